This is an optimization exercise on Yosys and OpenROAD, whose aim is small area and few clock cycles, not a production implementation. The RTL was checked by simulation tests, not by an equivalence proof against the original design. The runs stand in the order in which they began. Some may have run side by side, so a run need not build on the results above it, and the first need not be the original design. The series may have gaps, and a smaller design here may also do less where the tests do not look. Power is estimated from default activity; no workload was simulated.

`constraint.sdc`:
```
create_clock -name core_clock -period 5.5 [get_ports {i_clk}]
set_input_delay 1.1000 -clock core_clock [delete_from_list [all_inputs] [get_ports {i_clk}]]
set_output_delay 1.1000 -clock core_clock [all_outputs]
set_load 0.01 [all_outputs]
```
`design.v`:
```
package spq_pkg;
    localparam int DEPTH = 16;
    localparam int KEY_W = 16;
    localparam int TAG_W = 16;
    localparam int CNT_W = $clog2(DEPTH + 1);
    localparam logic [1:0] OP_INSERT = 2'd0;
    localparam logic [1:0] OP_REMOVE = 2'd1;
    localparam logic [1:0] OP_FIND   = 2'd2;
    localparam logic [1:0] OP_HEAD   = 2'd3;
    localparam logic [1:0] ST_OK        = 2'd0;
    localparam logic [1:0] ST_NOT_FOUND = 2'd1;
    localparam logic [1:0] ST_FULL      = 2'd2;
    localparam logic [1:0] ST_EMPTY     = 2'd3;
    typedef struct packed {
        logic             valid;
        logic [KEY_W-1:0] key;
        logic [TAG_W-1:0] tag;
    } t_entry;
    typedef struct packed {
        logic             ins_en;
        logic             rem_en;
        logic [KEY_W-1:0] key;
        logic [TAG_W-1:0] tag;
    } t_cmd;
    typedef struct packed {
        t_entry           entry;
        logic             ins_flag;
        logic             seen;
        logic [KEY_W-1:0] sel_key;
        logic [TAG_W-1:0] sel_tag;
    } t_link;
endpackage
module spq_cell (
    input  logic            i_clk,
    input  logic            i_rst_n,
    input  spq_pkg::t_cmd   i_cmd,
    input  spq_pkg::t_link  i_left,
    input  spq_pkg::t_entry i_right,
    output spq_pkg::t_link  o_link
);
    spq_pkg::t_entry r_entry;
    spq_pkg::t_entry n_entry;
    logic            w_ins_flag;
    logic            w_match;
    logic            w_through;
    logic            w_hit;
    always_comb begin
        w_ins_flag = !r_entry.valid || (i_cmd.key > r_entry.key);
        w_match    = r_entry.valid && (r_entry.tag == i_cmd.tag);
        w_through  = i_left.seen || w_match;
        w_hit      = w_match && !i_left.seen;
        n_entry = r_entry;
        if (i_cmd.ins_en && w_ins_flag) begin
            if (i_left.ins_flag) begin
                n_entry = i_left.entry;
            end else begin
                n_entry.valid = 1'b1;
                n_entry.key   = i_cmd.key;
                n_entry.tag   = i_cmd.tag;
            end
        end else if (i_cmd.rem_en && w_through) begin
            n_entry = i_right;
        end
        o_link.entry    = r_entry;
        o_link.ins_flag = w_ins_flag;
        o_link.seen     = w_through;
        o_link.sel_key  = i_left.sel_key | (w_hit ? r_entry.key : '0);
        o_link.sel_tag  = i_left.sel_tag | (w_hit ? r_entry.tag : '0);
    end
    always_ff @(posedge i_clk) begin
        r_entry.key <= n_entry.key;
        r_entry.tag <= n_entry.tag;
        if (!i_rst_n) begin
            r_entry.valid <= 1'b0;
        end else begin
            r_entry.valid <= n_entry.valid;
        end
    end
endmodule
module sorted_priority_queue_top (
    input  logic        i_clk,
    input  logic        i_rst_n,
    input  logic        s_axis_tvalid,
    output logic        s_axis_tready,
    input  logic [31:0] s_axis_tdata,   
    input  logic [1:0]  s_axis_tuser,   
    output logic        m_axis_tvalid,
    input  logic        m_axis_tready,
    output logic [39:0] m_axis_tdata,   
    output logic [1:0]  m_axis_tuser    
);
    localparam int DEPTH = spq_pkg::DEPTH;
    localparam int KEY_W = spq_pkg::KEY_W;
    localparam int TAG_W = spq_pkg::TAG_W;
    localparam int CNT_W = spq_pkg::CNT_W;
    spq_pkg::t_cmd  w_cmd;
    localparam int ENTRY_W = 1 + KEY_W + TAG_W;            
    localparam int LINK_W  = ENTRY_W + 2 + KEY_W + TAG_W;  
    logic [DEPTH*LINK_W-1:0]  w_link;
    logic [DEPTH*LINK_W-1:0]  w_left;
    logic [DEPTH*ENTRY_W-1:0] w_right;
    spq_pkg::t_link  w_first;
    spq_pkg::t_link  w_last;
    logic             w_fire;
    logic [1:0]       w_op;
    logic             w_full;
    logic             w_found;
    logic [1:0]       w_status;
    logic [KEY_W-1:0] w_res_key;
    logic [TAG_W-1:0] w_res_tag;
    logic [CNT_W-1:0] r_count;
    logic [CNT_W-1:0] n_count;
    logic             r_out_valid;
    logic [1:0]       r_status;
    logic [KEY_W-1:0] r_key;
    logic [TAG_W-1:0] r_tag;
    logic [CNT_W-1:0] r_out_count;
    assign s_axis_tready = !r_out_valid || m_axis_tready;
    assign w_fire        = s_axis_tvalid && s_axis_tready;
    assign w_op          = s_axis_tuser;
    assign w_full        = (r_count == CNT_W'(DEPTH));
    assign w_found       = w_last.seen;
    always_comb begin
        w_cmd.key    = s_axis_tdata[KEY_W-1:0];
        w_cmd.tag    = s_axis_tdata[KEY_W +: TAG_W];
        w_cmd.ins_en = w_fire && (w_op == spq_pkg::OP_INSERT) && !w_full;
        w_cmd.rem_en = w_fire && (w_op == spq_pkg::OP_REMOVE) && w_found;
    end
    assign w_first = w_link[0 +: LINK_W];
    assign w_last  = w_link[(DEPTH-1)*LINK_W +: LINK_W];
    genvar gi;
    generate
        for (gi = 0; gi < DEPTH; gi++) begin : g_cell
            if (gi == 0) begin : g_first
                assign w_left[gi*LINK_W +: LINK_W] = '0;
            end else begin : g_mid
                assign w_left[gi*LINK_W +: LINK_W] = w_link[(gi-1)*LINK_W +: LINK_W];
            end
            if (gi == DEPTH - 1) begin : g_last
                assign w_right[gi*ENTRY_W +: ENTRY_W] = '0;
            end else begin : g_inner
                spq_pkg::t_link w_next;
                assign w_next      = w_link[(gi+1)*LINK_W +: LINK_W];
                assign w_right[gi*ENTRY_W +: ENTRY_W] = w_next.entry;
            end
            spq_cell u_cell (
                .i_clk   (i_clk),
                .i_rst_n (i_rst_n),
                .i_cmd   (w_cmd),
                .i_left  (w_left[gi*LINK_W +: LINK_W]),
                .i_right (w_right[gi*ENTRY_W +: ENTRY_W]),
                .o_link  (w_link[gi*LINK_W +: LINK_W])
            );
        end
    endgenerate
    always_comb begin
        n_count   = r_count;
        w_status  = spq_pkg::ST_OK;
        w_res_key = '0;
        w_res_tag = '0;
        case (w_op)
            spq_pkg::OP_INSERT: begin
                if (w_full) begin
                    w_status = spq_pkg::ST_FULL;
                end else begin
                    n_count = r_count + CNT_W'(1);
                end
            end
            spq_pkg::OP_REMOVE: begin
                if (w_found) begin
                    n_count   = r_count - CNT_W'(1);
                    w_res_key = w_last.sel_key;
                    w_res_tag = w_last.sel_tag;
                end else begin
                    w_status = spq_pkg::ST_NOT_FOUND;
                end
            end
            spq_pkg::OP_FIND: begin
                if (w_found) begin
                    w_res_key = w_last.sel_key;
                    w_res_tag = w_last.sel_tag;
                end else begin
                    w_status = spq_pkg::ST_NOT_FOUND;
                end
            end
            default: begin
                if (r_count == '0) begin
                    w_status = spq_pkg::ST_EMPTY;
                end else begin
                    w_res_key = w_first.entry.key;
                    w_res_tag = w_first.entry.tag;
                end
            end
        endcase
    end
    always_ff @(posedge i_clk) begin
        if (w_fire) begin
            r_status    <= w_status;
            r_key       <= w_res_key;
            r_tag       <= w_res_tag;
            r_out_count <= n_count;
        end
        if (!i_rst_n) begin
            r_count     <= '0;
            r_out_valid <= 1'b0;
        end else begin
            if (w_fire) begin
                r_count <= n_count;
            end
            if (w_fire) begin
                r_out_valid <= 1'b1;
            end else if (m_axis_tready) begin
                r_out_valid <= 1'b0;
            end
        end
    end
    assign m_axis_tvalid = r_out_valid;
    assign m_axis_tuser  = r_status;
    assign m_axis_tdata  = {(40 - KEY_W - TAG_W - CNT_W)'(0), r_out_count, r_tag, r_key};
endmodule
```
`config.mk`:
```
export PLATFORM = sky130hd
export DESIGN_NAME = sorted_priority_queue_top
export DESIGN_NICKNAME = sorted_priority_queue_top
export VERILOG_FILES = /design/flow/design.v
export SDC_FILE = /design/flow/constraint.sdc
export NUM_CORES = 4
export LEC_CHECK = 0
export CAP_MARGIN = 20
export CORE_MARGIN = 2
export CORE_UTILIZATION = 40
export SLEW_MARGIN = 20
```
`run.sh`:
```
#!/bin/bash
# synth_recipe.tcl (not shown) runs the flow's synth.tcl, then flattens the netlist and writes it again
# the make line also repeats each setting of config.mk as NAME=value (left out here)
make -C /OpenROAD-flow-scripts/flow DESIGN_CONFIG=/design/flow/config.mk WORK_HOME=/design/flow/orfs CLKGATE_MAP_FILE= SYNTH_SCRIPT=/design/flow/synth_recipe.tcl finish
```
==> flow_summary.toml, run 1 <==
[synthesis]
ys_async_sr_fraction_pct = 0
postSynthAreaPerCell_um2 = 9.25
synth.yosys.warnings = 2
netlist-cell-type-count = 106
ys_dominant_reg_cell = "sky130_fd_sc_hd__edfxtp_1"
postSynthCellCount = 4645
synth_edf_count = 551
synth_seq_cells = 573
yosysSeqAreaShare_pct = 39.5
synth.cell_area_um2 = 43000

[detailed_routing]
viasPerCell = 6.00
wl_per_cell_um = 25.1
drt-total-wl_um = 153000
detail_route.drc_violations = 0
detailedRoute.firstPassIterationCount = 8
vias = 36600
detail_route.iter0.violations = 4217
drtAntennaViolNets = 0

[clocking]
cts_post_setup_buffers_inserted = 0
post_cts.resized_instances = 0
clk_pin_slew_ns = 0.06
clock_path_buffers = 3
cts_tree = "done"
worst_skew_pair.late_latency_ns = 0.64
ctsHtreeMaxLevel = 3
cts_buffers = 70
tritoncts_num_sinks = 573
cts_hold_buffers = 0
cts.root.buffer_cell = "sky130_fd_sc_hd__clkbuf_16"

[timing]
final.setup.worst_slack_ns = 0.945
grt_setup_unrepaired = "false"
fmax_mhz = 220
final_hold_viol_count = 0
min_period_ns = 4.55
max-slew-margin-rel_pct = 28.4
worst_hold_slack_ns = 0.531
fin_tns_setup_ns = 0
fin_worst_skew_ns = 0.0318
layout_worst_path_cycle_share_pct = 82.8
actual_slew_at_the_worst_max_slew_pin_ns = 1.07
setup_viol = 0
final_max_slew_viol_count = 0

[placement]
place_congestion = 0.972
port_buffers = 78
detailed_place_hpwl_um = 118000
dp.cells = 5964
dp_slack_ns = 0.329

[finish]
finish.net_count = 4934
drive_gt1_share_pct = 9.17
nFillCells = 10200
seq_area_um2 = 17000
layoutNonFillerInstCount = 6094
syn_to_final_growth_pct = 11.4
multiInputGateArea_um2 = 23700

[die]
die_height_um = 332
die_area_um2 = 110000
die-width_um = 332
coreArea_um2 = 107000
num_rows = 120
pin_count = 82
initial_core_utilization_pct = 40.2

[global_routing]
gr-usage-all-layers_pct = 27.0
grt_pass1_vias = 35000
grt_start_max_net_pins = 68
grt_pass1_wl_um = 227000
grt_antenna_before_repair = 4
grt-ovfl-total = 0

[hold_path]
worstHoldPathType = "register to register"

[job]
timing.max_cap.violations = 0

[setup_path]
kind_of_launch_point_of_the_worst_setup_path = "primary input"
type_of_the_worst_setup_path = "primary input to register"
timing.critical_path.arrival_ns = 4.88
timing.critical_path.required_ns = 5.83
highest_net_fanout_along_the_worst_path = 19
cp-end-kind = "register"
reg2reg_slack_ns = 1.27

[pwr]
leakagePower_nw = 19.4
ir_drop_v = 0.000186
power_density_relative_to_cell_area_nw_per_um2 = 235

[run_status]
outcome = "finished clean"
==> sequential cells by signal (all words and copies together), names as in the netlist <==
name,cells
g_cell.u_cell.r_entry,528
r_key,16
r_tag,16
r_count,5
r_out_count,5
r_status,2
r_out_valid,1
==> area by class of cell <==
type	instances	area share [%]
inverters	287	2.25
multi-input cells	3459	49.5
repair buffers	244	4.43
diodes	3	0.0157
flip-flops and latches	573	35.5
clock buffers	101	4.12
clock inverters	24	0.504
well taps	1403	3.67
==> layer usage <==
layer	vias up	wire length (um)	share of wire, %	GRT usage, %
met5	-	27	0.018	0
met4	4	4610	3.0	8.75
met3	246	13000	8.5	4.10
met2	1694	68100	45	42.1
met1	17700	67300	44	38.2
li1	17000	-	-	-
==> worst max-delay path: stages <==
cell and delay [ns]:
sky130_fd_sc_hd__buf_2 0.53, sky130_fd_sc_hd__buf_4 0.26, sky130_fd_sc_hd__xnor2_1 0.20, sky130_fd_sc_hd__nand4_1 0.23, sky130_fd_sc_hd__or4_1 0.94, sky130_fd_sc_hd__buf_4 0.37, sky130_fd_sc_hd__o211ai_1 0.42, sky130_fd_sc_hd__o221ai_1 0.21
sky130_fd_sc_hd__a2111oi_0 0.47, sky130_fd_sc_hd__a22oi_1 0.13
==> kinds of logic (layout without fill, tap and decap cells) <==
family / Yosys count / count (layout) / synth area share [%]
AND/OR/NAND/NOR: 1381 / 1381 / 14.9
flip-flops: 573 / 573 / 39.5
XOR/XNOR: 257 / 257 / 5.24
multiplexers: 367 / 367 / 8.61
buffers and inverters: 615 / 656 / 6.03
AO/OA/AOI/OAI: 1190 / 1190 / 18.1
other: 1 / 6 / 0.00873
adder cells (fa/ha/maj): 261 / 261 / 7.60
==> where the power goes <==
group          switching, W  internal, W  leakage [nW]
logic              0.000945     0.000552          13.0
registers          0.000177      0.00494          5.27
clock network       0.00196      0.00268          1.08
total               0.00309      0.00818          19.4
==> per-stage QoR <==
step	power [W]	utilization, %	cell area, um^2
2_1_floorplan	0.00610	-	43000
3_3_place_gp	0.00665	42.7	45600
3_5_place_dp	0.00668	42.7	45600
4_1_cts	0.0113	44.8	47800
5_1_grt	0.0116	44.9	47900
6_report	0.0113	44.9	47900
==> cell usage after synthesis (all sizes together) (20+ instances only) <==
cell type	instances	area, um^2
nand2	581	2180
edfxtp	551	16500
nor2	401	1510
mux2i	347	3470
a21oi	342	1740
o21ai	321	1610
inv	285	1070
ha	261	3270
clkbuf	225	845
xor2	132	1160
xnor2	125	1090
buf	103	668
nand4	87	557
a31oi	85	532
a221o	60	601
nor4	60	394
a21o	55	413
nand3	46	235
o211ai	42	315
o21a	41	308
or4	36	278
a211oi	35	318
a22o	35	307
nor3	35	206
a22oi	34	255
dfxtp	22	440
nand2b	22	138
mux2	20	225
==> cell usage in the layout (no fill, tap or decap), drive strengths merged, types with 18 or more instances in the layout <==
master / synthesis / routed
clkdlybuf4s50: 0 / 54
nor2: 401 / 401
nand4: 87 / 87
a22oi: 34 / 34
nand2: 581 / 581
o22ai: 19 / 19
ha: 261 / 261
buf: 103 / 190
a221o: 60 / 60
xnor2: 125 / 125
xor2: 132 / 132
nor2b: 19 / 19
mux2i: 347 / 347
o211ai: 42 / 42
nor3: 35 / 35
a21oi: 342 / 342
a22o: 35 / 35
inv: 285 / 290
a2111oi: 19 / 19
clkbuf: 225 / 101
nor4: 60 / 60
a31oi: 85 / 85
nand2b: 22 / 22
o21ai: 321 / 321
edfxtp: 551 / 551
dfxtp: 22 / 22
a21o: 55 / 55
o21a: 41 / 41
or4: 36 / 36
a211oi: 35 / 35
nand3: 46 / 46
mux2: 20 / 20
o221ai: 18 / 18
==> worst paths after layout <==
kind                                               from                       end  cells past startpoint
setup / recovery                       s_axis_tdata[30]       r_key[15]$_DFFE_PP_                     10
setup reg to reg  g_cell[0].u_cell.r_entry[3]$_DFFE_PP_       r_key[15]$_DFFE_PP_                     11
hold / removal                 r_out_valid$_SDFFE_PN0P_  r_out_valid$_SDFFE_PN0P_                      2
hold reg to reg                r_out_valid$_SDFFE_PN0P_  r_out_valid$_SDFFE_PN0P_                      2
Testbench counts, summed over its fixed seeds: cycles 24,008.
==> run 2, diff against run 1 <==
==> design.v (replaced) <==
package spq_pkg;
    localparam int DEPTH = 16;
    localparam int KEY_W = 16;
    localparam int TAG_W = 16;
    localparam int CNT_W = $clog2(DEPTH + 1);
    localparam logic [1:0] OP_INSERT = 2'd0;
    localparam logic [1:0] OP_REMOVE = 2'd1;
    localparam logic [1:0] OP_FIND   = 2'd2;
    localparam logic [1:0] OP_HEAD   = 2'd3;
    localparam logic [1:0] ST_OK        = 2'd0;
    localparam logic [1:0] ST_NOT_FOUND = 2'd1;
    localparam logic [1:0] ST_FULL      = 2'd2;
    localparam logic [1:0] ST_EMPTY     = 2'd3;
    typedef struct packed {
        logic             valid;
        logic [KEY_W-1:0] key;
        logic [TAG_W-1:0] tag;
    } t_entry;
    typedef struct packed {
        logic             ins_en;
        logic             rem_en;
        logic [KEY_W-1:0] key;
        logic [TAG_W-1:0] tag;
    } t_cmd;
    typedef struct packed {
        t_entry           entry;
        logic             ins_flag;
        logic             seen;
        logic [KEY_W-1:0] sel_key;
        logic [TAG_W-1:0] sel_tag;
    } t_link;
endpackage
module spq_cell (
    input  logic                      i_clk,
    input  logic                      i_rst_n,
    input  logic [spq_pkg::KEY_W-1:0] i_key,
    input  logic [spq_pkg::TAG_W-1:0] i_tag,
    input  logic                      i_wr,    
    input  logic                      i_clr,   
    output logic                      o_valid,
    output logic                      o_gt,    
    output logic                      o_eq,    
    output logic [spq_pkg::KEY_W-1:0] o_key,
    output logic [spq_pkg::TAG_W-1:0] o_tag
);
    logic                      r_valid;
    logic [spq_pkg::KEY_W-1:0] r_key;
    logic [spq_pkg::TAG_W-1:0] r_tag;
    assign o_valid = r_valid;
    assign o_key   = r_key;
    assign o_tag   = r_tag;
    assign o_eq    = i_tag == r_tag;
    always_comb begin
        logic g;
        g = 1'b0;
        for (int b = 0; b < spq_pkg::KEY_W; b++) begin
            g = (i_key[b] & !r_key[b]) | (i_key[b] & g) | (!r_key[b] & g);
        end
        o_gt = g;
    end
    always_ff @(posedge i_clk) begin
        if (i_wr) begin
            r_key <= i_key;
            r_tag <= i_tag;
        end
        if (!i_rst_n) begin
            r_valid <= 1'b0;
        end else if (i_wr) begin
            r_valid <= 1'b1;
        end else if (i_clr) begin
            r_valid <= 1'b0;
        end
    end
endmodule
module sorted_priority_queue_top (
    input  logic        i_clk,
    input  logic        i_rst_n,
    input  logic        s_axis_tvalid,
    output logic        s_axis_tready,
    input  logic [31:0] s_axis_tdata,   
    input  logic [1:0]  s_axis_tuser,   
    output logic        m_axis_tvalid,
    input  logic        m_axis_tready,
    output logic [39:0] m_axis_tdata,   
    output logic [1:0]  m_axis_tuser    
);
    localparam int DEPTH = spq_pkg::DEPTH;
    localparam int KEY_W = spq_pkg::KEY_W;
    localparam int TAG_W = spq_pkg::TAG_W;
    localparam int CNT_W = spq_pkg::CNT_W;
    logic [KEY_W-1:0] w_key;
    logic [TAG_W-1:0] w_tag;
    logic [1:0]       w_op;
    logic             w_fire;
    logic             w_full;
    logic [DEPTH-1:0] w_valid;
    logic [DEPTH-1:0] w_gt;
    logic [DEPTH-1:0] w_eq;
    logic [KEY_W-1:0] w_skey [DEPTH];
    logic [TAG_W-1:0] w_stag [DEPTH];
    logic [DEPTH-1:0] w_cand;
    logic [DEPTH-1:0] w_sel;
    logic             w_found;
    logic [DEPTH-1:0] w_free;
    logic             w_ins;
    logic             w_rem;
    logic [1:0]       w_status;
    logic             w_res;
    logic [DEPTH-1:0] r_before [DEPTH];   
    logic [CNT_W-1:0] r_count;
    logic             r_out_valid;
    logic [1:0]       r_status;
    logic [DEPTH-1:0] r_sel;
    assign s_axis_tready = !r_out_valid || m_axis_tready;
    assign w_fire        = s_axis_tvalid && s_axis_tready;
    assign w_op          = s_axis_tuser;
    assign w_key         = s_axis_tdata[KEY_W-1:0];
    assign w_tag         = s_axis_tdata[KEY_W +: TAG_W];
    assign w_full        = r_count[CNT_W-1];
    always_comb begin
        for (int i = 0; i < DEPTH; i++) begin
            w_cand[i] = w_valid[i] && ((w_op == spq_pkg::OP_HEAD) || w_eq[i]);
        end
    end
    always_comb begin
        for (int i = 0; i < DEPTH; i++) begin
            logic behind;
            behind = 1'b0;
            for (int j = 0; j < DEPTH; j++) begin
                if (j < i)      behind = behind | (w_cand[j] & r_before[j][i]);
                else if (j > i) behind = behind | (w_cand[j] & !r_before[i][j]);
            end
            w_sel[i] = w_cand[i] & !behind;
        end
        w_found = |w_cand;
    end
    always_comb begin
        logic taken;
        taken = 1'b0;
        for (int i = 0; i < DEPTH; i++) begin
            w_free[i] = !w_valid[i] && !taken;
            taken     = taken | !w_valid[i];
        end
    end
    assign w_ins = w_fire && (w_op == spq_pkg::OP_INSERT) && !w_full;
    assign w_rem = w_fire && (w_op == spq_pkg::OP_REMOVE) && w_found;
    genvar gi, gj;
    generate
        for (gi = 0; gi < DEPTH; gi++) begin : g_cell
            spq_cell u_cell (
                .i_clk   (i_clk),
                .i_rst_n (i_rst_n),
                .i_key   (w_key),
                .i_tag   (w_tag),
                .i_wr    (w_ins && w_free[gi]),
                .i_clr   (w_rem && w_sel[gi]),
                .o_valid (w_valid[gi]),
                .o_gt    (w_gt[gi]),
                .o_eq    (w_eq[gi]),
                .o_key   (w_skey[gi]),
                .o_tag   (w_stag[gi])
            );
        end
        for (gi = 0; gi < DEPTH; gi++) begin : g_row
            for (gj = gi + 1; gj < DEPTH; gj++) begin : g_col
                always_ff @(posedge i_clk) begin
                    if (w_ins && w_free[gi]) begin
                        r_before[gi][gj] <= w_gt[gj];
                    end else if (w_ins && w_free[gj]) begin
                        r_before[gi][gj] <= !w_gt[gi];
                    end
                end
            end
        end
    endgenerate
    always_comb begin
        w_status = spq_pkg::ST_OK;
        w_res    = 1'b0;
        case (w_op)
            spq_pkg::OP_INSERT: if (w_full) w_status = spq_pkg::ST_FULL;
            spq_pkg::OP_HEAD: begin
                if (w_found) w_res = 1'b1;
                else         w_status = spq_pkg::ST_EMPTY;
            end
            default: begin
                if (w_found) w_res = 1'b1;
                else         w_status = spq_pkg::ST_NOT_FOUND;
            end
        endcase
    end
    always_ff @(posedge i_clk) begin
        if (w_fire) begin
            r_status <= w_status;
            r_sel    <= w_res ? w_sel : '0;
        end
        if (!i_rst_n) begin
            r_count     <= '0;
            r_out_valid <= 1'b0;
        end else begin
            if (w_ins) begin
                r_count <= r_count + CNT_W'(1);
            end else if (w_rem) begin
                r_count <= r_count - CNT_W'(1);
            end
            if (w_fire) begin
                r_out_valid <= 1'b1;
            end else if (m_axis_tready) begin
                r_out_valid <= 1'b0;
            end
        end
    end
    logic [KEY_W-1:0] w_res_key;
    logic [TAG_W-1:0] w_res_tag;
    always_comb begin
        w_res_key = '0;
        w_res_tag = '0;
        for (int i = 0; i < DEPTH; i++) begin
            w_res_key = w_res_key | (r_sel[i] ? w_skey[i] : '0);
            w_res_tag = w_res_tag | (r_sel[i] ? w_stag[i] : '0);
        end
    end
    assign m_axis_tvalid = r_out_valid;
    assign m_axis_tuser  = r_status;
    assign m_axis_tdata  = {(40 - KEY_W - TAG_W - CNT_W)'(0), r_count, w_res_tag, w_res_key};
endmodule
==> run 2 against run 1 <==
Still clean on timing, DRC and antenna. Highest routed layer unchanged. Sequential power up 11%. Routed wire length is 13% lower. Synthesized cell count shrank 40%. Sequential share of layout area rose by 16 points. Worst setup slack worse by 0.21 ns.
==> flow_summary.toml, run 2 <==
[run_status]
outcome = "finished clean"

[detailed_routing]
viasPerCell = 6.60
drt-total-wl_um = 133000
wl_per_cell_um = 33.0
drtAntennaViolNets = 0
vias = 26600
detailedRoute.firstPassIterationCount = 8
detail_route.drc_violations = 0
detail_route.iter0.violations = 4530

[placement]
port_buffers = 78
detailed_place_hpwl_um = 90200
place_congestion = 1.02
dp_slack_ns = 0.285
dp.cells = 3893

[setup_path]
crit_path_cell_trace = "clkdlybuf4s50_1 > buf_12 > xnor2_1 > nand4_1 > nor4_1 > o21a_1 > buf_4 > o21ai_0 > a221o_1 > a2111oi_0 > nand4_1 > o21ai_0 > a21boi_0"
crit_path_max_delay_family = "compound AO/OA/AOI/OAI gates"
highest_net_fanout_along_the_worst_path = 23
timing.critical_path.arrival_ns = 5.27
depth_of_the_worst_register_to_register_path = 11
crit_path_max_incr_delay_ns = 0.75
timing.critical_path.required_ns = 6.00
regToRegStartpoint = "g_cell[7].u_cell.r_tag[6]$_DFFE_PP_"
timing.critical_path.buf_inv = 3
reg2reg_slack_ns = 1.58
worstReg2RegEnd = "g_cell[7].u_cell.r_valid$_SDFFE_PN0P_"
critical_path.slowest_cell = "sky130_fd_sc_hd__clkdlybuf4s50_1"
type_of_the_worst_setup_path = "primary input to register"
kind_of_launch_point_of_the_worst_setup_path = "primary input"
cp-end-kind = "register"

[pwr]
power_density_relative_to_cell_area_nw_per_um2 = 300
leakagePower_nw = 13.5
ir_drop_v = 0.000253
power_w = 0.0116

[synthesis]
ys_dominant_reg_cell = "sky130_fd_sc_hd__edfxtp_1"
yosysSeqAreaShare_pct = 59.2
postSynthAreaPerCell_um2 = 12.2
yosys.area.top_type = "sky130_fd_sc_hd__edfxtp_1"
synth_edf_count = 650
synthTopCellsByCount = "sky130_fd_sc_hd__edfxtp_1 (650), sky130_fd_sc_hd__xnor2_1 (242), sky130_fd_sc_hd__nand2_1 (211), sky130_fd_sc_hd__a221oi_1 (152), sky130_fd_sc_hd__a22o_1 (143)"
ys_async_sr_fraction_pct = 0
synth_largest_type_area_fraction_pct = 57.9
synth_most_common_cell = "sky130_fd_sc_hd__edfxtp_1"
synth.yosys.warnings = 6
synth_seq_cells = 672
synth.cell_area_um2 = 33700
netlist-cell-type-count = 89
synth.top_cells.by_area = "sky130_fd_sc_hd__edfxtp_1 (58%), sky130_fd_sc_hd__xnor2_1 (6.3%), sky130_fd_sc_hd__a221oi_1 (3.9%), sky130_fd_sc_hd__a22o_1 (3.7%), sky130_fd_sc_hd__nand2_1 (2.3%)"
postSynthCellCount = 2770

[timing]
fin_worst_skew_ns = 0.0265
fmax_mhz = 210
min_period_ns = 4.77
fin_tns_setup_ns = 0
layout_worst_path_cycle_share_pct = 86.7
grt_setup_unrepaired = "false"
setup_viol = 0
actual_slew_at_the_worst_max_slew_pin_ns = 1.16
final_hold_viol_count = 0
final_max_slew_viol_count = 0
worst_hold_slack_ns = 0.512
final.setup.worst_slack_ns = 0.734
max-slew-margin-rel_pct = 23.0

[global_routing]
grt_antenna_before_repair = 2
grt-ovfl-total = 0
grt_pass1_vias = 25900
grt_start_max_net_pins = 48
gr-usage-all-layers_pct = 30.5
grt_pass1_wl_um = 190000

[finish]
finish.net_count = 2938
syn_to_final_growth_pct = 14.9
layoutNonFillerInstCount = 4033
drive_gt1_share_pct = 10.7
reg.largest.list = "g_cell.u_cell.r_key: 256 flops, g_cell.u_cell.r_tag: 256 flops, r_before: 120 flops"
final_cell_mix = "sky130_fd_sc_hd__edfxtp_1 (650), sky130_fd_sc_hd__xnor2_1 (242), sky130_fd_sc_hd__nand2_1 (211), sky130_fd_sc_hd__a221oi_1 (152), sky130_fd_sc_hd__buf_4 (148)"
num_antenna_cells = 0
final_common_cell = "sky130_fd_sc_hd__edfxtp_1"

[clocking]
clk_pin_slew_ns = 0.06
worst_skew_pair.late_latency_ns = 0.65
ctsHtreeMaxLevel = 3
tritoncts_num_sinks = 672
clock_path_buffers = 3
cts_post_setup_buffers_inserted = 0
cts.root.buffer_cell = "sky130_fd_sc_hd__clkbuf_16"
post_cts.resized_instances = 0
cts_tree = "done"
cts_hold_buffers = 0
cts_buffers = 77

[hold_path]
worstHoldPathType = "register to register"
hold_path.startpoint = "g_cell[9].u_cell.r_valid$_SDFFE_PN0P_"
min_delay_worst_endpoint = "g_cell[9].u_cell.r_valid$_SDFFE_PN0P_"
worstHoldPathCells = 2

[die]
initial_core_utilization_pct = 40.4
coreArea_um2 = 83600
die-width_um = 294
die_area_um2 = 86600
die_height_um = 294
num_rows = 106
pin_count = 82

[job]
timing.max_cap.violations = 0
## run 2: cell count changes after synthesis, sizes merged, moves of 210 or more
cell	previous run	this run
a21oi	342	125
ha	261	6
mux2i	347	25
nand2	581	212
nor2	401	95
o21ai	321	111
## run 2: tightest hold or removal path: stages, from the launching register on
cell and delay, ns:
sky130_fd_sc_hd__dfxtp_1 0.34, sky130_fd_sc_hd__nand2_1 0.07, sky130_fd_sc_hd__a21boi_1 0.05
## run 2: how the worst max path moves through the flow
stage / start / to / slack, ns / depth (start not counted)
2_1_floorplan: m_axis_tready / r_before[13][15]$_DFFE_PP_ / 0.72 / 12
3_3_place_gp: s_axis_tdata[27] / g_cell[7].u_cell.r_valid$_SDFFE_PN0P_ / 0.29 / 13
3_5_place_dp: s_axis_tdata[27] / g_cell[7].u_cell.r_valid$_SDFFE_PN0P_ / 0.28 / 13
4_1_cts: s_axis_tdata[27] / g_cell[7].u_cell.r_valid$_SDFFE_PN0P_ / 0.94 / 13
5_1_grt: s_axis_tdata[27] / g_cell[7].u_cell.r_valid$_SDFFE_PN0P_ / 0.64 / 13
6_report: s_axis_tdata[27] / g_cell[7].u_cell.r_valid$_SDFFE_PN0P_ / 0.73 / 13
## run 2: report_power, final
group	leakage, nW	internal [W]	switching, W
clock	1.16	0.00282	0.00220
combinational	6.29	0.000317	0.000604
sequential	6.04	0.00564	0.0000411
## run 2: routing by layer
metal	track usage, %	vias up	wire length [um]
li1	-	11100	-
met1	41.9	13200	52700
met2	46.3	1901	59000
met3	5.84	411	14300
met4	14.6	4	7290
met5	0	-	30
## run 2: kinds of logic (layout without fill, tap and decap cells)
| logic type | count (synthesis) | count (layout) | share of synthesized area, % |
|---|---|---|---|
| muxes | 26 | 26 | 0.776 |
| buffers and inverters | 315 | 496 | 4.19 |
| DFF | 672 | 672 | 59.2 |
| adders and majority gates | 61 | 61 | 1.89 |
| and+or+nand+nor | 611 | 611 | 9.08 |
| xor gates and xnor gates | 259 | 259 | 6.73 |
| AOI/OAI and AO/OA | 825 | 825 | 18.1 |
| other | 1 | 3 | 0.0111 |
## run 2: area by class of cell
class	instances	area, um^2
inverters	115	434
clock buffers	88	1970
fillers	7421	44800
repair buffers	242	2210
multi-input cells	1785	12400
well taps	1080	1350
flip-flops and latches	672	20000
clock inverters	51	444
## run 2: through the flow
stage	utilization (%)	cell area (um^2)
after CTS	46.3	38700
after floorplan	-	33700
after detailed placement	43.4	36300
after global placement	43.4	36300
final	46.4	38700
after global routing	46.4	38700
Testbench counts for the RTL of run 2, summed over its fixed seeds: cycles 24,008.
==> run 3, diff against run 2 <==
--- a/config.mk
+++ b/config.mk
@@ -9,3 +9,3 @@
 export CORE_MARGIN = 2
-export CORE_UTILIZATION = 40
+export CORE_UTILIZATION = 65
 export SLEW_MARGIN = 20
==> run 3 against run 2 <==
Synthesized cell count did not move. Maximum frequency fell by 2.2%. Critical path depth fell by 1. Synthesized area did not move. Combinational power fell by 3.1%. Clock-buffer cell count rose by 3. Clock power barely moved. Routed wire length fell by 8.0%. Non-clock buffer count fell by 17. Flip-flop and latch count did not move. Cell count fell by 11%. Via count rose by 3.0%.
==> flow_summary.toml, run 3 <==
[placement]
detailed_place_hpwl_um = 81400
port_buffers = 78
place_area_um2 = 35600
place_congestion = 1.07
dp.cells = 3475

[detailed_routing]
wl_per_cell_um = 34.0
met1Wirelength_um = 41400
detailedRoute.firstPassIterationCount = 7
met2_wirelength_um = 52700
detail_route.iter0.violations = 5381
detail_route.drc_violations = 0
viasPerCell = 7.61
vias = 27400
met3WireLength_um = 19500
highest_layer = "met5"
drtAntennaViolNets = 0
drt-total-wl_um = 123000

[die]
die-width_um = 232
die_height_um = 232
pin_count = 82
die_area_um2 = 53700
initial_core_utilization_pct = 65.7
coreArea_um2 = 51300
num_rows = 83

[synthesis]
synth_largest_type_area_fraction_pct = 57.9
yosys.area.top_type = "sky130_fd_sc_hd__edfxtp_1"
synth.top_cells.by_area = "sky130_fd_sc_hd__edfxtp_1 (58%), sky130_fd_sc_hd__xnor2_1 (6.3%), sky130_fd_sc_hd__a221oi_1 (3.9%), sky130_fd_sc_hd__a22o_1 (3.7%), sky130_fd_sc_hd__nand2_1 (2.3%)"
ys_async_sr_fraction_pct = 0
netlist-cell-type-count = 89
synth_most_common_cell = "sky130_fd_sc_hd__edfxtp_1"
synthTopCellsByCount = "sky130_fd_sc_hd__edfxtp_1 (650), sky130_fd_sc_hd__xnor2_1 (242), sky130_fd_sc_hd__nand2_1 (211), sky130_fd_sc_hd__a221oi_1 (152), sky130_fd_sc_hd__a22o_1 (143)"
postSynthAreaPerCell_um2 = 12.2
synth_edf_count = 650
synth.cell_area_um2 = 33700
yosysSeqAreaShare_pct = 59.2
ys_dominant_reg_cell = "sky130_fd_sc_hd__edfxtp_1"
synth.yosys.warnings = 6
postSynthCellCount = 2770
synth_seq_cells = 672

[finish]
seq_area_um2 = 20000
nFillCells = 3381
finish.net_count = 2915
final_common_cell = "sky130_fd_sc_hd__edfxtp_1"
multiInputGateArea_um2 = 12400
final_cell_mix = "sky130_fd_sc_hd__edfxtp_1 (650), sky130_fd_sc_hd__xnor2_1 (242), sky130_fd_sc_hd__nand2_1 (211), sky130_fd_sc_hd__a221oi_1 (152), sky130_fd_sc_hd__a22o_1 (143)"
drive_gt1_share_pct = 10.1
fin_area_um2 = 38100
reg.largest.list = "g_cell.u_cell.r_key: 256 flops, g_cell.u_cell.r_tag: 256 flops, r_before: 120 flops"
layoutNonFillerInstCount = 3604
syn_to_final_growth_pct = 12.8

[pwr]
ir_drop_v = 0.000298
power_density_relative_to_cell_area_nw_per_um2 = 304
leakagePower_nw = 13.4

[setup_path]
kind_of_launch_point_of_the_worst_setup_path = "primary input"
highest_net_fanout_along_the_worst_path = 11
type_of_the_worst_setup_path = "primary input to register"
regToRegStartpoint = "g_cell[7].u_cell.r_tag[7]$_DFFE_PP_"
reg2reg_slack_ns = 1.53
timing.critical_path.required_ns = 5.93
timing.critical_path.arrival_ns = 5.31
cp-end-kind = "register"
startpoint = "s_axis_tdata[22]"

[timing]
max-slew-margin-rel_pct = 14.5
layout_worst_path_cycle_share_pct = 88.6
grt_setup_unrepaired = "false"
final_hold_viol_count = 0
fin_worst_skew_ns = 0.0233
setup_viol = 0
fin_tns_setup_ns = 0
final_max_slew_viol_count = 0
actual_slew_at_the_worst_max_slew_pin_ns = 1.28
fmax_mhz = 205
min_period_ns = 4.87

[run_status]
outcome = "finished clean"

[global_routing]
grt-ovfl-total = 0
grt_antenna_before_repair = 6
grt_start_max_net_pins = 47
grt_pass1_vias = 25900
gr-usage-all-layers_pct = 45.6
grt_pass1_wl_um = 176000

[clocking]
cts_buffers = 71
cts.root.buffer_cell = "sky130_fd_sc_hd__clkbuf_16"
tritoncts_num_sinks = 672
cts_post_setup_buffers_inserted = 0
ctsHtreeMaxLevel = 3
cts_tree = "done"
clk_pin_slew_ns = 0.06
cts_hold_buffers = 0
post_cts.resized_instances = 0
clock_path_buffers = 3
worst_skew_pair.late_latency_ns = 0.63

[job]
timing.max_cap.violations = 0

[hold_path]
worstHoldPathType = "register to register"
hold_path.startpoint = "g_cell[9].u_cell.r_valid$_SDFFE_PN0P_"
## run 3: metrics by stage
| stage | hold slack, ns | setup slack [ns] | power (W) | util (%) |
|---|---|---|---|---|
| after detailed placement | 0.487 | 0.273 | 0.00663 | 69.5 |
| after CTS | 0.495 | 0.852 | 0.0115 | 74.1 |
| after global routing | 0.533 | 0.623 | 0.0118 | 74.2 |
| final | 0.504 | 0.625 | 0.0116 | 74.2 |
| after floorplan | 0.466 | 0.719 | 0.00626 | - |
| after global placement | 0.484 | 0.259 | 0.00661 | 69.4 |
## run 3: worst paths after layout
kind	endpoint	depth (start not counted)
max	g_cell[7].u_cell.r_valid$_SDFFE_PN0P_	12
max reg2reg	g_cell[7].u_cell.r_valid$_SDFFE_PN0P_	11
min reg2reg	g_cell[9].u_cell.r_valid$_SDFFE_PN0P_	2
min	g_cell[9].u_cell.r_valid$_SDFFE_PN0P_	2
## run 3: power by group
| part | total [W] | switching (W) | internal, W | leakage, nW |
|---|---|---|---|---|
| Sequential | 0.00569 | 0.0000484 | 0.00564 | 6.04 |
| Combinational | 0.000892 | 0.000583 | 0.000309 | 6.17 |
| Clock | 0.00499 | 0.00204 | 0.00295 | 1.16 |
| Total | 0.0116 | 0.00267 | 0.00890 | 13.4 |
## run 3: cells by family (layout without fill, tap and decap cells)
family / Yosys count / in the layout / share of synthesized area, %
AOI/OAI and AO/OA: 825 / 825 / 18.1
xor gates and xnor gates: 259 / 259 / 6.73
adders and majority gates: 61 / 61 / 1.89
buffers and inverters: 315 / 466 / 4.19
DFF: 672 / 672 / 59.2
muxes: 26 / 26 / 0.776
other: 1 / 4 / 0.0111
and+or+nand+nor: 611 / 611 / 9.08
## run 3: cell type report
cell class / count / area share (%)
antenna: 1 / 0.00658
multi-input combinational: 1785 / 32.5
tap: 680 / 2.24
clock inverter: 35 / 1.08
timing repair buffer: 225 / 5.41
inverter: 115 / 1.13
sequential: 672 / 52.5
clock buffer: 91 / 5.17
## run 3: layer usage
layer | GRT usage (%) | vias up
met5 | 0 | -
met4 | 26.2 | 10
met3 | 13.1 | 633
met2 | 66.7 | 2760
met1 | 61.3 | 13000
li1 | - | 11000
## run 3: critical path, cell delays in order
cell	delay, ns
sky130_fd_sc_hd__clkdlybuf4s50_1	0.72
sky130_fd_sc_hd__xnor2_1	0.48
sky130_fd_sc_hd__nand4_1	0.29
sky130_fd_sc_hd__nor4_1	0.55
sky130_fd_sc_hd__o21a_1	0.18
sky130_fd_sc_hd__buf_4	0.21
sky130_fd_sc_hd__o21ai_0	0.21
sky130_fd_sc_hd__a221o_1	0.32
sky130_fd_sc_hd__a2111oi_0	0.50
sky130_fd_sc_hd__nand4_1	0.37
sky130_fd_sc_hd__o21ai_0	0.25
sky130_fd_sc_hd__a21boi_0	0.11
==> run 4, diff against run 3 <==
--- a/config.mk
+++ b/config.mk
@@ -9,3 +9,5 @@
 export CORE_MARGIN = 2
-export CORE_UTILIZATION = 65
+export CORE_UTILIZATION = 40
+export CTS_BUF_LIST = sky130_fd_sc_hd__clkbuf_4
+export CTS_CLUSTER_SIZE = 20
 export SLEW_MARGIN = 20
==> run 4 against run 3 <==
Sequential share of layout area down 0.80 points. Synthesized cell count stayed put. Clock-buffer cell count increased by 175. Core utilization is 28 points lower. Register-to-register slack better by 0.16 ns. Power is 3.5% lower. Via count decreased by 0.24%. Routed wire length up 9.6%. Maximum frequency is 1.3% lower. Synthesized area unchanged. Final area up 1.5%. Die area is 61% higher. Largest power group unchanged. Highest routed layer unchanged.
==> flow_summary.toml, run 4 <==
[clocking]
cts_hold_buffers = 0
ctsHtreeMaxLevel = 4
cts_post_setup_buffers_inserted = 0
worst_skew_pair.late_latency_ns = 1.07
clock_path_buffers = 3
post_cts.resized_instances = 0
clk_pin_slew_ns = 0.08
cts_buffers = 181
cts_tree = "done"
tritoncts_num_sinks = 672
cts.root.buffer_cell = "sky130_fd_sc_hd__clkbuf_4"

[setup_path]
cp-end-kind = "output pin"
crit_path_max_delay_family = "buffers and inverters"
kind_of_launch_point_of_the_worst_setup_path = "register"
regToRegStartpoint = "g_cell[7].u_cell.r_tag[6]$_DFFE_PP_"
highest_net_fanout_along_the_worst_path = 17
timing.critical_path.buf_inv = 2
timing.critical_path.required_ns = 4.40
crit_path_cell_trace = "buf_4 > a22o_1 > a221oi_1 > nand4_1 > clkdlybuf4s50_1"
reg2reg_slack_ns = 1.69
crit_path_max_incr_delay_ns = 0.85
type_of_the_worst_setup_path = "register to output pin"
worstReg2RegEnd = "g_cell[7].u_cell.r_valid$_SDFFE_PN0P_"
critical_path.slowest_cell = "sky130_fd_sc_hd__edfxtp_1"
timing.critical_path.arrival_ns = 3.84
depth_of_the_worst_register_to_register_path = 11

[hold_path]
min_delay_worst_endpoint = "g_cell[9].u_cell.r_valid$_SDFFE_PN0P_"
worstHoldPathCells = 2
hold_path.startpoint = "g_cell[9].u_cell.r_valid$_SDFFE_PN0P_"
worstHoldPathType = "register to register"

[die]
pin_count = 82
die_height_um = 294
die-width_um = 294
initial_core_utilization_pct = 40.4
coreArea_um2 = 83600
num_rows = 106
die_area_um2 = 86600

[synthesis]
ys_dominant_reg_cell = "sky130_fd_sc_hd__edfxtp_1"
yosys.area.top_type = "sky130_fd_sc_hd__edfxtp_1"
netlist-cell-type-count = 89
synth.cell_area_um2 = 33700
postSynthCellCount = 2770
synth_most_common_cell = "sky130_fd_sc_hd__edfxtp_1"
synth_largest_type_area_fraction_pct = 57.9
synthTopCellsByCount = "sky130_fd_sc_hd__edfxtp_1 (650), sky130_fd_sc_hd__xnor2_1 (242), sky130_fd_sc_hd__nand2_1 (211), sky130_fd_sc_hd__a221oi_1 (152), sky130_fd_sc_hd__a22o_1 (143)"
ys_async_sr_fraction_pct = 0
synth.top_cells.by_area = "sky130_fd_sc_hd__edfxtp_1 (58%), sky130_fd_sc_hd__xnor2_1 (6.3%), sky130_fd_sc_hd__a221oi_1 (3.9%), sky130_fd_sc_hd__a22o_1 (3.7%), sky130_fd_sc_hd__nand2_1 (2.3%)"
synth.yosys.warnings = 6
synth_edf_count = 650
synth_seq_cells = 672
yosysSeqAreaShare_pct = 59.2
postSynthAreaPerCell_um2 = 12.2

[timing]
actual_slew_at_the_worst_max_slew_pin_ns = 1.18
fin_worst_skew_ns = 0.0709
max-slew-margin-rel_pct = 21.2
min_period_ns = 4.94
fmax_mhz = 202
setup_viol = 0
final_hold_viol_count = 0
final_max_slew_viol_count = 0
grt_setup_unrepaired = "false"
fin_tns_setup_ns = 0
layout_worst_path_cycle_share_pct = 89.8

[pwr]
ir_drop_v = 0.000202
power_density_relative_to_cell_area_nw_per_um2 = 289
leakagePower_nw = 13.7

[detailed_routing]
wl_per_cell_um = 31.9
drtAntennaViolNets = 0
viasPerCell = 6.49
vias = 27300
detail_route.drc_violations = 0
drt-total-wl_um = 134000
detail_route.iter0.violations = 4386
detailedRoute.firstPassIterationCount = 6

[finish]
syn_to_final_growth_pct = 14.6
nFillCells = 7573
fin_area_um2 = 38600
finish.net_count = 3042
reg.largest.list = "g_cell.u_cell.r_key: 256 flops, g_cell.u_cell.r_tag: 256 flops, r_before: 120 flops"
final_cell_mix = "sky130_fd_sc_hd__edfxtp_1 (650), sky130_fd_sc_hd__clkbuf_4 (266), sky130_fd_sc_hd__xnor2_1 (242), sky130_fd_sc_hd__nand2_1 (211), sky130_fd_sc_hd__a221oi_1 (152)"
seq_area_um2 = 20000
drive_gt1_share_pct = 15.9
final_common_cell = "sky130_fd_sc_hd__edfxtp_1"
multiInputGateArea_um2 = 12400

[placement]
port_buffers = 78
detailed_place_hpwl_um = 90200
place_congestion = 1.02
place_area_um2 = 36300

[global_routing]
grt_pass1_vias = 26900
top_usage_layer = "met2"
gr-usage-all-layers_pct = 30.8
groute.layer.met3.usage_pct = 7.35
grt_pass1_wl_um = 192000
global_route.usage.met1_pct = 41.4
grt_antenna_before_repair = 3
grt-ovfl-total = 0
grt_start_max_net_pins = 48
use_met2_pct = 46.8

[job]
timing.max_cap.violations = 0

[run_status]
outcome = "finished clean"
==> run 4: cell counts after synthesis <==
No cell type changed its count.
==> run 4: cell families after synthesis <==
logic type               synth area share [%]
AND/OR/NAND/NOR                          9.08
flip-flops                               59.2
multiplexers                            0.776
adder cells (fa/ha/maj)                  1.89
other                                  0.0111
AO/OA/AOI/OAI                            18.1
XOR/XNOR                                 6.73
buffers and inverters                    4.19
==> run 4: area by class of cell <==
cell class	count	area share [%]
Sequential cell	672	51.7
Inverter	115	1.12
Timing Repair Buffer	242	5.73
Tap cell	1080	3.50
Antenna cell	5	0.0324
Clock inverter	50	0.780
Multi-Input combinational cell	1785	32.0
Clock buffer	266	5.17
==> run 4: report_power, final <==
part / leakage, nW / switching, W / internal, W
Combinational: 6.29 / 0.000601 / 0.000317
Sequential: 6.04 / 0.0000414 / 0.00564
Clock: 1.37 / 0.00222 / 0.00235
==> run 4: routing by layer <==
layer  vias up  wire length [um]
met3       414             14900
met5         -                29
met2      1979             59900
met4         4              6650
met1     13600             52800
li1      11400                 -
==> run 4: worst register-to-register path, cell delays in order (launching register included) <==
cell and delay (ns):
sky130_fd_sc_hd__edfxtp_1 0.44, sky130_fd_sc_hd__xnor2_1 0.34, sky130_fd_sc_hd__nand4_1 0.36, sky130_fd_sc_hd__nor4_1 0.71
sky130_fd_sc_hd__o21a_1 0.19, sky130_fd_sc_hd__buf_4 0.20, sky130_fd_sc_hd__o21ai_0 0.12, sky130_fd_sc_hd__a221o_1 0.33
sky130_fd_sc_hd__a2111oi_0 0.43, sky130_fd_sc_hd__nand4_1 0.25, sky130_fd_sc_hd__o21ai_0 0.18, sky130_fd_sc_hd__a21boi_0 0.10
==> run 4: worst max-delay path by stage <==
stage | start | to | slack, ns | cells past startpoint
finish | r_sel[12]$_SDFFCE_PN0P_ | m_axis_tdata[21] | 0.56 | 5
global route | r_sel[12]$_SDFFCE_PN0P_ | m_axis_tdata[21] | 0.62 | 5
CTS | r_sel[7]$_SDFFCE_PN0P_ | m_axis_tdata[14] | 0.53 | 5
detailed placement | s_axis_tdata[27] | g_cell[7].u_cell.r_valid$_SDFFE_PN0P_ | 0.28 | 13
global placement | s_axis_tdata[27] | g_cell[7].u_cell.r_valid$_SDFFE_PN0P_ | 0.29 | 13
floorplan | m_axis_tready | r_before[13][15]$_DFFE_PP_ | 0.72 | 12
==> run 4: per-stage QoR <==
| step | setup slack [ns] | hold WS, ns | utilization, % | total power (W) | std cells |
|---|---|---|---|---|---|
| after global routing | 0.617 | 0.554 | 46.2 | 0.0115 | 4212 |
| after floorplan | 0.719 | 0.466 | - | 0.00626 | 2772 |
| after CTS | 0.532 | 0.508 | 46.2 | 0.0112 | 4209 |
| after detailed placement | 0.285 | 0.497 | 43.4 | 0.00668 | 3893 |
| final | 0.559 | 0.511 | 46.2 | 0.0112 | 4215 |
| after global placement | 0.289 | 0.492 | 43.4 | 0.00667 | 3892 |
==> run 5, diff against run 4 <==
--- a/design.v
+++ b/design.v
@@ -112,3 +112,5 @@
     logic [1:0]       r_status;
-    logic [DEPTH-1:0] r_sel;
+    logic             r_hit;
+    logic [3:0]       r_idx;
+    logic [3:0]       w_idx;
     assign s_axis_tready = !r_out_valid || m_axis_tready;
@@ -193,3 +195,4 @@
             r_status <= w_status;
-            r_sel    <= w_res ? w_sel : '0;
+            r_hit    <= w_res;
+            r_idx    <= w_idx;
         end
@@ -211,2 +214,8 @@
     end
+    always_comb begin
+        w_idx = '0;
+        for (int i = 0; i < DEPTH; i++) begin
+            w_idx = w_idx | (w_sel[i] ? 4'(i) : 4'd0);
+        end
+    end
     logic [KEY_W-1:0] w_res_key;
@@ -217,4 +226,6 @@
         for (int i = 0; i < DEPTH; i++) begin
-            w_res_key = w_res_key | (r_sel[i] ? w_skey[i] : '0);
-            w_res_tag = w_res_tag | (r_sel[i] ? w_stag[i] : '0);
+            if (r_hit && r_idx == 4'(i)) begin
+                w_res_key = w_res_key | w_skey[i];
+                w_res_tag = w_res_tag | w_stag[i];
+            end
         end
--- a/config.mk
+++ b/config.mk
@@ -7,7 +7,5 @@
 export LEC_CHECK = 0
-export CAP_MARGIN = 20
+export CAP_MARGIN = 0
 export CORE_MARGIN = 2
-export CORE_UTILIZATION = 40
-export CTS_BUF_LIST = sky130_fd_sc_hd__clkbuf_4
-export CTS_CLUSTER_SIZE = 20
-export SLEW_MARGIN = 20
+export CORE_UTILIZATION = 50
+export SLEW_MARGIN = 0
==> run 5 against run 4 <==
Highest routed layer unchanged. Worst setup slack worse by 0.069 ns. First-iteration DRC count down 11%. Clock-buffer cell count down 168. Clock power up about 10%. Critical endpoint unchanged. Non-clock buffer count up 13. Synthesized area down 1.0%. Routed wire length down 9.0%. Sequential share of layout area down 0.50 points. Critical path depth up 2. Sequential power down 2%. Still clean. Global-route usage up 4.0 points. Largest cell class unchanged. Synthesized cell count up 0.90%.
==> flow_summary.toml, run 5 <==
[clocking]
ctsHtreeMaxLevel = 3
cts_buffers = 76
tritoncts_num_sinks = 661
cts.root.buffer_cell = "sky130_fd_sc_hd__clkbuf_16"
cts_tree = "done"
cts_post_setup_buffers_inserted = 0
worst_skew_pair.late_latency_ns = 0.62
cts_hold_buffers = 0
clk_pin_slew_ns = 0.06
clock_path_buffers = 3
post_cts.resized_instances = 0

[run_status]
outcome = "finished clean"

[global_routing]
grt_start_max_net_pins = 42
gr-usage-all-layers_pct = 34.9
grt_pass1_vias = 25400
grt_pass1_wl_um = 177000
grt_antenna_before_repair = 1
grt-ovfl-total = 0

[timing]
final_max_slew_viol_count = 0
actual_slew_at_the_worst_max_slew_pin_ns = 1.20
grt_setup_unrepaired = "false"
min_period_ns = 5.01
final_hold_viol_count = 0
max-slew-margin-rel_pct = 19.3
fin_worst_skew_ns = 0.0248
worst_hold_slack_ns = 0.500
layout_worst_path_cycle_share_pct = 91.1
setup_viol = 0
fin_tns_setup_ns = 0
fmax_mhz = 200

[setup_path]
cp-endpoint = "m_axis_tdata[21]"
kind_of_launch_point_of_the_worst_setup_path = "register"
timing.critical_path.buf_inv = 2
crit_path_max_incr_delay_ns = 0.78
timing.critical_path.arrival_ns = 3.91
regToRegStartpoint = "r_out_valid$_SDFFE_PN0P_"
type_of_the_worst_setup_path = "register to output pin"
cp-end-kind = "output pin"
crit_path_cell_trace = "or3b_2 > nor3_2 > buf_4 > a22o_1 > a221oi_1 > nand4_1 > clkdlybuf4s50_1"
critical_path_cell_count = 7
timing.critical_path.required_ns = 4.40
startpoint = "r_idx[0]$_DFFE_PP_"
depth_of_the_worst_register_to_register_path = 11
reg2reg_slack_ns = 1.44
worstReg2RegEnd = "g_cell[13].u_cell.r_tag[10]$_DFFE_PP_"
highest_net_fanout_along_the_worst_path = 12
critical_path.slowest_cell = "sky130_fd_sc_hd__nor3_2"
crit_path_max_delay_family = "simple AND/OR/NAND/NOR gates"

[finish]
finish.net_count = 2972
syn_to_final_growth_pct = 14.9
drive_gt1_share_pct = 12.3
num_antenna_cells = 0
final_common_cell = "sky130_fd_sc_hd__edfxtp_1"
reg.largest.list = "g_cell.u_cell.r_key: 256 flops, g_cell.u_cell.r_tag: 256 flops, r_before: 120 flops"
fin_area_um2 = 38400
final_cell_mix = "sky130_fd_sc_hd__edfxtp_1 (639), sky130_fd_sc_hd__xnor2_1 (258), sky130_fd_sc_hd__nand2_1 (234), sky130_fd_sc_hd__buf_4 (166), sky130_fd_sc_hd__a221oi_1 (150)"

[placement]
place_area_um2 = 36000
detailed_place_hpwl_um = 85400
place_congestion = 0.976
port_buffers = 78

[synthesis]
synth_seq_cells = 661
synth.cell_area_um2 = 33400
synth.yosys.warnings = 6
synth.top_cells.by_area = "sky130_fd_sc_hd__edfxtp_1 (57%), sky130_fd_sc_hd__xnor2_1 (6.8%), sky130_fd_sc_hd__a221oi_1 (3.9%), sky130_fd_sc_hd__a22o_1 (3.6%), sky130_fd_sc_hd__nand2_1 (2.6%)"
netlist-cell-type-count = 85
yosysSeqAreaShare_pct = 58.8
postSynthCellCount = 2795
postSynthAreaPerCell_um2 = 11.9
ys_async_sr_fraction_pct = 0
ys_dominant_reg_cell = "sky130_fd_sc_hd__edfxtp_1"
synth_most_common_cell = "sky130_fd_sc_hd__edfxtp_1"
synth_edf_count = 639
yosys.area.top_type = "sky130_fd_sc_hd__edfxtp_1"
synthTopCellsByCount = "sky130_fd_sc_hd__edfxtp_1 (639), sky130_fd_sc_hd__xnor2_1 (258), sky130_fd_sc_hd__nand2_1 (234), sky130_fd_sc_hd__clkbuf_1 (158), sky130_fd_sc_hd__a221oi_1 (150)"
synth_largest_type_area_fraction_pct = 57.5

[pwr]
power_density_relative_to_cell_area_nw_per_um2 = 298
leakagePower_nw = 13.3
power_w = 0.0114
ir_drop_v = 0.000294

[detailed_routing]
wl_per_cell_um = 31.8
drtAntennaViolNets = 0
detail_route.drc_violations = 0
drt-total-wl_um = 122000
detail_route.iter0.violations = 3911
detailedRoute.firstPassIterationCount = 9
viasPerCell = 6.77
vias = 26000

[job]
timing.max_cap.violations = 0

[die]
die_height_um = 262
die_area_um2 = 68800
coreArea_um2 = 66000
num_rows = 94
die-width_um = 262
pin_count = 82
initial_core_utilization_pct = 50.6

[hold_path]
worstHoldPathType = "register to register"
run 5: logic make-up after synthesis:
group / after synthesis / synth area share [%]
compound gates: 844 / 18.5
flops: 661 / 58.8
simple gates: 640 / 9.51
buf+inv: 305 / 3.73
xor+xnor: 259 / 6.80
fa+ha+maj: 65 / 2.10
mux: 20 / 0.600
other cells: 1 / 0.0112
run 5: worst min-delay path by stage:
stage	endpoint	start	slack, ns	depth (start not counted)
finish	g_cell[15].u_cell.r_valid$_SDFFE_PN0P_	g_cell[15].u_cell.r_valid$_SDFFE_PN0P_	0.50	2
CTS	g_cell[15].u_cell.r_valid$_SDFFE_PN0P_	g_cell[15].u_cell.r_valid$_SDFFE_PN0P_	0.50	2
global placement	g_cell[15].u_cell.r_valid$_SDFFE_PN0P_	g_cell[15].u_cell.r_valid$_SDFFE_PN0P_	0.48	2
global route	g_cell[15].u_cell.r_valid$_SDFFE_PN0P_	g_cell[15].u_cell.r_valid$_SDFFE_PN0P_	0.52	2
floorplan	g_cell[15].u_cell.r_valid$_SDFFE_PN0P_	g_cell[15].u_cell.r_valid$_SDFFE_PN0P_	0.45	2
detailed placement	g_cell[15].u_cell.r_valid$_SDFFE_PN0P_	g_cell[15].u_cell.r_valid$_SDFFE_PN0P_	0.49	2
run 5: area by class of cell:
cell class | instances | area [um^2]
Fill cell | 5421 | 27600
Sequential cell | 661 | 19600
Multi-Input combinational cell | 1831 | 12600
Timing Repair Buffer | 255 | 2230
Clock buffer | 98 | 2090
Tap cell | 864 | 1080
Inverter | 102 | 383
Clock inverter | 33 | 322
run 5: layer usage:
layer	part of all wire [%]	global-route usage, %
met1	41	49.7
met2	45	53.7
met3	9.9	6.26
met4	3.6	12.7
met5	0.011	0
run 5: report_power, final:
| group | leakage (nW) | internal (W) | switching [W] |
|---|---|---|---|
| Clock | 1.19 | 0.00295 | 0.00209 |
| Sequential | 5.93 | 0.00554 | 0.0000178 |
| Combinational | 6.18 | 0.000306 | 0.000529 |
run 5: per-stage QoR:
stage	utilization, %	worst slack [ns]	instances
detailed placement	54.5	0.140	3713
CTS	58.1	0.479	3844
finish	58.1	0.490	3844
global route	58.1	0.382	3844
floorplan	-	0.488	2797
global placement	54.5	-0.0269	3713
run 5: worst min-delay path: stages, from the launching register on:
cell and delay, ns:
sky130_fd_sc_hd__dfxtp_1 0.32, sky130_fd_sc_hd__nand2_1 0.05, sky130_fd_sc_hd__a21boi_0 0.07
Testbench counts for the RTL of run 5, summed over its fixed seeds: cycles 24,008.
==> run 6, diff against run 5 <==
--- a/config.mk
+++ b/config.mk
@@ -9,3 +9,4 @@
 export CORE_MARGIN = 2
-export CORE_UTILIZATION = 50
+export CORE_UTILIZATION = 40
+export GPL_TIMING_DRIVEN = 0
 export SLEW_MARGIN = 0
==> run 6 against run 5 <==
Now fails the layout checks on negative setup slack. Maximum frequency fell by 10%. Worst setup slack got worse by 0.58 ns. Routed wire length rose by 16%. Die area rose by 25%. Cell count rose by 6.5%. Sequential power barely moved. Combinational power rose by 3.0%. First-iteration DRC count rose by 7.0%. Worst hold slack improved by 0.0085 ns. Critical path type is now primary input to register. Largest cell class unchanged.
==> flow_summary.toml, run 6 <==
[clocking]
clk_pin_slew_ns = 0.05
cts_post_setup_buffers_inserted = 0
clock_path_buffers = 3
worst_skew_pair.late_latency_ns = 0.64
cts_hold_buffers = 0
cts.root.buffer_cell = "sky130_fd_sc_hd__clkbuf_16"
tritoncts_num_sinks = 661
cts_buffers = 75
cts_tree = "done"
ctsHtreeMaxLevel = 3

[detailed_routing]
drtAntennaViolNets = 0
detail_route.iter0.violations = 4186
wl_per_cell_um = 34.8
detailedRoute.firstPassIterationCount = 6
vias = 27300
detail_route.drc_violations = 0
drt-total-wl_um = 142000
viasPerCell = 6.66

[synthesis]
yosys.area.top_type = "sky130_fd_sc_hd__edfxtp_1"
synth_edf_count = 639
ys_dominant_reg_cell = "sky130_fd_sc_hd__edfxtp_1"
synthTopCellsByCount = "sky130_fd_sc_hd__edfxtp_1 (639), sky130_fd_sc_hd__xnor2_1 (258), sky130_fd_sc_hd__nand2_1 (234), sky130_fd_sc_hd__clkbuf_1 (158), sky130_fd_sc_hd__a221oi_1 (150)"
synth.yosys.warnings = 6
synth_most_common_cell = "sky130_fd_sc_hd__edfxtp_1"
yosysSeqAreaShare_pct = 58.8
postSynthCellCount = 2795
netlist-cell-type-count = 85
postSynthAreaPerCell_um2 = 11.9
synth_largest_type_area_fraction_pct = 57.5
synth.top_cells.by_area = "sky130_fd_sc_hd__edfxtp_1 (57%), sky130_fd_sc_hd__xnor2_1 (6.8%), sky130_fd_sc_hd__a221oi_1 (3.9%), sky130_fd_sc_hd__a22o_1 (3.6%), sky130_fd_sc_hd__nand2_1 (2.6%)"
synth_seq_cells = 661
ys_async_sr_fraction_pct = 0
synth.cell_area_um2 = 33400

[setup_path]
timing.critical_path.arrival_ns = 6.04
timing.critical_path.required_ns = 5.95
depth_of_the_worst_register_to_register_path = 13
type_of_the_worst_setup_path = "primary input to register"
crit_path_max_incr_delay_ns = 0.81
kind_of_launch_point_of_the_worst_setup_path = "primary input"
worstReg2RegEnd = "g_cell[15].u_cell.r_key[10]$_DFFE_PP_"
crit_path_cell_trace = "clkdlybuf4s50_1 > clkbuf_1 > buf_2 > xnor2_1 > nand4_1 > nor4_2 > o21a_1 > clkbuf_2 > o21ai_0 > nor4_1 > nand4_1 > nor2b_1 > nand4b_1"
regToRegStartpoint = "r_out_valid$_SDFFE_PN0P_"
reg2reg_slack_ns = 0.80
cp-end-kind = "register"
highest_net_fanout_along_the_worst_path = 17
critPathMostFrequentCell = "sky130_fd_sc_hd__nand4_1"
critical_path.slowest_cell = "sky130_fd_sc_hd__clkdlybuf4s50_1"

[global_routing]
gr-usage-all-layers_pct = 32.5
grt_antenna_before_repair = 2
grt_pass1_vias = 26100
grt_pass1_wl_um = 198000
grt-ovfl-total = 0
grt_start_max_net_pins = 42

[die]
die_area_um2 = 85800
num_rows = 105
coreArea_um2 = 82400
initial_core_utilization_pct = 40.5
pin_count = 82
die_height_um = 293
die-width_um = 293

[pwr]
total_internal_power_w = 0.00871
leakagePower_nw = 13.2
pwr-share-comb_pct = 7.5
power.clock.fraction_pct = 44.1
net-switching-power_w = 0.00277
ir_drop_v = 0.000271
switching_share_pct = 24.1
sequentialPowerShare_pct = 48.5
power_density_relative_to_cell_area_nw_per_um2 = 298

[finish]
layoutNonFillerInstCount = 4095
finish.net_count = 3009
reg.largest.list = "g_cell.u_cell.r_key: 256 flops, g_cell.u_cell.r_tag: 256 flops, r_before: 120 flops"
syn_to_final_growth_pct = 15.3
nFillCells = 7438
num_antenna_cells = 0
fin_area_um2 = 38500
final_core_utilization_pct = 46.7
final_cell_mix = "sky130_fd_sc_hd__edfxtp_1 (639), sky130_fd_sc_hd__xnor2_1 (258), sky130_fd_sc_hd__nand2_1 (234), sky130_fd_sc_hd__clkbuf_1 (150), sky130_fd_sc_hd__a221oi_1 (150)"
drive_gt1_share_pct = 9.12
final_common_cell = "sky130_fd_sc_hd__edfxtp_1"

[hold_path]
worstHoldPathType = "register to register"
hold_path.startpoint = "g_cell[15].u_cell.r_valid$_SDFFE_PN0P_"
min_delay_worst_endpoint = "g_cell[15].u_cell.r_valid$_SDFFE_PN0P_"
worstHoldPathCells = 2

[job]
timing.max_cap.violations = 0

[timing]
setup_viol = 3
final_hold_viol_count = 0
max-slew-margin-rel_pct = 3.60
layout_worst_path_cycle_share_pct = 102
actual_slew_at_the_worst_max_slew_pin_ns = 1.45
min_period_ns = 5.59
grt_setup_unrepaired = "false"
worst_hold_slack_ns = 0.509
final.setup.worst_slack_ns = -0.0918
fmax_mhz = 179
final_max_slew_viol_count = 0
fin_worst_skew_ns = 0.0324

[placement]
place_congestion = 0.997
detailed_place_hpwl_um = 102000
dp_slack_ns = -1.26
place_area_um2 = 35800
dp.cells = 3959
port_buffers = 78

[run_status]
so_faults = "negative setup slack"
outcome = "finished with violations"
[run 6: changes by cell type in the layout (fill, tap and decap cells not counted), sizes merged]
cell	delta
clkbuf	+150
buf	-121
dlymetal6s2s	+19
clkdlybuf4s50	-17
clkinv	+8
inv	+5
clkdlybuf4s15	+1
[run 6: worst max-delay path by stage]
stage | startpoint | endpoint | slack, ns | depth (start not counted)
detailed placement | s_axis_tdata[18] | r_idx[1]$_DFFE_PP_ | -1.26 | 14
CTS | s_axis_tdata[20] | r_idx[2]$_DFFE_PP_ | 0.0003 | 13
global placement | m_axis_tready | g_cell[15].u_cell.r_key[4]$_DFFE_PP_ | -2.07 | 13
global route | s_axis_tdata[21] | r_idx[2]$_DFFE_PP_ | 0.007 | 13
floorplan | m_axis_tready | g_cell[15].u_cell.r_key[0]$_DFFE_PP_ | 0.49 | 12
finish | s_axis_tdata[21] | r_idx[2]$_DFFE_PP_ | -0.09 | 13
[run 6: final cells by class]
class	count	area, um^2	share of cell area, %
flip-flops and latches	661	19600	51.0
inverters	102	385	1.00
multi-input cells	1831	12700	33.0
repair buffers	92	1130	2.95
clock buffers	92	2000	5.20
clock inverters	46	409	1.06
plain buffers	201	885	2.30
well taps	1070	1340	3.48
[run 6: routing by layer]
metal	track usage, %	part of all wire (%)
met5	0	0.0063
met4	15.4	5.3
met3	6.06	10
met2	50.1	44
met1	44.4	40
[run 6: power groups by stage]
stage	Sequential [W]	Combinational, W	Clock [W]
after floorplan	0.00566	0.000450	0
after global placement	0.00567	0.000822	0
after detailed placement	0.00567	0.000832	0
after CTS	0.00556	0.000838	0.00510
after global routing	0.00556	0.000899	0.00529
final	0.00556	0.000860	0.00506
[run 6: kinds of logic after synthesis]
logic type,after synthesis,share of synthesized area [%]
AOI/OAI and AO/OA,844,18.5
xor gates and xnor gates,259,6.80
muxes,20,0.600
adders and majority gates,65,2.10
buffers and inverters,305,3.73
other,1,0.0112
DFF,661,58.8
and+or+nand+nor,640,9.51
[run 6: metrics by stage]
step                total power, W  TNS [ns]
floorplan                  0.00611         0
global placement           0.00649   -656.22
detailed placement         0.00650   -196.08
CTS                         0.0115         0
global route                0.0117         0
finish                      0.0115    -0.140
[run 6: repair_timing]
item                       in CTS  in global routing
gates resized for setup        32                 58
setup endpoints to repair     154                179
cloned                          0                  0
[run 6: worst max-delay path: cells and delay by family]
kind / cells / cell delay, ns
buffers and inverters: 4 / 1.97
AOI/OAI and AO/OA: 2 / 0.59
xor gates and xnor gates: 1 / 0.36
and+or+nand+nor: 6 / 2.02
==> run 7, diff against run 6 <==
==> flow/run.sh (new file) <==
#!/bin/bash
# Own layout flow: the standard flow (standard.sh) with two changes.
#  - Synthesis maps the logic with flow/area.abc, an area-oriented ABC
#    script, through flow/synth.tcl, which otherwise runs synth_recipe.tcl
#    unchanged (same registers, flattening and renaming).
#  - Ports are buffered with sky130_fd_sc_hd__buf_1 cells.
# Every step's full output is in orfs/logs/; make's own output is in
# own_flow_make.log and the DEF export's in own_flow_def.log.
set -euo pipefail
W="$PWD"
export FLOW_WORK="$W"
export MY_ABC_SCRIPT="$W/flow/area.abc"
sed -e "s#\(SYNTH_SCRIPT=\)[^ ]*/synth_recipe\.tcl#\1$W/flow/synth.tcl#" \
    -e "s#CLKGATE_MAP_FILE= #CLKGATE_MAP_FILE= 'BUFFER_PORTS_ARGS=-buffer_cell sky130_fd_sc_hd__buf_1' #" \
    -e "s#^\(\s*openroad .*\)\$#\1 > $W/own_flow_def.log 2>\&1#" \
    standard.sh > "$W/own_standard.sh"
grep -q "SYNTH_SCRIPT=$W/flow/synth.tcl" "$W/own_standard.sh"
grep -q "BUFFER_PORTS_ARGS" "$W/own_standard.sh"
bash "$W/own_standard.sh" finish > "$W/own_flow_make.log" 2>&1
test -s "$W/out/final.def"
==> flow/area.abc (new file) <==
strash
&get -n
&fraig -x
&put
dc2
strash
&get -n
&dch -f
&nf -R 1000 {D}
&put
dnsize {D}
==> flow/synth.tcl (new file) <==
# The standard synthesis (synth_recipe.tcl), with one change: the logic is
# mapped with the ABC script named by MY_ABC_SCRIPT (an area-oriented mapping)
# in place of ORFS's speed script. Registers, flattening and renaming are
# untouched.
proc abc {args} {
  set i [lsearch -exact $args -script]
  if {$i >= 0} { set args [lreplace $args $i [expr {$i + 1}]] }
  set i [lsearch -exact $args -D]
  if {$i >= 0} { set args [lreplace $args $i [expr {$i + 1}]] }
  lappend args -script $::env(MY_ABC_SCRIPT) -D 4000
  puts "own flow abc: $args"
  yosys abc {*}$args
}
source $::env(FLOW_WORK)/synth_recipe.tcl
==> standard.sh (new file) <==
#!/bin/bash
# synth_recipe.tcl (not shown) runs the flow's synth.tcl, then flattens the netlist and writes it again
# the make line also repeats each setting of config.mk as NAME=value (left out here)
make -C /OpenROAD-flow-scripts/flow DESIGN_CONFIG=/design/flow/config.mk WORK_HOME=/design/flow/orfs CLKGATE_MAP_FILE= SYNTH_SCRIPT=/design/flow/synth_recipe.tcl "${@:-finish}"
--- a/config.mk
+++ b/config.mk
@@ -10,3 +10,5 @@
 export CORE_UTILIZATION = 40
-export GPL_TIMING_DRIVEN = 0
+export CTS_BUF_LIST = sky130_fd_sc_hd__clkbuf_16
+export CTS_CLUSTER_DIAMETER = 100
+export CTS_CLUSTER_SIZE = 20
 export SLEW_MARGIN = 0
removed: run.sh
==> run 7 against run 6 <==
Power down 18%. Routed wire length down 20%. Sequential power about the same. Core utilization down 1.4 points. Highest routed layer is now met4. Flip-flop and latch count unchanged. Combinational power down 23%. The run now finishes clean. Clock-buffer cell count down 51. Die area down 8.4%. Register-to-register slack better by 0.68 ns. Non-clock buffer count down 88. Synthesized area down 8.5%.
==> flow_summary.toml, run 7 <==
[setup_path]
timing.critical_path.buf_inv = 2
highest_net_fanout_along_the_worst_path = 29
kind_of_launch_point_of_the_worst_setup_path = "register"
type_of_the_worst_setup_path = "register to output pin"
cp-end-kind = "output pin"
crit_path_cell_trace = "or3b_1 > nor3b_2 > buf_12 > a22o_1 > a221oi_1 > and4_1 > nand3_1 > buf_1"
critical_path.slowest_cell = "sky130_fd_sc_hd__nor3b_2"
timing.critical_path.arrival_ns = 3.54
crit_path_max_incr_delay_ns = 0.67
crit_path_max_delay_family = "simple AND/OR/NAND/NOR gates"
timing.critical_path.required_ns = 4.40

[global_routing]
grt_antenna_before_repair = 0
grt_pass1_vias = 23300
grt_pass1_wl_um = 164000
grt_start_max_net_pins = 34
gr-usage-all-layers_pct = 28.3
grt-ovfl-total = 0

[timing]
final_hold_viol_count = 0
max-slew-margin-rel_pct = 12.5
fmax_mhz = 216
fin_tns_setup_ns = 0
final_max_slew_viol_count = 0
fin_worst_skew_ns = 0.0495
setup_viol = 0
actual_slew_at_the_worst_max_slew_pin_ns = 1.31
min_period_ns = 4.64
layout_worst_path_cycle_share_pct = 84.3
grt_setup_unrepaired = "false"

[clocking]
worst_skew_pair.late_latency_ns = 0.63
post_cts.resized_instances = 0
ctsHtreeMaxLevel = 2
clock_path_buffers = 3
cts_post_setup_buffers_inserted = 0
clk_pin_slew_ns = 0.09
tritoncts_num_sinks = 661
cts.root.buffer_cell = "sky130_fd_sc_hd__clkbuf_16"
cts_tree = "done"
cts_hold_buffers = 0
cts_buffers = 40

[die]
die_height_um = 280
pin_count = 82
initial_core_utilization_pct = 40.3
die-width_um = 280
die_area_um2 = 78600
num_rows = 101
coreArea_um2 = 75800

[placement]
detailed_place_hpwl_um = 76800
dp.cells = 3501
place_congestion = 0.984
port_buffers = 78

[run_status]
outcome = "finished clean"

[finish]
final_common_cell = "sky130_fd_sc_hd__edfxtp_1"
layoutNonFillerInstCount = 3562
finish.net_count = 2610
reg.largest.list = "g_cell.u_cell.r_key: 256 flops, g_cell.u_cell.r_tag: 256 flops, r_before: 120 flops"
nFillCells = 6876
final_cell_mix = "sky130_fd_sc_hd__edfxtp_1 (639), sky130_fd_sc_hd__nand2_1 (247), sky130_fd_sc_hd__o21ai_0 (168), sky130_fd_sc_hd__o22ai_1 (141), sky130_fd_sc_hd__a222oi_1 (129)"
syn_to_final_growth_pct = 12.4
drive_gt1_share_pct = 8.24
num_antenna_cells = 0

[synthesis]
ys_async_sr_fraction_pct = 0
synth.yosys.warnings = 6
postSynthAreaPerCell_um2 = 13.2
synth_most_common_cell = "sky130_fd_sc_hd__edfxtp_1"
yosys.area.top_type = "sky130_fd_sc_hd__edfxtp_1"
synth_seq_cells = 661
postSynthCellCount = 2320
synth_largest_type_area_fraction_pct = 62.8
netlist-cell-type-count = 56
yosysSeqAreaShare_pct = 64.2
synthTopCellsByCount = "sky130_fd_sc_hd__edfxtp_1 (639), sky130_fd_sc_hd__nand2_1 (247), sky130_fd_sc_hd__o21ai_0 (173), sky130_fd_sc_hd__o22ai_1 (141), sky130_fd_sc_hd__a222oi_1 (129)"
synth.top_cells.by_area = "sky130_fd_sc_hd__edfxtp_1 (63%), sky130_fd_sc_hd__a222oi_1 (4.2%), sky130_fd_sc_hd__xor2_1 (3.5%), sky130_fd_sc_hd__xnor2_1 (3.4%), sky130_fd_sc_hd__nand2_1 (3.0%)"
synth_edf_count = 639
synth.cell_area_um2 = 30600
ys_dominant_reg_cell = "sky130_fd_sc_hd__edfxtp_1"

[detailed_routing]
detail_route.iter0.violations = 4971
detail_route.drc_violations = 0
detailedRoute.firstPassIterationCount = 9
drtAntennaViolNets = 0
wl_per_cell_um = 32.0
drt-total-wl_um = 114000
viasPerCell = 6.84
vias = 24400

[pwr]
power_density_relative_to_cell_area_nw_per_um2 = 274
power_w = 0.00940
leakagePower_nw = 11.4
ir_drop_v = 0.000217

[hold_path]
worstHoldPathType = "register to register"

[job]
timing.max_cap.violations = 0
## run 7: cell count changes in the layout (fill, tap and decap cells not counted), moves of 71 or more
cell and delta:
sky130_fd_sc_hd__a221oi_1 -81, sky130_fd_sc_hd__a222oi_1 +125, sky130_fd_sc_hd__a21oi_1 -87, sky130_fd_sc_hd__inv_1 -71, sky130_fd_sc_hd__xor2_1 +120, sky130_fd_sc_hd__a22oi_1 +75
sky130_fd_sc_hd__xnor2_1 -139, sky130_fd_sc_hd__buf_4 +120, sky130_fd_sc_hd__a22o_1 -125, sky130_fd_sc_hd__o22ai_1 +89, sky130_fd_sc_hd__clkbuf_1 -150
## run 7: metal layers
metal	track usage, %	up-vias	share of wire [%]
li1	-	10200	-
met1	40.5	12200	40
met2	44.7	1776	46
met3	4.69	207	12
met4	7.75	0	2.9
met5	0	-	0
## run 7: power by group
| part | total [W] | switching, W | internal [W] |
|---|---|---|---|
| logic | 0.000663 | 0.000457 | 0.000206 |
| clock network | 0.00318 | 0.00176 | 0.00142 |
| registers | 0.00555 | 0.0000193 | 0.00553 |
| total | 0.00940 | 0.00224 | 0.00716 |
## run 7: kinds of logic (layout without fill, tap and decap cells)
group           after synthesis  count (layout)  share of synthesized area (%)
compound gates              826             826                           19.6
xor+xnor                    240             240                           6.88
fa+ha+maj                     7               7                          0.311
buf+inv                      62             324                          0.811
flops                       661             661                           64.2
mux                           2               2                         0.0655
other cells                   1               3                         0.0123
simple gates                521             521                           8.03
## run 7: per-stage QoR
stage                     hold slack (ns)  utilization, %  worst slack, ns  instance area (um^2)
final                               0.524            45.3            0.863                 34300
after global placement              0.498            43.7            0.560                 33200
after global routing                0.561            45.3            0.751                 34300
after detailed placement            0.510            43.7            0.582                 33200
after CTS                           0.526            45.3            0.881                 34300
after floorplan                     0.462               -            0.981                 30600
## run 7: layout make-up
class,instances,area (um^2),share of cell area (%)
inverters,58,218,0.634
repair buffers,205,1290,3.74
well taps,978,1220,3.56
multi-input cells,1599,10800,31.4
clock buffers,41,1030,2.99
clock inverters,20,165,0.481
flip-flops and latches,661,19600,57.1
## run 7: final timing paths
| kind | startpoint | endpoint | slack (ns) | cells past startpoint |
|---|---|---|---|---|
| setup reg to reg | r_out_valid$_SDFFE_PN0P_ | g_cell[14].u_cell.r_key[11]$_DFFE_PP_ | 1.48 | 9 |
| hold / removal | g_cell[14].u_cell.r_valid$_SDFFE_PN0P_ | g_cell[14].u_cell.r_valid$_SDFFE_PN0P_ | 0.52 | 2 |
| hold reg to reg | g_cell[14].u_cell.r_valid$_SDFFE_PN0P_ | g_cell[14].u_cell.r_valid$_SDFFE_PN0P_ | 0.52 | 2 |
| setup / recovery | r_idx[3]$_DFFE_PP_ | m_axis_tdata[17] | 0.86 | 8 |
## run 7: worst reg2reg max path: cells and delay by family, from the launching register on
kind,cells,cell delay [ns]
flip-flops,1,0.32
AND/OR/NAND/NOR,7,2.48
buffers and inverters,2,0.83
==> run 8, diff against run 7 <==
--- a/config.mk
+++ b/config.mk
@@ -12,3 +12,3 @@
 export CTS_CLUSTER_DIAMETER = 100
-export CTS_CLUSTER_SIZE = 20
+export CTS_CLUSTER_SIZE = 26
 export SLEW_MARGIN = 0
==> run 8 against run 7 <==
Combinational power about the same. Die area unchanged. Still clean. Register-to-register slack worse by 0.02 ns. Clock skew down 0.010 ns. Maximum frequency down 0.26%. Critical path depth unchanged.
==> flow_summary.toml, run 8 <==
[setup_path]
cp-end-kind = "output pin"
timing.critical_path.arrival_ns = 3.55
timing.critical_path.required_ns = 4.40
highest_net_fanout_along_the_worst_path = 29
type_of_the_worst_setup_path = "register to output pin"
kind_of_launch_point_of_the_worst_setup_path = "register"

[finish]
drive_gt1_share_pct = 8.19
final_common_cell = "sky130_fd_sc_hd__edfxtp_1"
nFillCells = 6878
num_antenna_cells = 0
final_cell_mix = "sky130_fd_sc_hd__edfxtp_1 (639), sky130_fd_sc_hd__nand2_1 (247), sky130_fd_sc_hd__o21ai_0 (168), sky130_fd_sc_hd__o22ai_1 (141), sky130_fd_sc_hd__a222oi_1 (129)"
final_core_utilization_pct = 45.1
finish.net_count = 2604
reg.largest.list = "g_cell.u_cell.r_key: 256 flops, g_cell.u_cell.r_tag: 256 flops, r_before: 120 flops"
syn_to_final_growth_pct = 11.9

[global_routing]
grt_pass1_vias = 23100
grt_pass1_wl_um = 163000
grt_start_max_net_pins = 34
gr-usage-all-layers_pct = 28.3
grt-ovfl-total = 0
grt_antenna_before_repair = 1

[synthesis]
synth_seq_cells = 661
postSynthAreaPerCell_um2 = 13.2
netlist-cell-type-count = 56
synth.top_cells.by_area = "sky130_fd_sc_hd__edfxtp_1 (63%), sky130_fd_sc_hd__a222oi_1 (4.2%), sky130_fd_sc_hd__xor2_1 (3.5%), sky130_fd_sc_hd__xnor2_1 (3.4%), sky130_fd_sc_hd__nand2_1 (3.0%)"
synth.yosys.warnings = 6
yosysSeqAreaShare_pct = 64.2
yosys.area.top_type = "sky130_fd_sc_hd__edfxtp_1"
synth_largest_type_area_fraction_pct = 62.8
synth.cell_area_um2 = 30600
synthTopCellsByCount = "sky130_fd_sc_hd__edfxtp_1 (639), sky130_fd_sc_hd__nand2_1 (247), sky130_fd_sc_hd__o21ai_0 (173), sky130_fd_sc_hd__o22ai_1 (141), sky130_fd_sc_hd__a222oi_1 (129)"
ys_async_sr_fraction_pct = 0
postSynthCellCount = 2320
synth_edf_count = 639
ys_dominant_reg_cell = "sky130_fd_sc_hd__edfxtp_1"
synth_most_common_cell = "sky130_fd_sc_hd__edfxtp_1"

[die]
coreArea_um2 = 75800
die-width_um = 280
num_rows = 101
initial_core_utilization_pct = 40.3
die_area_um2 = 78600
die_height_um = 280
pin_count = 82

[clocking]
worst_skew_pair.late_latency_ns = 0.62
tritoncts_num_sinks = 661
post_cts.resized_instances = 0
cts_post_setup_buffers_inserted = 0
clk_pin_slew_ns = 0.10
cts_hold_buffers = 0
ctsHtreeMaxLevel = 2
clock_path_buffers = 3
cts_buffers = 34
cts.root.buffer_cell = "sky130_fd_sc_hd__clkbuf_16"
cts_tree = "done"

[detailed_routing]
vias = 24300
detail_route.iter0.violations = 4783
detailedRoute.firstPassIterationCount = 8
drt-total-wl_um = 113000
wl_per_cell_um = 31.9
viasPerCell = 6.84
detail_route.drc_violations = 0
drtAntennaViolNets = 0

[pwr]
leakagePower_nw = 11.3
power_density_relative_to_cell_area_nw_per_um2 = 268
ir_drop_v = 0.000201

[hold_path]
worstHoldPathType = "register to register"

[timing]
max-slew-margin-rel_pct = 17.1
min_period_ns = 4.65
fin_tns_setup_ns = 0
fmax_mhz = 215
setup_viol = 0
actual_slew_at_the_worst_max_slew_pin_ns = 1.24
final_hold_viol_count = 0
fin_worst_skew_ns = 0.0390
layout_worst_path_cycle_share_pct = 84.5
grt_setup_unrepaired = "false"
final_max_slew_viol_count = 0

[job]
timing.max_cap.violations = 0

[placement]
port_buffers = 78
place_congestion = 0.984
detailed_place_hpwl_um = 76800

[run_status]
outcome = "finished clean"
## run 8: layout make-up
type                    instances  area [um^2]  area share, %
clock buffers                  35          876           2.56
flip-flops and latches        661        19600           57.4
inverters                      58          218          0.637
repair buffers                205         1290           3.76
multi-input cells            1599        10800           31.6
well taps                     978         1220           3.58
clock inverters                17          168          0.490
## run 8: through the flow
step	std cells	hold WS (ns)	total power [W]	area, um^2	setup slack, ns
after floorplan	2322	0.462	0.00598	30600	0.981
after CTS	3553	0.527	0.00918	34200	0.907
after detailed placement	3501	0.510	0.00632	33200	0.582
after global routing	3553	0.562	0.00940	34200	0.830
after global placement	3501	0.498	0.00630	33200	0.560
final	3553	0.525	0.00918	34200	0.851
## run 8: metal layers
metal | up-vias | wire length (um) | GRT usage [%]
met5 | - | 13 | 0
met4 | 2 | 3320 | 7.35
met3 | 205 | 12600 | 4.31
met2 | 1720 | 51600 | 44.7
met1 | 12200 | 45800 | 40.8
li1 | 10100 | - | -
## run 8: worst paths after layout
check,from,to,slack [ns],cells after the start
max,r_idx[3]$_DFFE_PP_,m_axis_tdata[17],0.85,8
min,g_cell[14].u_cell.r_valid$_SDFFE_PN0P_,g_cell[14].u_cell.r_valid$_SDFFE_PN0P_,0.53,2
max reg2reg,r_out_valid$_SDFFE_PN0P_,g_cell[14].u_cell.r_key[9]$_DFFE_PP_,1.46,9
min reg2reg,g_cell[14].u_cell.r_valid$_SDFFE_PN0P_,g_cell[14].u_cell.r_valid$_SDFFE_PN0P_,0.53,2
## run 8: critical path, stage by stage (launching register included)
cell	delay (ns)
sky130_fd_sc_hd__edfxtp_1	0.46
sky130_fd_sc_hd__or3b_1	0.54
sky130_fd_sc_hd__nor3b_2	0.72
sky130_fd_sc_hd__buf_12	0.33
sky130_fd_sc_hd__a22o_1	0.18
sky130_fd_sc_hd__a221oi_1	0.06
sky130_fd_sc_hd__and4_1	0.26
sky130_fd_sc_hd__nand3_1	0.18
sky130_fd_sc_hd__buf_1	0.20
## run 8: logic make-up (layout without fill, tap and decap cells)
logic type,after synthesis,after routing,synth area share (%)
AOI/OAI and AO/OA,826,826,19.6
xor gates and xnor gates,240,240,6.88
adders and majority gates,7,7,0.311
buffers and inverters,62,315,0.811
DFF,661,661,64.2
muxes,2,2,0.0655
other,1,3,0.0123
and+or+nand+nor,521,521,8.03
## run 8: power by group
part | internal [W] | switching (W)
combinational | 0.000206 | 0.000456
sequential | 0.00553 | 0.0000195
clock | 0.00121 | 0.00175
==> run 9, diff against run 8 <==
--- a/config.mk
+++ b/config.mk
@@ -11,4 +11,4 @@
 export CTS_BUF_LIST = sky130_fd_sc_hd__clkbuf_16
-export CTS_CLUSTER_DIAMETER = 100
-export CTS_CLUSTER_SIZE = 26
+export CTS_CLUSTER_DIAMETER = 90
+export CTS_CLUSTER_SIZE = 28
 export SLEW_MARGIN = 0
==> run 9 against run 8 <==
Still clean. Final area hardly changed. Sequential share of layout area is essentially flat. Synthesized area stayed put. Critical path depth unchanged. Cell count about the same. Synthesized cell count stayed put. Highest routed layer is now met4.
==> flow_summary.toml, run 9 <==
[die]
num_rows = 101
die-width_um = 280
die_height_um = 280
coreArea_um2 = 75800
initial_core_utilization_pct = 40.3
die_area_um2 = 78600
pin_count = 82

[timing]
fin_tns_setup_ns = 0
fmax_mhz = 218
fin_worst_skew_ns = 0.0427
setup_viol = 0
layout_worst_path_cycle_share_pct = 83.4
actual_slew_at_the_worst_max_slew_pin_ns = 1.29
final_max_slew_viol_count = 0
grt_setup_unrepaired = "false"
min_period_ns = 4.59
final_hold_viol_count = 0
final.setup.worst_slack_ns = 0.914
max-slew-margin-rel_pct = 14.0

[finish]
drive_gt1_share_pct = 8.27
num_antenna_cells = 0
final_cell_mix = "sky130_fd_sc_hd__edfxtp_1 (639), sky130_fd_sc_hd__nand2_1 (247), sky130_fd_sc_hd__o21ai_0 (168), sky130_fd_sc_hd__o22ai_1 (141), sky130_fd_sc_hd__a222oi_1 (129)"
finish.net_count = 2604
final_common_cell = "sky130_fd_sc_hd__edfxtp_1"
reg.largest.list = "g_cell.u_cell.r_key: 256 flops, g_cell.u_cell.r_tag: 256 flops, r_before: 120 flops"
syn_to_final_growth_pct = 11.9

[synthesis]
synth_largest_type_area_fraction_pct = 62.8
yosys.area.top_type = "sky130_fd_sc_hd__edfxtp_1"
synth.yosys.warnings = 6
synth_edf_count = 639
postSynthCellCount = 2320
netlist-cell-type-count = 56
ys_async_sr_fraction_pct = 0
ys_dominant_reg_cell = "sky130_fd_sc_hd__edfxtp_1"
yosysSeqAreaShare_pct = 64.2
synth.cell_area_um2 = 30600
synth.top_cells.by_area = "sky130_fd_sc_hd__edfxtp_1 (63%), sky130_fd_sc_hd__a222oi_1 (4.2%), sky130_fd_sc_hd__xor2_1 (3.5%), sky130_fd_sc_hd__xnor2_1 (3.4%), sky130_fd_sc_hd__nand2_1 (3.0%)"
synth_most_common_cell = "sky130_fd_sc_hd__edfxtp_1"
synthTopCellsByCount = "sky130_fd_sc_hd__edfxtp_1 (639), sky130_fd_sc_hd__nand2_1 (247), sky130_fd_sc_hd__o21ai_0 (173), sky130_fd_sc_hd__o22ai_1 (141), sky130_fd_sc_hd__a222oi_1 (129)"
postSynthAreaPerCell_um2 = 13.2
synth_seq_cells = 661

[clocking]
cts.root.buffer_cell = "sky130_fd_sc_hd__clkbuf_16"
ctsHtreeMaxLevel = 2
tritoncts_num_sinks = 661
cts_post_setup_buffers_inserted = 0
cts_buffers = 34
cts_hold_buffers = 0
clock_path_buffers = 3
worst_skew_pair.late_latency_ns = 0.61
post_cts.resized_instances = 0
clk_pin_slew_ns = 0.09
cts_tree = "done"

[setup_path]
cp-end-kind = "output pin"
kind_of_launch_point_of_the_worst_setup_path = "register"
type_of_the_worst_setup_path = "register to output pin"
timing.critical_path.required_ns = 4.40
critical_path.slowest_cell = "sky130_fd_sc_hd__nor3b_2"
timing.critical_path.arrival_ns = 3.49
crit_path_cell_trace = "or3b_1 > nor3b_2 > buf_12 > a22o_1 > a221oi_1 > and4_1 > nand3_1 > buf_1"
reg2reg_slack_ns = 1.46
regToRegStartpoint = "g_cell[8].u_cell.r_tag[15]$_DFFE_PP_"
highest_net_fanout_along_the_worst_path = 29
startpoint = "r_idx[3]$_DFFE_PP_"
crit_path_max_incr_delay_ns = 0.68

[run_status]
outcome = "finished clean"

[detailed_routing]
viasPerCell = 6.84
wl_per_cell_um = 31.9
drtAntennaViolNets = 0
detailedRoute.firstPassIterationCount = 10
drt-total-wl_um = 113000
detail_route.iter0.violations = 4848
vias = 24300
detail_route.drc_violations = 0

[hold_path]
worstHoldPathType = "register to register"
hold_path.startpoint = "g_cell[14].u_cell.r_valid$_SDFFE_PN0P_"

[global_routing]
grt_pass1_wl_um = 163000
grt-ovfl-total = 0
gr-usage-all-layers_pct = 28.3
grt_start_max_net_pins = 34
grt_antenna_before_repair = 0
grt_pass1_vias = 23100

[pwr]
power_w = 0.00914
ir_drop_v = 0.000213
leakagePower_nw = 11.3
power_density_relative_to_cell_area_nw_per_um2 = 268

[placement]
port_buffers = 78
detailed_place_hpwl_um = 76800
dp_slack_ns = 0.582
place_congestion = 0.984

[job]
timing.max_cap.violations = 0
[run 9: routing by layer]
| metal | up-vias | GRT usage (%) | share of wire [%] |
|---|---|---|---|
| met5 | - | 0 | 0 |
| met4 | 0 | 7.65 | 2.9 |
| met3 | 197 | 4.24 | 11 |
| met2 | 1766 | 44.6 | 45 |
| met1 | 12200 | 40.7 | 40 |
| li1 | 10100 | - | - |
[run 9: cell families (layout without fill, tap and decap cells)]
logic type | Yosys count | after routing | synth area share [%]
buffers and inverters | 62 | 316 | 0.811
AOI/OAI and AO/OA | 826 | 826 | 19.6
DFF | 661 | 661 | 64.2
other | 1 | 3 | 0.0123
muxes | 2 | 2 | 0.0655
and+or+nand+nor | 521 | 521 | 8.03
xor gates and xnor gates | 240 | 240 | 6.88
adders and majority gates | 7 | 7 | 0.311
[run 9: where the power goes]
group | switching [W] | internal, W
combinational | 0.000455 | 0.000206
clock | 0.00173 | 0.00120
sequential | 0.0000194 | 0.00553
[run 9: stage by stage]
| step | area (um^2) | std cells | util, % | hold slack (ns) |
|---|---|---|---|---|
| final | 34200 | 3554 | 45.1 | 0.524 |
| after CTS | 34200 | 3554 | 45.1 | 0.526 |
| after global routing | 34200 | 3554 | 45.1 | 0.561 |
| after detailed placement | 33200 | 3501 | 43.7 | 0.510 |
| after floorplan | 30600 | 2322 | - | 0.462 |
| after global placement | 33200 | 3501 | 43.7 | 0.498 |
[run 9: area by class of cell]
cell class	count	area [um^2]
clock buffers	35	876
clock inverters	18	139
fillers	6896	41600
inverters	58	218
multi-input cells	1599	10800
flip-flops and latches	661	19600
well taps	978	1220
repair buffers	205	1290
[run 9: final timing paths]
| check | to | cells past startpoint |
|---|---|---|
| max | m_axis_tdata[17] | 8 |
| min reg2reg | g_cell[14].u_cell.r_valid$_SDFFE_PN0P_ | 2 |
| min | g_cell[14].u_cell.r_valid$_SDFFE_PN0P_ | 2 |
| max reg2reg | r_idx[2]$_DFFE_PP_ | 10 |
[run 9: worst max-delay path, delay by kind of cell (launching register included)]
| kind | cells | cell delay (ns) |
|---|---|---|
| flops | 1 | 0.45 |
| buf+inv | 2 | 0.53 |
| compound gates | 2 | 0.24 |
| simple gates | 4 | 1.65 |
==> run 10, diff against run 9 <==
--- a/config.mk
+++ b/config.mk
@@ -9,6 +9,6 @@
 export CORE_MARGIN = 2
-export CORE_UTILIZATION = 40
+export CORE_UTILIZATION = 55
 export CTS_BUF_LIST = sky130_fd_sc_hd__clkbuf_16
-export CTS_CLUSTER_DIAMETER = 90
-export CTS_CLUSTER_SIZE = 28
+export CTS_CLUSTER_DIAMETER = 100
+export CTS_CLUSTER_SIZE = 26
 export SLEW_MARGIN = 0
==> run 10 against run 9 <==
Clock power shrank 5%. Cell count decreased by 6.4%. Still clean on timing, DRC and antenna. Worst setup slack got worse by 0.25 ns. Routed wire length decreased by 2.3%. Synthesized cell count unchanged. Final area is 0.89% lower. Maximum frequency decreased by 5.1%. Flip-flop and latch count did not move. Highest routed layer unchanged. Synthesized area did not move.
==> flow_summary.toml, run 10 <==
[synthesis]
synth.yosys.warnings = 6
synthTopCellsByCount = "sky130_fd_sc_hd__edfxtp_1 (639), sky130_fd_sc_hd__nand2_1 (247), sky130_fd_sc_hd__o21ai_0 (173), sky130_fd_sc_hd__o22ai_1 (141), sky130_fd_sc_hd__a222oi_1 (129)"
postSynthAreaPerCell_um2 = 13.2
yosysSeqAreaShare_pct = 64.2
postSynthCellCount = 2320
synth_seq_cells = 661
ys_dominant_reg_cell = "sky130_fd_sc_hd__edfxtp_1"
synth_largest_type_area_fraction_pct = 62.8
netlist-cell-type-count = 56
synth.cell_area_um2 = 30600
synth_edf_count = 639
ys_async_sr_fraction_pct = 0
yosys.area.top_type = "sky130_fd_sc_hd__edfxtp_1"
synth_most_common_cell = "sky130_fd_sc_hd__edfxtp_1"
synth.top_cells.by_area = "sky130_fd_sc_hd__edfxtp_1 (63%), sky130_fd_sc_hd__a222oi_1 (4.2%), sky130_fd_sc_hd__xor2_1 (3.5%), sky130_fd_sc_hd__xnor2_1 (3.4%), sky130_fd_sc_hd__nand2_1 (3.0%)"

[timing]
grt_setup_unrepaired = "false"
final.setup.worst_slack_ns = 0.668
final_hold_viol_count = 0
actual_slew_at_the_worst_max_slew_pin_ns = 1.26
layout_worst_path_cycle_share_pct = 87.9
final_max_slew_viol_count = 0
fin_tns_setup_ns = 0
max-slew-margin-rel_pct = 15.6
setup_viol = 0
min_period_ns = 4.83
fin_worst_skew_ns = 0.0203
fmax_mhz = 207

[finish]
drive_gt1_share_pct = 8.30
nFillCells = 4346
num_antenna_cells = 0
syn_to_final_growth_pct = 10.9
finish.net_count = 2608
final_cell_mix = "sky130_fd_sc_hd__edfxtp_1 (639), sky130_fd_sc_hd__nand2_1 (247), sky130_fd_sc_hd__o21ai_0 (168), sky130_fd_sc_hd__o22ai_1 (141), sky130_fd_sc_hd__buf_4 (130)"
reg.largest.list = "g_cell.u_cell.r_key: 256 flops, g_cell.u_cell.r_tag: 256 flops, r_before: 120 flops"
final_core_utilization_pct = 61.6
final_common_cell = "sky130_fd_sc_hd__edfxtp_1"

[global_routing]
gr-usage-all-layers_pct = 37.9
grt_start_max_net_pins = 34
grt_antenna_before_repair = 0
grt_pass1_wl_um = 158000
grt-ovfl-total = 0
grt_pass1_vias = 23000

[clocking]
clk_pin_slew_ns = 0.10
ctsHtreeMaxLevel = 1
cts_buffers = 31
cts.root.buffer_cell = "sky130_fd_sc_hd__clkbuf_16"
post_cts.resized_instances = 0
tritoncts_num_sinks = 661
cts_post_setup_buffers_inserted = 0
cts_hold_buffers = 0
cts_tree = "done"
worst_skew_pair.late_latency_ns = 0.66
clock_path_buffers = 3

[die]
num_rows = 86
die-width_um = 240
pin_count = 82
die_height_um = 240
coreArea_um2 = 55000
initial_core_utilization_pct = 55.6
die_area_um2 = 57400

[setup_path]
type_of_the_worst_setup_path = "primary input to register"
depth_of_the_worst_register_to_register_path = 16
highest_net_fanout_along_the_worst_path = 17
timing.critical_path.buf_inv = 3
critical_path_cell_count = 17
crit_path_cell_trace = "buf_1 > clkinv_1 > buf_4 > a221oi_1 > o21ai_0 > a21oi_1 > nor2_1 > a221oi_1 > nor2_1 > a221oi_1 > nor2_1 > a221oi_1 > nor2_1 > o22ai_1 > o21ai_0 > o211ai_1 > o21ai_0"
crit_path_max_delay_family = "compound AO/OA/AOI/OAI gates"
crit_path_max_incr_delay_ns = 0.50
timing.critical_path.required_ns = 5.86
critical_path.slowest_cell = "sky130_fd_sc_hd__o211ai_1"
timing.critical_path.arrival_ns = 5.19
cp-end-kind = "register"
kind_of_launch_point_of_the_worst_setup_path = "primary input"

[detailed_routing]
detail_route.iter0.violations = 5235
detailedRoute.firstPassIterationCount = 9
drt-total-wl_um = 111000
vias = 24400
detail_route.drc_violations = 0
drtAntennaViolNets = 0
wl_per_cell_um = 33.3
viasPerCell = 7.34

[hold_path]
worstHoldPathCells = 2
worstHoldPathType = "register to register"

[pwr]
power_w = 0.00898
power_density_relative_to_cell_area_nw_per_um2 = 265
ir_drop_v = 0.000327
leakagePower_nw = 11.3

[job]
timing.max_cap.violations = 0

[placement]
dp_slack_ns = 0.142
port_buffers = 78
detailed_place_hpwl_um = 75800
place_congestion = 1.04

[run_status]
outcome = "finished clean"
run 10: power by group:
group / switching, W / total (W) / internal [W]
registers: 0.0000195 / 0.00555 / 0.00553
logic: 0.000450 / 0.000661 / 0.000212
clock network: 0.00166 / 0.00277 / 0.00110
run 10: cells by family after synthesis:
family	synth area share [%]
buffers and inverters	0.811
and+or+nand+nor	8.03
adders and majority gates	0.311
xor gates and xnor gates	6.88
other	0.0123
AOI/OAI and AO/OA	19.6
DFF	64.2
muxes	0.0655
run 10: worst paths after layout:
| path | from | end | slack [ns] |
|---|---|---|---|
| min reg2reg | g_cell[15].u_cell.r_valid$_SDFFE_PN0P_ | g_cell[15].u_cell.r_valid$_SDFFE_PN0P_ | 0.52 |
| max | s_axis_tdata[3] | r_before[0][3]$_DFFE_PP_ | 0.67 |
| min | g_cell[15].u_cell.r_valid$_SDFFE_PN0P_ | g_cell[15].u_cell.r_valid$_SDFFE_PN0P_ | 0.52 |
| max reg2reg | g_cell[0].u_cell.r_key[1]$_DFFE_PP_ | r_before[0][3]$_DFFE_PP_ | 1.36 |
run 10: layout make-up:
type	instances	area (um^2)	share of cell area (%)
Inverter	58	218	0.643
Sequential cell	661	19600	58.0
Tap cell	748	936	2.76
Multi-Input combinational cell	1599	10800	31.9
Timing Repair Buffer	212	1370	4.03
Clock buffer	31	776	2.29
Clock inverter	16	151	0.447
run 10: routing by layer:
metal,vias up,part of all wire [%],track usage (%)
met5,-,0,0
met4,0,3.7,12.2
met3,264,13,7.02
met2,1976,45,58.1
met1,12000,38,55.0
li1,10100,-,-
run 10: through the flow:
step	area, um^2	hold WS, ns	cells
2_1_floorplan	30600	0.462	2322
3_3_place_gp	32900	0.496	3278
3_5_place_dp	32900	0.499	3278
4_1_cts	33900	0.513	3325
5_1_grt	33900	0.546	3325
6_report	33900	0.521	3325
run 10: worst reg2reg max path: cells and delay by family (launching register included):
family	cells	cell delay, ns
DFF	1	0.44
and+or+nand+nor	4	0.44
AOI/OAI and AO/OA	12	2.96
==> run 11, diff against run 10 <==
--- a/flow/area.abc
+++ b/flow/area.abc
@@ -8,2 +8,7 @@
 &dch -f
+&if -a -K 6
+&put
+strash
+&get -n
+&dch -f
 &nf -R 1000 {D}
==> run 11 against run 10 <==
Clock power shrank 4%. Synthesized cell count shrank 2.3%. Non-clock buffer count grew 14. Final area shrank 0.42%. Sequential power is essentially flat. Largest power group unchanged. Largest cell class unchanged. Critical path type is now register to output pin. Cell count shrank 2.6%. Clock skew grew 0.019 ns. Worst hold slack gained 0.010 ns. Synthesized area shrank 0.36%.
==> flow_summary.toml, run 11 <==
[run_status]
outcome = "finished clean"

[setup_path]
crit_path_max_incr_delay_ns = 1.10
critical_path.slowest_cell = "sky130_fd_sc_hd__nor2_4"
timing.critical_path.arrival_ns = 3.66
startpoint = "r_idx[0]$_DFFE_PP_"
type_of_the_worst_setup_path = "register to output pin"
regToRegStartpoint = "g_cell[8].u_cell.r_tag[9]$_DFFE_PP_"
cp-end-kind = "output pin"
timing.critical_path.required_ns = 4.40
kind_of_launch_point_of_the_worst_setup_path = "register"
crit_path_cell_trace = "nor2_1 > nand2_1 > nor2_4 > buf_4 > a222oi_1 > and4_1 > nand3_1 > buf_1"
highest_net_fanout_along_the_worst_path = 25

[timing]
min_period_ns = 4.76
actual_slew_at_the_worst_max_slew_pin_ns = 1.41
max-slew-margin-rel_pct = 5.92
final_hold_viol_count = 0
setup_viol = 0
grt_setup_unrepaired = "false"
final_max_slew_viol_count = 0
final.setup.worst_slack_ns = 0.743
fin_tns_setup_ns = 0
layout_worst_path_cycle_share_pct = 86.5
fmax_mhz = 210
fin_worst_skew_ns = 0.0389

[synthesis]
postSynthCellCount = 2266
netlist-cell-type-count = 48
synth.top_cells.by_area = "sky130_fd_sc_hd__edfxtp_1 (63%), sky130_fd_sc_hd__a222oi_1 (5.4%), sky130_fd_sc_hd__xnor2_1 (5.2%), sky130_fd_sc_hd__o21ai_0 (3.1%), sky130_fd_sc_hd__a22oi_1 (2.7%)"
synth.yosys.warnings = 6
ys_dominant_reg_cell = "sky130_fd_sc_hd__edfxtp_1"
synth_seq_cells = 661
synth.cell_area_um2 = 30400
synth_largest_type_area_fraction_pct = 63.0
yosys.area.top_type = "sky130_fd_sc_hd__edfxtp_1"
yosysSeqAreaShare_pct = 64.5
ys_async_sr_fraction_pct = 0
synth_edf_count = 639
synth_most_common_cell = "sky130_fd_sc_hd__edfxtp_1"
postSynthAreaPerCell_um2 = 13.4
synthTopCellsByCount = "sky130_fd_sc_hd__edfxtp_1 (639), sky130_fd_sc_hd__nand2_1 (209), sky130_fd_sc_hd__o21ai_0 (189), sky130_fd_sc_hd__xnor2_1 (182), sky130_fd_sc_hd__a222oi_1 (163)"

[die]
num_rows = 86
die-width_um = 239
coreArea_um2 = 54900
pin_count = 82
die_area_um2 = 57200
initial_core_utilization_pct = 55.5
die_height_um = 239

[placement]
dp_slack_ns = 0.406
dp.cells = 3194
place_congestion = 1.04
port_buffers = 78
detailed_place_hpwl_um = 78700

[hold_path]
hold_path.startpoint = "g_cell[15].u_cell.r_valid$_SDFFE_PN0P_"
worstHoldPathType = "register to register"

[clocking]
ctsHtreeMaxLevel = 1
post_cts.resized_instances = 0
tritoncts_num_sinks = 661
clk_pin_slew_ns = 0.11
cts_post_setup_buffers_inserted = 0
cts_hold_buffers = 0
cts.root.buffer_cell = "sky130_fd_sc_hd__clkbuf_16"
cts_tree = "done"
worst_skew_pair.late_latency_ns = 0.68
cts_buffers = 30
clock_path_buffers = 3

[detailed_routing]
wl_per_cell_um = 35.8
detail_route.iter0.violations = 5263
viasPerCell = 7.56
vias = 24500
detailedRoute.firstPassIterationCount = 10
drtAntennaViolNets = 0
detail_route.drc_violations = 0
drt-total-wl_um = 116000

[global_routing]
gr-usage-all-layers_pct = 40.0
grt_pass1_wl_um = 164000
grt_antenna_before_repair = 3
grt_start_max_net_pins = 33
grt_pass1_vias = 23000
grt-ovfl-total = 0

[finish]
drive_gt1_share_pct = 8.81
layoutNonFillerInstCount = 3237
reg.largest.list = "g_cell.u_cell.r_key: 256 flops, g_cell.u_cell.r_tag: 256 flops, r_before: 120 flops"
finish.net_count = 2567
final_common_cell = "sky130_fd_sc_hd__edfxtp_1"
syn_to_final_growth_pct = 10.8
final_cell_mix = "sky130_fd_sc_hd__edfxtp_1 (639), sky130_fd_sc_hd__nand2_1 (209), sky130_fd_sc_hd__o21ai_0 (184), sky130_fd_sc_hd__xnor2_1 (182), sky130_fd_sc_hd__a222oi_1 (163)"

[pwr]
leakagePower_nw = 11.0
ir_drop_v = 0.000411
power_density_relative_to_cell_area_nw_per_um2 = 263
power_w = 0.00888

[job]
timing.max_cap.violations = 0
run 11: changes by cell type in the layout (fill, tap and decap cells not counted), moves of 26 or more:
cell                       change
sky130_fd_sc_hd__xnor2_1      +63
sky130_fd_sc_hd__o22a_1       +28
sky130_fd_sc_hd__a221oi_1     -26
sky130_fd_sc_hd__a222oi_1     +34
sky130_fd_sc_hd__nand2_1      -38
sky130_fd_sc_hd__xor2_1       -55
run 11: cell type report:
cell class / instances / area [um^2]
well taps: 704 / 881
fillers: 4291 / 21200
multi-input cells: 1541 / 10700
diodes: 1 / 2.50
repair buffers: 226 / 1430
clock buffers: 30 / 751
inverters: 62 / 233
flip-flops and latches: 661 / 19600
clock inverters: 12 / 125
run 11: logic make-up (layout without fill, tap and decap cells):
group | count (synthesis) | in the layout | share of synthesized area, %
flops | 661 | 661 | 64.5
fa+ha+maj | 7 | 7 | 0.312
simple gates | 467 | 467 | 7.51
mux | 2 | 2 | 0.0658
buf+inv | 66 | 330 | 0.863
xor+xnor | 248 | 248 | 7.13
other cells | 1 | 4 | 0.0123
compound gates | 814 | 814 | 19.6
run 11: routing by layer:
| layer | global-route usage, % | wire (um) |
|---|---|---|
| met1 | 55.4 | 42800 |
| met5 | 0 | 46 |
| met4 | 15.1 | 5440 |
| met2 | 61.7 | 51800 |
| met3 | 9.55 | 15700 |
run 11: per-stage QoR:
step / cell area, um^2 / hold WS [ns] / utilization (%)
after CTS: 33700 / 0.532 / 61.5
after detailed placement: 32800 / 0.516 / 59.9
after global routing: 33700 / 0.558 / 61.5
final: 33700 / 0.531 / 61.5
after floorplan: 30500 / 0.460 / -
after global placement: 32800 / 0.496 / 59.9
run 11: report_power, final:
part           total [W]  switching [W]  internal (W)
registers        0.00555      0.0000185       0.00553
logic           0.000666       0.000449      0.000216
clock network    0.00266        0.00161       0.00105
run 11: path summary, 6_finish.rpt:
path / endpoint / slack, ns / cells past startpoint
max reg2reg: r_idx[2]$_DFFE_PP_ / 1.65 / 14
max: m_axis_tdata[27] / 0.74 / 8
min reg2reg: g_cell[15].u_cell.r_valid$_SDFFE_PN0P_ / 0.53 / 2
min: g_cell[15].u_cell.r_valid$_SDFFE_PN0P_ / 0.53 / 2
run 11: critical path: cells and delay by family (launching register included):
kind            cells  cell delay (ns)
simple gates        5             1.81
flops               1             0.53
buf+inv             2             0.52
compound gates      1             0.09
==> run 12, diff against run 11 <==
--- a/config.mk
+++ b/config.mk
@@ -9,3 +9,3 @@
 export CORE_MARGIN = 2
-export CORE_UTILIZATION = 55
+export CORE_UTILIZATION = 72
 export CTS_BUF_LIST = sky130_fd_sc_hd__clkbuf_16
==> run 12 against run 11 <==
Clock power fell by 5%. First-iteration DRC count rose by 37%. Sequential power barely moved. Highest routed layer unchanged. Maximum frequency rose by 0.66%. Routed wire length fell by 6.5%. Still clean. Core utilization rose by 18 points. Critical path depth rose by 6. Via count rose by 5.2%. Synthesized area did not move. Die area fell by 23%.
==> flow_summary.toml, run 12 <==
[synthesis]
synth-xor-area-share_pct = 7.13
yosys.area.top_type = "sky130_fd_sc_hd__edfxtp_1"
netlist-cell-type-count = 48
synthMuxAreaShare_pct = 0.0658
synth_edf_count = 639
ys_dominant_reg_cell = "sky130_fd_sc_hd__edfxtp_1"
main_combinational_cell_family_by_area_after_synthesis = "compound AO/OA/AOI/OAI gates"
synth_seq_cells = 661
synth_fa_ha_area_share_pct = 0.312
synth.cell_area_um2 = 30400
synth_largest_type_area_fraction_pct = 63.0
postSynthCellCount = 2266
synth_most_common_cell = "sky130_fd_sc_hd__edfxtp_1"
postSynthAreaPerCell_um2 = 13.4
synth.top_cells.by_area = "sky130_fd_sc_hd__edfxtp_1 (63%), sky130_fd_sc_hd__a222oi_1 (5.4%), sky130_fd_sc_hd__xnor2_1 (5.2%), sky130_fd_sc_hd__o21ai_0 (3.1%), sky130_fd_sc_hd__a22oi_1 (2.7%)"
synthTopCellsByCount = "sky130_fd_sc_hd__edfxtp_1 (639), sky130_fd_sc_hd__nand2_1 (209), sky130_fd_sc_hd__o21ai_0 (189), sky130_fd_sc_hd__xnor2_1 (182), sky130_fd_sc_hd__a222oi_1 (163)"
ys_async_sr_fraction_pct = 0
synth_compound_area_share_pct = 19.6
synthSimpleGateAreaFrac_pct = 7.51
yosysSeqAreaShare_pct = 64.5
synth.yosys.warnings = 6

[setup_path]
startpoint = "s_axis_tdata[1]"
crit_path_max_delay_family = "compound AO/OA/AOI/OAI gates"
critPathMostFrequentCell = "sky130_fd_sc_hd__o21ai_0"
worstReg2RegEnd = "g_cell[14].u_cell.r_tag[1]$_DFFE_PP_"
crit_path_cell_trace = "buf_1 > clkinv_1 > buf_4 > a22oi_1 > a21oi_1 > a221oi_1 > o21a_1 > o21ai_0 > a222oi_1 > o21ai_0 > a222oi_1 > o2bb2ai_1 > nand2_1 > o21ai_0"
timing.critical_path.buf_inv = 3
cp-endpoint = "r_before[11][12]$_DFFE_PP_"
cp-end-kind = "register"
timing.critical_path.required_ns = 5.84
critical_path_cell_count = 14
highest_net_fanout_along_the_worst_path = 19
depth_of_the_worst_register_to_register_path = 10
kind_of_launch_point_of_the_worst_setup_path = "primary input"
critical_path.slowest_cell = "sky130_fd_sc_hd__clkinv_1"
type_of_the_worst_setup_path = "primary input to register"
reg2reg_slack_ns = 1.37
regToRegStartpoint = "g_cell[0].u_cell.r_valid$_SDFFE_PN0P_"
timing.critical_path.arrival_ns = 5.07
crit_path_max_incr_delay_ns = 0.56

[finish]
multiInputGateArea_um2 = 10700
reg.largest.list = "g_cell.u_cell.r_key: 256 flops, g_cell.u_cell.r_tag: 256 flops, r_before: 120 flops"
nFillCells = 2429
syn_to_final_growth_pct = 9.47
seq_area_um2 = 19600
drive_gt1_share_pct = 7.56
final_common_cell = "sky130_fd_sc_hd__edfxtp_1"
fin_area_um2 = 33300
finish.net_count = 2548
final_cell_mix = "sky130_fd_sc_hd__edfxtp_1 (639), sky130_fd_sc_hd__nand2_1 (209), sky130_fd_sc_hd__o21ai_0 (185), sky130_fd_sc_hd__xnor2_1 (182), sky130_fd_sc_hd__a222oi_1 (163)"

[detailed_routing]
detail_route.iter0.violations = 7210
detailedRoute.firstPassIterationCount = 14
drt-total-wl_um = 108000
detail_route.drc_violations = 0
vias = 25700
drtAntennaViolNets = 0
viasPerCell = 8.43
wl_per_cell_um = 35.5

[pwr]
sequentialPowerShare_pct = 63.5
ir_drop_v = 0.000335
net-switching-power_w = 0.00203
power.clock.fraction_pct = 28.9
pwr-share-comb_pct = 7.6
total_internal_power_w = 0.00672
switching_share_pct = 23.2
power_density_relative_to_cell_area_nw_per_um2 = 263
leakagePower_nw = 10.9

[global_routing]
grt_start_max_net_pins = 33
grt-ovfl-total = 0
grt_pass1_wl_um = 156000
grt_pass1_vias = 24100
grt_antenna_before_repair = 1
gr-usage-all-layers_pct = 48.6

[clocking]
cts_tree = "done"
worst_skew_pair.late_latency_ns = 0.65
cts_buffers = 29
cts_hold_buffers = 0
clk_pin_slew_ns = 0.11
ctsHtreeMaxLevel = 1
cts_post_setup_buffers_inserted = 0
tritoncts_num_sinks = 661
post_cts.resized_instances = 0
cts.root.buffer_cell = "sky130_fd_sc_hd__clkbuf_16"
clock_path_buffers = 3

[placement]
detailed_place_hpwl_um = 72900
place_congestion = 1.06
port_buffers = 78
place_area_um2 = 32500

[timing]
min_period_ns = 4.73
final_hold_viol_count = 0
setup_viol = 0
grt_setup_unrepaired = "false"
actual_slew_at_the_worst_max_slew_pin_ns = 1.39
fmax_mhz = 212
fin_worst_skew_ns = 0.0163
final_max_slew_viol_count = 0
layout_worst_path_cycle_share_pct = 85.9
max-slew-margin-rel_pct = 7.59
fin_tns_setup_ns = 0
worst_hold_slack_ns = 0.522

[run_status]
outcome = "finished clean"

[die]
num_rows = 75
pin_count = 82
initial_core_utilization_pct = 72.7
coreArea_um2 = 41900
die_height_um = 210
die-width_um = 210
die_area_um2 = 43900

[job]
timing.max_cap.violations = 0

[hold_path]
worstHoldPathType = "register to register"
[run 12: metrics by stage]
stage / util (%) / setup slack [ns] / cells / power, W
after global routing: 79.6 / 0.597 / 3052 / 0.00887
after CTS: 79.6 / 0.972 / 3052 / 0.00866
after detailed placement: 77.7 / 0.301 / 3011 / 0.00629
after floorplan: - / 0.940 / 2268 / 0.00598
after global placement: 77.7 / 0.367 / 3011 / 0.00627
final: 79.6 / 0.775 / 3053 / 0.00875
[run 12: worst min path at each step]
stage                                            from                                      to  slack, ns  depth (start not counted)
4_1_cts         g_cell[4].u_cell.r_valid$_SDFFE_PN0P_   g_cell[4].u_cell.r_valid$_SDFFE_PN0P_       0.52                          2
3_5_place_dp    g_cell[4].u_cell.r_valid$_SDFFE_PN0P_   g_cell[4].u_cell.r_valid$_SDFFE_PN0P_       0.50                          2
6_report        g_cell[4].u_cell.r_valid$_SDFFE_PN0P_   g_cell[4].u_cell.r_valid$_SDFFE_PN0P_       0.52                          2
3_3_place_gp   g_cell[15].u_cell.r_valid$_SDFFE_PN0P_  g_cell[15].u_cell.r_valid$_SDFFE_PN0P_       0.47                          2
5_1_grt        g_cell[15].u_cell.r_valid$_SDFFE_PN0P_  g_cell[15].u_cell.r_valid$_SDFFE_PN0P_       0.56                          2
2_1_floorplan  g_cell[15].u_cell.r_valid$_SDFFE_PN0P_  g_cell[15].u_cell.r_valid$_SDFFE_PN0P_       0.46                          2
[run 12: worst min-delay path: cells and delay by family (launching register included)]
family         cells  cell delay (ns)
AO/OA/AOI/OAI      2             0.14
flip-flops         1             0.34
[run 12: logic make-up after synthesis]
logic type                 after synthesis
buffers and inverters                   66
xor gates and xnor gates               248
and+or+nand+nor                        467
other                                    1
DFF                                    661
muxes                                    2
adders and majority gates                7
AOI/OAI and AO/OA                      814
[run 12: layout make-up]
cell class	instances	area share, %
timing repair buffer	208	3.96
tap	539	2.02
sequential	661	58.9
antenna	1	0.00751
inverter	62	0.698
multi-input combinational	1541	32.0
clock buffer	29	2.18
clock inverter	12	0.222
[run 12: per-layer routing]
layer	up-vias	GRT usage [%]	wire length, um
met2	3082	72.5	46300
met5	-	0	29
li1	9995	-	-
met3	736	15.0	19300
met1	11900	65.1	34500
met4	2	25.5	8100
[run 12: power groups by stage]
stage	registers, W	clock network [W]	logic [W]
2_1_floorplan	0.00566	0	0.000320
3_3_place_gp	0.00567	0	0.000605
3_5_place_dp	0.00567	0	0.000628
4_1_cts	0.00555	0.00247	0.000634
5_1_grt	0.00556	0.00262	0.000692
6_report	0.00555	0.00253	0.000668
==> run 13, diff against run 12 <==
--- a/config.mk
+++ b/config.mk
@@ -9,3 +9,3 @@
 export CORE_MARGIN = 2
-export CORE_UTILIZATION = 72
+export CORE_UTILIZATION = 65
 export CTS_BUF_LIST = sky130_fd_sc_hd__clkbuf_16
==> run 13 against run 12 <==
Cell count grew 2.2%. Worst hold slack lost 0.0075 ns. Critical endpoint is now m_axis_tdata[17]. Critical path type is now register to output pin. Synthesized area is the same. Sequential share of layout area shrank 0.11 points. Still clean on timing, DRC and antenna. Critical path depth shrank 7. Non-clock buffer count is the same. Clock-buffer cell count is the same. Highest routed layer is now met4. Sequential power is essentially flat.
==> flow_summary.toml, run 13 <==
[clocking]
cts_hold_buffers = 0
cts_post_setup_buffers_inserted = 0
clk_pin_slew_ns = 0.11
cts_buffers = 29
ctsHtreeMaxLevel = 1
cts_tree = "done"
tritoncts_num_sinks = 661
worst_skew_pair.late_latency_ns = 0.66
clock_path_buffers = 3
cts.root.buffer_cell = "sky130_fd_sc_hd__clkbuf_16"
post_cts.resized_instances = 0

[die]
initial_core_utilization_pct = 65.7
pin_count = 82
coreArea_um2 = 46400
die_height_um = 220
num_rows = 79
die_area_um2 = 48600
die-width_um = 220

[detailed_routing]
detail_route.drc_violations = 0
drtAntennaViolNets = 0
detailedRoute.firstPassIterationCount = 13
drt-total-wl_um = 107000
wl_per_cell_um = 34.3
viasPerCell = 7.96
detail_route.iter0.violations = 6265
vias = 24800

[finish]
num_antenna_cells = 0
finish.net_count = 2548
fin_area_um2 = 33400
final_common_cell = "sky130_fd_sc_hd__edfxtp_1"
drive_gt1_share_pct = 7.76
syn_to_final_growth_pct = 9.68
nFillCells = 3135
final_core_utilization_pct = 72.0
final_cell_mix = "sky130_fd_sc_hd__edfxtp_1 (639), sky130_fd_sc_hd__nand2_1 (209), sky130_fd_sc_hd__o21ai_0 (184), sky130_fd_sc_hd__xnor2_1 (182), sky130_fd_sc_hd__a222oi_1 (163)"
reg.largest.list = "g_cell.u_cell.r_key: 256 flops, g_cell.u_cell.r_tag: 256 flops, r_before: 120 flops"

[synthesis]
synth.yosys.warnings = 6
synth_edf_count = 639
netlist-cell-type-count = 48
yosysSeqAreaShare_pct = 64.5
ys_async_sr_fraction_pct = 0
synthTopCellsByCount = "sky130_fd_sc_hd__edfxtp_1 (639), sky130_fd_sc_hd__nand2_1 (209), sky130_fd_sc_hd__o21ai_0 (189), sky130_fd_sc_hd__xnor2_1 (182), sky130_fd_sc_hd__a222oi_1 (163)"
synth_most_common_cell = "sky130_fd_sc_hd__edfxtp_1"
synth_seq_cells = 661
synth.top_cells.by_area = "sky130_fd_sc_hd__edfxtp_1 (63%), sky130_fd_sc_hd__a222oi_1 (5.4%), sky130_fd_sc_hd__xnor2_1 (5.2%), sky130_fd_sc_hd__o21ai_0 (3.1%), sky130_fd_sc_hd__a22oi_1 (2.7%)"
synth.cell_area_um2 = 30400
yosys.area.top_type = "sky130_fd_sc_hd__edfxtp_1"
synth_largest_type_area_fraction_pct = 63.0
ys_dominant_reg_cell = "sky130_fd_sc_hd__edfxtp_1"
postSynthCellCount = 2266
postSynthAreaPerCell_um2 = 13.4

[global_routing]
groute.layer.met3.usage_pct = 11.1
grt_antenna_before_repair = 0
global_route.usage.met1_pct = 60.8
grt_pass1_vias = 23400
grt-ovfl-total = 0
top_usage_layer = "met2"
use_met2_pct = 65.9
grt_start_max_net_pins = 33
gr-usage-all-layers_pct = 43.7
grt_pass1_wl_um = 154000

[placement]
place_congestion = 1.05
place_area_um2 = 32600
dp_slack_ns = 0.396
detailed_place_hpwl_um = 73300
port_buffers = 78

[setup_path]
critical_path.slowest_cell = "sky130_fd_sc_hd__nor2_4"
cp-end-kind = "output pin"
crit_path_max_incr_delay_ns = 0.85
timing.critical_path.buf_inv = 2
timing.critical_path.arrival_ns = 3.55
crit_path_cell_trace = "nand3b_1 > nor2_4 > buf_4 > a222oi_1 > and4_1 > nand3_1 > buf_1"
type_of_the_worst_setup_path = "register to output pin"
timing.critical_path.required_ns = 4.40
crit_path_max_delay_family = "simple AND/OR/NAND/NOR gates"
kind_of_launch_point_of_the_worst_setup_path = "register"
highest_net_fanout_along_the_worst_path = 24

[job]
timing.max_cap.violations = 0

[pwr]
leakagePower_nw = 10.9
power_density_relative_to_cell_area_nw_per_um2 = 262
net-switching-power_w = 0.00202
pwr-share-comb_pct = 7.5
sequentialPowerShare_pct = 63.6
switching_share_pct = 23.2
power.clock.fraction_pct = 28.9
ir_drop_v = 0.000336
total_internal_power_w = 0.00671

[timing]
fin_tns_setup_ns = 0
final.setup.worst_slack_ns = 0.847
worst_hold_slack_ns = 0.515
layout_worst_path_cycle_share_pct = 84.6
final_max_slew_viol_count = 0
grt_setup_unrepaired = "false"
setup_viol = 0
fin_worst_skew_ns = 0.0266
final_hold_viol_count = 0
fmax_mhz = 215
actual_slew_at_the_worst_max_slew_pin_ns = 1.20
min_period_ns = 4.65
max-slew-margin-rel_pct = 19.7

[run_status]
outcome = "finished clean"

[hold_path]
worstHoldPathType = "register to register"
==> run 13: cell counts after synthesis <==
No cell type changed its count.
==> run 13: final timing paths <==
path / from / to / slack [ns] / cells past startpoint
min reg2reg: g_cell[7].u_cell.r_valid$_SDFFE_PN0P_ / g_cell[7].u_cell.r_valid$_SDFFE_PN0P_ / 0.51 / 2
min: g_cell[7].u_cell.r_valid$_SDFFE_PN0P_ / g_cell[7].u_cell.r_valid$_SDFFE_PN0P_ / 0.51 / 2
max reg2reg: g_cell[8].u_cell.r_tag[9]$_DFFE_PP_ / r_idx[2]$_DFFE_PP_ / 1.51 / 13
max: r_idx[1]$_DFFE_PP_ / m_axis_tdata[17] / 0.85 / 7
==> run 13: logic make-up (layout without fill, tap and decap cells) <==
| family | count (synthesis) | after routing | synth area share (%) |
|---|---|---|---|
| adders and majority gates | 7 | 7 | 0.312 |
| and+or+nand+nor | 467 | 467 | 7.51 |
| AOI/OAI and AO/OA | 814 | 814 | 19.6 |
| muxes | 2 | 2 | 0.0658 |
| DFF | 661 | 661 | 64.5 |
| xor gates and xnor gates | 248 | 248 | 7.13 |
| other | 1 | 3 | 0.0123 |
| buffers and inverters | 66 | 311 | 0.863 |
==> run 13: final cells by class <==
type | instances | area [um^2] | area share [%]
inverters | 62 | 233 | 0.697
multi-input cells | 1541 | 10700 | 32.0
well taps | 607 | 759 | 2.27
clock inverters | 12 | 73.8 | 0.221
clock buffers | 29 | 726 | 2.17
repair buffers | 208 | 1300 | 3.89
flip-flops and latches | 661 | 19600 | 58.8
==> run 13: stage by stage <==
stage | std cells | power (W)
2_1_floorplan | 2268 | 0.00598
3_3_place_gp | 3079 | 0.00627
3_5_place_dp | 3079 | 0.00629
4_1_cts | 3120 | 0.00867
5_1_grt | 3120 | 0.00888
6_report | 3120 | 0.00873
==> run 13: power by group through the flow <==
stage               Combinational, W  Sequential (W)  Clock (W)
detailed placement          0.000621         0.00567          0
CTS                         0.000625         0.00555    0.00249
finish                      0.000651         0.00555    0.00253
global route                0.000686         0.00556    0.00264
floorplan                   0.000320         0.00566          0
global placement            0.000604         0.00567          0
==> run 13: per-layer routing <==
layer	vias up	share of wire, %
met5	-	0
met4	0	5.7
met3	466	16
met2	2486	44
met1	11900	35
li1	9996	-
==> run 13: tightest hold or removal path: stages, from the launching register on <==
cell and delay, ns:
sky130_fd_sc_hd__dfxtp_1 0.34, sky130_fd_sc_hd__o21ai_0 0.07, sky130_fd_sc_hd__a21boi_0 0.07

-- afterwards: timing with drivers on the ports --
How much do the figures lean on ideal ports? The routed layouts below were timed once more, with nothing changed but the port constraints.
Step 1 assumes that a clkbuf_16 drives the clock port and a buf_2 every other input.
Step 2 adds t to the input delays and takes it off the output delays; t is the mean of the earliest and latest rising clock arrival at the registers after step 1. Input paths then give back, and output paths get back, about the clock's delay inside the block.
a / b / c = no drivers / after step 1 / after step 2; a / b = the first two.
run	shift t [ns]	setup WS [ns]	slew at the worst register clock pin (ns)	worst data-port slew with drivers (ns)
run 1	0.696	0.945 / 0.962 / 0.266	0.07 / 0.07	0.10
run 2	0.704	0.734 / 0.778 / 0.073	0.06 / 0.06	0.08
run 3	0.677	0.625 / 0.668 / -0.009	0.07 / 0.07	0.10
run 4	1.099	0.559 / 0.498 / 0.123	0.08 / 0.08	0.08
run 5	0.673	0.490 / 0.423 / 0.011	0.06 / 0.06	0.05
run 6	0.697	-0.092 / -0.135 / -0.832	0.07 / 0.07	0.11
run 7	0.660	0.863 / 0.804 / 0.381	0.09 / 0.09	0.08
run 8	0.659	0.851 / 0.790 / 0.415	0.11 / 0.11	0.08
run 9	0.655	0.914 / 0.852 / 0.367	0.11 / 0.11	0.07
run 10	0.720	0.668 / 0.712 / -0.008	0.11 / 0.11	0.07
run 11	0.724	0.743 / 0.679 / 0.096	0.11 / 0.11	0.10
run 12	0.698	0.775 / 0.729 / 0.104	0.11 / 0.11	0.09
run 13	0.712	0.847 / 0.785 / 0.180	0.11 / 0.11	0.06
Met with ideal ports but missed after step 2: setup timing in run 3 and run 10. For run 6, which loses most, drivers alone change the setup slack by -0.043 ns; drivers and shift together by -0.740 ns.
